Context: an optimization exercise on an open-source flow, tuned for small area. The choices shown serve that exercise and are no tape-out recipe. The RTL was checked by simulation tests, not by an equivalence proof against the original design. The runs stand in the order in which they began. Some may have run side by side, so a run need not build on the results above it, and the first need not be the original design. The series may have gaps, and a smaller design here may also do less where the tests do not look. No activity file was given, so power comes from the tool's default toggle rates.

[design/flow/config.mk]
export PLATFORM = sky130hd
export DESIGN_NAME = note_priority_list
export DESIGN_NICKNAME = note_priority_list
export VERILOG_FILES = /design/flow/design.v
export SDC_FILE = /design/flow/constraint.sdc
export NUM_CORES = 4
export LEC_CHECK = 0
export CAP_MARGIN = 20
export CORE_MARGIN = 2
export CORE_UTILIZATION = 40
export PLACE_DENSITY = 0.6
export SLEW_MARGIN = 20
[design/flow/constraint.sdc]
create_clock -name core_clock -period 5.0 [get_ports {clk}]
set_input_delay 1.0000 -clock core_clock [delete_from_list [all_inputs] [get_ports {clk}]]
set_output_delay 1.0000 -clock core_clock [all_outputs]
set_load 0.01 [all_outputs]
[design/flow/design.v]
module npl_cell #(
	parameter int DEPTH = 16
) (
	input  logic        clk,
	input  logic [13:0] d,
	output logic [13:0] last,
	output logic [13:0] next
);
	logic [13:0] stage_q [0:DEPTH-1];
	always_ff @(posedge clk) begin
		stage_q[0] <= d;
		for (int s = 1; s < DEPTH; s++)
			stage_q[s] <= stage_q[s-1];
	end
	assign last = stage_q[DEPTH-1];
	assign next = stage_q[DEPTH-2];
endmodule
module npl_ctrl (
	input  logic        clk,
	input  logic        arst_n,
	input  logic        in_valid,
	output logic        in_ready,
	input  logic        in_op,
	input  logic [6:0]  in_pitch,
	input  logic [6:0]  in_velocity,
	output logic        out_valid,
	input  logic        out_ready,
	output logic        out_new_valid,
	output logic [6:0]  out_new_pitch,
	output logic [6:0]  out_new_velocity,
	output logic        out_old_valid,
	output logic [6:0]  out_old_pitch,
	output logic        out_dropped,
	input  logic        cfg_valid,
	output logic        cfg_ready,
	input  logic        cfg_index,
	input  logic [4:0]  cfg_data,
	output logic [13:0] ring_d,
	input  logic [13:0] ring_last,
	input  logic [13:0] ring_next
);
	localparam logic [1:0] ST_IDLE = 2'd0;
	localparam logic [1:0] ST_PASS = 2'd1;
	localparam logic [1:0] ST_DONE = 2'd2;
	logic [1:0]  st_q;
	logic [3:0]  idx_q;
	logic [4:0]  len_q;
	logic [1:0]  mode_q;
	logic [4:0]  mv_q;
	logic        placed_q;
	logic        rm_q;
	logic        snd_q;
	logic        ov_q;
	logic        onv_q;
	logic [13:0] onew_q;
	logic        oov_q;
	logic [6:0]  oold_q;
	logic        odr_q;
	logic [6:0]  q;
	logic        gt, lt, eq, outranks;
	logic        in_pass, last_cyc, at_v, before_v, past_len, in_len;
	logic        place_now, rm_now, matched;
	logic        new_ok, old_ok;
	logic [3:0]  len_m1;
	assign q        = ring_next[13:7];
	assign gt       = in_pitch > q;
	assign lt       = in_pitch < q;
	assign eq       = in_pitch == q;
	always_comb begin
		case (mode_q)
			2'd0:    outranks = 1'b1;
			2'd1:    outranks = gt;
			2'd2:    outranks = lt;
			default: outranks = 1'b0;
		endcase
	end
	assign in_pass  = (st_q == ST_PASS);
	assign last_cyc = (idx_q == 4'd15);
	assign at_v     = (idx_q == mv_q[3:0]);
	assign before_v = ({1'b0, idx_q} < mv_q);
	assign in_len   = ({1'b0, idx_q} < len_q);
	assign past_len = len_q[4] ? last_cyc : !in_len;
	assign place_now = !placed_q && (past_len || outranks);
	assign rm_now    = in_len && eq;
	assign matched   = rm_q || rm_now;
	always_comb begin
		if (in_pass && !in_op && !placed_q && place_now)
			ring_d = {in_pitch, in_velocity};
		else if (in_pass && (in_op ? rm_q : !placed_q))
			ring_d = ring_next;
		else
			ring_d = ring_last;
	end
	assign new_ok = in_op ? ((mv_q != 5'd0) && (mv_q <= len_q))
	                      : ((mv_q == 5'd0) || snd_q || before_v);
	assign len_m1 = len_q[4] ? 4'd15 : len_q[3:0];
	assign old_ok = !in_op && snd_q && !mv_q[4] && (mv_q[3:0] <= len_m1);
	assign in_ready  = (st_q == ST_DONE);
	assign cfg_ready = 1'b1;
	always_ff @(posedge clk or negedge arst_n) begin
		if (!arst_n) begin
			st_q     <= ST_IDLE;
			idx_q    <= 4'd0;
			len_q    <= 5'd0;
			mode_q   <= 2'd0;
			mv_q     <= 5'd0;
			placed_q <= 1'b0;
			rm_q     <= 1'b0;
			snd_q    <= 1'b0;
			ov_q     <= 1'b0;
		end else begin
			idx_q <= idx_q + 4'd1;
			if (cfg_valid) begin
				if (cfg_index)
					mv_q   <= cfg_data;
				else
					mode_q <= cfg_data[1:0];
			end
			if (ov_q && out_ready)
				ov_q <= 1'b0;
			case (st_q)
				ST_IDLE: begin
					if (in_valid && !ov_q && last_cyc)
						st_q <= ST_PASS;
				end
				ST_PASS: begin
					if (!in_op) begin
						placed_q <= placed_q || place_now;
						snd_q    <= snd_q || (before_v && (eq || place_now));
					end else begin
						rm_q     <= matched;
					end
					if (last_cyc) begin
						placed_q <= 1'b0;
						rm_q     <= 1'b0;
						snd_q    <= 1'b0;
						if (!in_op) begin
							idx_q <= 4'd1;
							if (!len_q[4])
								len_q <= len_q + 5'd1;
							st_q  <= ST_DONE;
						end else if (matched) begin
							len_q <= len_q - 5'd1;
						end else begin
							st_q  <= ST_DONE;
						end
					end
				end
				default: begin
					ov_q <= 1'b1;
					st_q <= ST_IDLE;
				end
			endcase
		end
	end
	always_ff @(posedge clk) begin
		if (in_pass) begin
			if (in_op ? at_v : place_now && !placed_q) begin
				onv_q  <= new_ok;
				onew_q <= new_ok ? ring_d : 14'd0;
			end
			if (at_v) begin
				oov_q  <= old_ok;
				oold_q <= old_ok ? ring_d[13:7] : 7'd0;
			end
			if (last_cyc)
				odr_q  <= !in_op && len_q[4];
		end
	end
	assign out_valid        = ov_q;
	assign out_new_valid    = onv_q;
	assign out_new_pitch    = onew_q[13:7];
	assign out_new_velocity = onew_q[6:0];
	assign out_old_valid    = oov_q;
	assign out_old_pitch    = oold_q;
	assign out_dropped      = odr_q;
endmodule
module note_priority_list (
	input  logic       clk,
	input  logic       arst_n,
	input  logic       in_valid,
	output logic       in_ready,
	input  logic       in_op,
	input  logic [6:0] in_pitch,
	input  logic [6:0] in_velocity,
	output logic       out_valid,
	input  logic       out_ready,
	output logic       out_new_valid,
	output logic [6:0] out_new_pitch,
	output logic [6:0] out_new_velocity,
	output logic       out_old_valid,
	output logic [6:0] out_old_pitch,
	output logic       out_dropped,
	input  logic       cfg_valid,
	output logic       cfg_ready,
	input  logic       cfg_index,
	input  logic [4:0] cfg_data
);
	logic [13:0] ring_d;
	logic [13:0] ring_last;
	logic [13:0] ring_next;
	npl_ctrl u_ctrl (
		.clk              (clk),
		.arst_n           (arst_n),
		.in_valid         (in_valid),
		.in_ready         (in_ready),
		.in_op            (in_op),
		.in_pitch         (in_pitch),
		.in_velocity      (in_velocity),
		.out_valid        (out_valid),
		.out_ready        (out_ready),
		.out_new_valid    (out_new_valid),
		.out_new_pitch    (out_new_pitch),
		.out_new_velocity (out_new_velocity),
		.out_old_valid    (out_old_valid),
		.out_old_pitch    (out_old_pitch),
		.out_dropped      (out_dropped),
		.cfg_valid        (cfg_valid),
		.cfg_ready        (cfg_ready),
		.cfg_index        (cfg_index),
		.cfg_data         (cfg_data),
		.ring_d           (ring_d),
		.ring_last        (ring_last),
		.ring_next        (ring_next)
	);
	npl_cell #(
		.DEPTH (16)
	) u_list (
		.clk  (clk),
		.d    (ring_d),
		.last (ring_last),
		.next (ring_next)
	);
endmodule
[design/flow/run.sh]
#!/bin/bash
# synth_recipe.tcl (not shown) runs the flow's synth.tcl, then flattens the netlist and writes it again
# the make line also repeats each setting of config.mk as NAME=value (left out here)
make -C /OpenROAD-flow-scripts/flow DESIGN_CONFIG=/design/flow/config.mk WORK_HOME=/design/flow/orfs CLKGATE_MAP_FILE= SYNTH_SCRIPT=/design/flow/synth_recipe.tcl finish
==> impl_metrics.ini, run 1 <==
[run_status]
status = complete, no violations

[critical_path]
ff2ff_path_depth = 8
crit_fanout = 15
crit_slowest_cell = nand2_1
slowest_delay_ns = 0.64
startpoint = in_pitch[6]
cp-start-kind = primary input
r2r_start = u_list.stage_q[14][13]$_DFF_P_
required_ns = 5.14
path_class = in -> reg
path_cells = clkdlybuf4s50_1, ha_1, a21oi_1, o21ai_0, o21a_1, o22ai_2, nand2_2, nand2_1
critical_path_arrival_ns = 3.79
crit_buf_inv = 1
crit_path_end_kind = flip-flop
crit_cells = 8
critical-path-top-delay-family = compound AO/OA/AOI/OAI gates

[routing]
firstDrtPassIters = 4
ant_nets = 0
drc_errors = 0
viasPerCell = 4.68
drt-wirelength-per-cell_um = 15.4
wirelength_um = 13000
vias = 3944
drt_iter0_drc = 163

[floorplanning]
start_util = 0.407
die_h_um = 142
fp.dieArea_um2 = 20100
die_w_um = 142
coreArea_um2 = 18600
row_count = 50
ios = 53

[clocking]
postCtsHoldBufs = 0
clk_pin_slew_ns = 0.06
cts_setup_buffers = 0
cts_resized = 0
cts_buffers = 26
root_buffer = clkbuf_16
cts_tree = built
cts_buffer_depth = 3
insertion_delay_ns = 0.52
cts.sinks = 270
htreeDepth = 1

[min_path]
hp-class = reg -> reg
hold_path_depth = 0
hp-start = u_list.stage_q[8][5]$_DFF_P_

[synthesis]
synth_comb_area_leader = compound AO/OA/AOI/OAI gates
avgSynthCellArea_um2 = 14.6
synth_xor_area_frac = 0.00692
synthAdderAreaFrac = 0.0428
synthSimpleGateAreaFrac = 0.0669
synth_top_flop_cell = dfxtp_1
ys_seq_area_frac = 0.758
ys_types = 55
muxShareOfSynthArea = 0.0209
ys_seq_elements = 270
synth_nets = 573
synth_warnings = 3
async_reset_ff_frac = 0.0815
netlist_area_um2 = 7590
synth_edf_count = 24
synth_compound_area_frac = 0.0814
synthCells = 521

[global_routing]
grt_overflow = 0
grt_pass1_vias = 4010
antenna_found_initial = 0
grt_max_degree = 23
grt_pass1_wl_um = 21000
grt_use_total = 0.133

[sta]
timing.fmax_mhz = 275
tightest_slew_ns = 0.919
finalCriticalPeriod_ns = 3.64
max-slew-margin-rel = 0.385
fin_setup_tns_ns = 0
holdWs_ns = 0.322
finalClockSkew_ns = 0.0115
fin_crit_sh = 0.728
hold_viol_final = 0
setup_viol = 0
rsz0062_at_grt = no
maxSlewViolCount = 0

[layout]
diodes = 0
drive_above_1_share = 0.128
final_cells = 842
finalInstanceArea_um2 = 9240
syn_to_final_growth_pct = 21.6
nNetsFinal = 641

[power_and_ir_drop]
total_power_mw = 5.49
power_density_nw_per_um2 = 594
vdd_drop_max_uv = 310
p_leak_nw = 3.68

[place]
dp_hpwl_um = 8610
routabilityCongestion = 0.801
port_buffers = 51
placed_cell_area_um2 = 8340
dpl.cell_count = 795

[flow_run]
drv_cap = 0
[Yosys cell counts (3+ instances only)]
master	instances	area share
nor2_1	20	0.0099
nand4_1	3	0.0025
a211oi_2	3	0.0049
inv_1	22	0.011
nand3_1	4	0.0026
nand2_1	5	0.0025
o31ai_1	7	0.0069
a221oi_2	7	0.014
mux2_2	7	0.010
ha_1	26	0.043
nor3b_1	14	0.014
buf_4	5	0.0049
clkbuf_1	4	0.0020
dfxtp_1	224	0.59
nor2b_1	11	0.0091
o21a_1	6	0.0059
xnor2_1	4	0.0046
mux2i_1	8	0.011
nand2b_1	4	0.0033
edfxtp_1	24	0.095
dfrtp_1	22	0.072
nor3_1	16	0.011
a21oi_1	25	0.016
o21ai_0	9	0.0059
[layer usage]
| layer | GRT usage | routed length, µm | vias to the layer above |
|---|---|---|---|
| met5 | 0 | 0 | - |
| met4 | 0.0495 | 315 | 0 |
| met3 | 0.0304 | 565 | 19 |
| met2 | 0.208 | 5780 | 82 |
| met1 | 0.182 | 6320 | 1902 |
| li1 | - | - | 1941 |
[cells by family (layout without fill, tap and decap cells)]
| family | Yosys count | count (layout) |
|---|---|---|
| other | 1 | 1 |
| XOR/XNOR | 6 | 6 |
| adder cells (fa/ha/maj) | 26 | 26 |
| AND/OR/NAND/NOR | 90 | 90 |
| AO/OA/AOI/OAI | 77 | 77 |
| flip-flops | 270 | 270 |
| buffers and inverters | 36 | 123 |
| multiplexers | 15 | 15 |
[where the power goes]
| part | total [mW] | switching [mW] | internal, mW | leakage [nW] |
|---|---|---|---|---|
| clock network | 1.99 | 0.812 | 1.18 | 0.452 |
| registers | 2.85 | 0.180 | 2.67 | 2.31 |
| logic | 0.651 | 0.378 | 0.273 | 0.913 |
[through the flow]
step / setup WS (ns) / util
floorplan: 1.87 / -
global placement: 0.927 / 0.447
detailed placement: 0.832 / 0.447
CTS: 1.36 / 0.496
global route: 1.12 / 0.496
finish: 1.36 / 0.496
[cells in the final DEF (no fill, tap or decap), drive strengths merged, types with 8 or more instances in the layout]
cell,instances
nor2b,11
ha,26
nor3b,14
a21oi,25
dfxtp,224
nor2,21
o21ai,11
dfrtp,22
inv,28
clkdlybuf4s50,50
clkbuf,31
mux2i,8
nor3,17
edfxtp,24
[registers in the layout, summed over array words and instances (netlist names), 2 cells and up]
signal and count:
u_ctrl.idx_q 4, u_ctrl.len_q 5, u_ctrl.mode_q 2, u_ctrl.mv_q 5
u_ctrl.onew_q 14, u_ctrl.oold_q 7, u_ctrl.st_q 2, u_list.stage_q 224
[final timing paths]
| kind | to | slack [ns] |
|---|---|---|
| max in group asynchronous | u_ctrl.st_q[1]$_DFFE_PN0P_ | 4.17 |
| worst max-delay path | u_ctrl.onew_q[2]$_SDFFCE_PN0P_ | 1.36 |
| worst min register to register | u_list.stage_q[9][5]$_DFF_P_ | 0.32 |
| worst min-delay path | u_list.stage_q[9][5]$_DFF_P_ | 0.32 |
| min in group asynchronous | u_ctrl.mv_q[3]$_DFFE_PN0P_ | 0.45 |
| worst max register to register | u_ctrl.onew_q[2]$_SDFFCE_PN0P_ | 1.91 |
[cell type report]
class	instances	area [µm²]
Clock buffer	31	742
Clock inverter	16	163
Fill cell	1603	9410
Inverter	22	82.6
Multi-Input combinational cell	215	1670
Sequential cell	270	5760
Tap cell	234	293
Timing Repair Buffer	54	528
==> run 2, diff against run 1 <==
--- a/design/flow/design.v
+++ b/design/flow/design.v
@@ -49,17 +49,9 @@
 	logic [4:0]  mv_q;
-	logic        placed_q;
-	logic        rm_q;
+	logic        flag_q;
 	logic        snd_q;
-	logic        ov_q;
-	logic        onv_q;
-	logic [13:0] onew_q;
-	logic        oov_q;
-	logic [6:0]  oold_q;
-	logic        odr_q;
 	logic [6:0]  q;
 	logic        gt, lt, eq, outranks;
-	logic        in_pass, last_cyc, at_v, before_v, past_len, in_len;
-	logic        place_now, rm_now, matched;
-	logic        new_ok, old_ok;
-	logic [3:0]  len_m1;
+	logic        in_pass, done, last_cyc, at_v, before_v, past_len, in_len;
+	logic        place_now, matched, adv;
+	logic        new_ok, old_ok, show;
 	assign q        = ring_next[13:7];
@@ -77,2 +69,3 @@
 	assign in_pass  = (st_q == ST_PASS);
+	assign done     = (st_q == ST_DONE);
 	assign last_cyc = (idx_q == 4'd15);
@@ -82,9 +75,9 @@
 	assign past_len = len_q[4] ? last_cyc : !in_len;
-	assign place_now = !placed_q && (past_len || outranks);
-	assign rm_now    = in_len && eq;
-	assign matched   = rm_q || rm_now;
+	assign place_now = !in_op && !flag_q && (past_len || outranks);
+	assign matched   = flag_q || (in_len && eq);
+	assign adv       = in_pass && (in_op == flag_q);
 	always_comb begin
-		if (in_pass && !in_op && !placed_q && place_now)
+		if (in_pass && place_now)
 			ring_d = {in_pitch, in_velocity};
-		else if (in_pass && (in_op ? rm_q : !placed_q))
+		else if (adv)
 			ring_d = ring_next;
@@ -93,7 +86,5 @@
 	end
-	assign new_ok = in_op ? ((mv_q != 5'd0) && (mv_q <= len_q))
-	                      : ((mv_q == 5'd0) || snd_q || before_v);
-	assign len_m1 = len_q[4] ? 4'd15 : len_q[3:0];
-	assign old_ok = !in_op && snd_q && !mv_q[4] && (mv_q[3:0] <= len_m1);
-	assign in_ready  = (st_q == ST_DONE);
+	assign show      = done && at_v && out_ready;
+	assign in_ready  = show;
+	assign out_valid = show;
 	assign cfg_ready = 1'b1;
@@ -101,11 +92,9 @@
 		if (!arst_n) begin
-			st_q     <= ST_IDLE;
-			idx_q    <= 4'd0;
-			len_q    <= 5'd0;
-			mode_q   <= 2'd0;
-			mv_q     <= 5'd0;
-			placed_q <= 1'b0;
-			rm_q     <= 1'b0;
-			snd_q    <= 1'b0;
-			ov_q     <= 1'b0;
+			st_q   <= ST_IDLE;
+			idx_q  <= 4'd0;
+			len_q  <= 5'd0;
+			mode_q <= 2'd0;
+			mv_q   <= 5'd0;
+			flag_q <= 1'b0;
+			snd_q  <= 1'b0;
 		end else begin
@@ -118,7 +107,7 @@
 			end
-			if (ov_q && out_ready)
-				ov_q <= 1'b0;
 			case (st_q)
 				ST_IDLE: begin
-					if (in_valid && !ov_q && last_cyc)
+					flag_q <= 1'b0;
+					snd_q  <= 1'b0;
+					if (in_valid && last_cyc)
 						st_q <= ST_PASS;
@@ -127,20 +116,20 @@
 					if (!in_op) begin
-						placed_q <= placed_q || place_now;
-						snd_q    <= snd_q || (before_v && (eq || place_now));
+						flag_q <= flag_q || place_now;
+						snd_q  <= snd_q || (before_v && (eq || place_now));
 					end else begin
-						rm_q     <= matched;
+						flag_q <= matched;
 					end
 					if (last_cyc) begin
-						placed_q <= 1'b0;
-						rm_q     <= 1'b0;
-						snd_q    <= 1'b0;
 						if (!in_op) begin
-							idx_q <= 4'd1;
+							idx_q  <= 4'd1;
+							flag_q <= len_q[4];
 							if (!len_q[4])
 								len_q <= len_q + 5'd1;
-							st_q  <= ST_DONE;
-						end else if (matched) begin
-							len_q <= len_q - 5'd1;
+							st_q   <= ST_DONE;
 						end else begin
-							st_q  <= ST_DONE;
+							flag_q <= 1'b0;
+							if (matched)
+								len_q <= len_q - 5'd1;
+							else
+								st_q  <= ST_DONE;
 						end
@@ -149,4 +138,4 @@
 				default: begin
-					ov_q <= 1'b1;
-					st_q <= ST_IDLE;
+					if (show)
+						st_q <= ST_IDLE;
 				end
@@ -155,23 +144,10 @@
 	end
-	always_ff @(posedge clk) begin
-		if (in_pass) begin
-			if (in_op ? at_v : place_now && !placed_q) begin
-				onv_q  <= new_ok;
-				onew_q <= new_ok ? ring_d : 14'd0;
-			end
-			if (at_v) begin
-				oov_q  <= old_ok;
-				oold_q <= old_ok ? ring_d[13:7] : 7'd0;
-			end
-			if (last_cyc)
-				odr_q  <= !in_op && len_q[4];
-		end
-	end
-	assign out_valid        = ov_q;
-	assign out_new_valid    = onv_q;
-	assign out_new_pitch    = onew_q[13:7];
-	assign out_new_velocity = onew_q[6:0];
-	assign out_old_valid    = oov_q;
-	assign out_old_pitch    = oold_q;
-	assign out_dropped      = odr_q;
+	assign new_ok = in_op ? ((mv_q != 5'd0) && (mv_q <= len_q)) : ((mv_q == 5'd0) || snd_q);
+	assign old_ok = !in_op && snd_q && (mv_q < len_q);
+	assign out_new_valid                     = new_ok;
+	assign {out_new_pitch, out_new_velocity} = !new_ok ? 14'd0 :
+	                                           in_op ? ring_last : {in_pitch, in_velocity};
+	assign out_old_valid                     = old_ok;
+	assign out_old_pitch                     = old_ok ? ring_next[13:7] : 7'd0;
+	assign out_dropped                       = !in_op && flag_q;
 endmodule
--- a/design/flow/config.mk
+++ b/design/flow/config.mk
@@ -7,2 +7,3 @@
 export LEC_CHECK = 0
+export ABC_AREA = 1
 export CAP_MARGIN = 20
==> impl_metrics.ini, run 2 <==
[run_status]
status = complete, no violations

[layout]
top_register = u_list.stage_q
drive_above_1_share = 0.0890
fin_util = 0.508
syn_to_final_growth_pct = 24.3
largest_reg_flops = 224
diodes = 0
final_common_cell = dfxtp_1
reg_top3 = u_list.stage_q (224), u_ctrl.len_q (5), u_ctrl.mv_q (5)
nNetsFinal = 696
num-fill-cells = 1410
finalInstanceArea_um2 = 8390
mostFrequentLayoutCells = 224 x dfxtp_1, 118 x nand2_1, 50 x clkdlybuf4s50_1

[synthesis]
synth_top_flop_cell = dfxtp_1
synth_warnings = 3
avgSynthCellArea_um2 = 11.6
synth_nets = 631
synth.top_cell.area_share = 0.664
async_reset_ff_frac = 0.0820
synth_edf_count = 0
ys_types = 29
ys_top_cells_by_area = dfxtp_1 66%, dfrtp_1 7.4%, nand2_1 6.6%, ha_1 4.4%, inv_1 2.3%
ys_seq_area_frac = 0.738
yosysTopAreaCell = dfxtp_1
yosysMostFrequentCell = dfxtp_1
netlist_area_um2 = 6750
synthCells = 581
synth_commonest_cells = 224 x dfxtp_1, 118 x nand2_1, 42 x inv_1, 26 x a21oi_1, 25 x o21ai_0
ys_seq_elements = 244

[critical_path]
cp-start-kind = flip-flop
crit_buf_inv = 2
required_ns = 4.00
reg2reg_to = u_list.stage_q[0][9]$_DFF_P_
critical-path-top-delay-family = simple AND/OR/NAND/NOR gates
crit_path_end_kind = output pin
slowest_delay_ns = 0.68
crit_slowest_cell = and2_1
ff2ff_path_depth = 13
critical_path_arrival_ns = 3.50
critPathMostFrequentCell = nand2_1
crit_fanout = 15
r2r_start = u_ctrl.len_q[2]$_DFFE_PN0P_
path_cells = clkinv_1, ha_1, nand2_1, nor2_1, nand2_1, o211ai_1, nand2_1, nand3_1, and2_1, a21oi_1, clkdlybuf4s50_1
path_class = reg -> out
reg2reg_slack_ns = 2.74

[routing]
drt-wirelength-per-cell_um = 14.0
viasPerCell = 4.49
drt_iter0_drc = 193
ant_nets = 0
vias = 3962
drc_errors = 0
wirelength_um = 12300
firstDrtPassIters = 4

[global_routing]
antenna_found_initial = 0
grt_pass1_vias = 4031
grt_pass1_wl_um = 20400
grt_max_degree = 24
grt_overflow = 0
grt_use_total = 0.143

[min_path]
hp-class = reg -> reg
min_to = u_list.stage_q[6][3]$_DFF_P_
hold_path_depth = 0
hp-start = u_list.stage_q[5][3]$_DFF_P_

[floorplanning]
die_h_um = 134
coreArea_um2 = 16500
start_util = 0.409
row_count = 47
ios = 53
die_w_um = 134
fp.dieArea_um2 = 17900

[sta]
max-slew-margin-rel = 0.436
finalCriticalPeriod_ns = 4.50
tightest_slew_ns = 0.846
finalClockSkew_ns = 0.00817
fin_crit_sh = 0.899
rsz0062_at_grt = no
setup_viol = 0
maxSlewViolCount = 0
hold_viol_final = 0
holdWs_ns = 0.323
fin_setup_tns_ns = 0
timing.fmax_mhz = 222

[place]
placed_cell_area_um2 = 7490
dp_hpwl_um = 7980
routabilityCongestion = 0.793
port_buffers = 51

[power_and_ir_drop]
total_power_mw = 5.12
vdd_drop_max_uv = 266
power_density_nw_per_um2 = 610
p_leak_nw = 3.60

[clocking]
root_buffer = clkbuf_16
cts_resized = 0
cts_setup_buffers = 0
htreeDepth = 1
postCtsHoldBufs = 0
cts_tree = built
cts_buffers = 24
insertion_delay_ns = 0.50
cts.sinks = 244
cts_buffer_depth = 3
clk_pin_slew_ns = 0.06

[flow_run]
drv_cap = 0
## run 2: area by class of cell
cell class              count  area (µm²)  share of cell area
clock inverters            12         206              0.0246
flip-flops and latches    244        4980               0.594
repair buffers             56         543              0.0647
multi-input cells         275        1510               0.180
well taps                 220         275              0.0328
clock buffers              31         699              0.0833
inverters                  45         169              0.0201
## run 2: kinds of logic (layout without fill, tap and decap cells)
kind of cell,after synthesis,after routing,share of synthesized area
flops,244,244,0.738
fa+ha+maj,24,24,0.0445
xor+xnor,6,6,0.00778
compound gates,54,54,0.0409
mux,8,8,0.0167
other cells,1,1,0.000555
buf+inv,62,144,0.0376
simple gates,182,182,0.114
## run 2: worst max-delay path by stage
stage	start	end	slack, ns	cells after the start
after floorplan	in_op	out_new_pitch[1]	1.98	6
after CTS	u_ctrl.len_q[4]$_DFFE_PN0P_	out_new_velocity[0]	0.48	11
final	u_ctrl.len_q[4]$_DFFE_PN0P_	out_new_velocity[0]	0.50	11
after detailed placement	in_op	out_new_velocity[0]	0.85	6
after global placement	in_op	out_new_velocity[0]	0.88	6
after global routing	u_ctrl.len_q[4]$_DFFE_PN0P_	out_new_velocity[2]	0.14	11
## run 2: where the power goes
group	total, mW	internal, mW	switching [mW]
Sequential	2.54	2.38	0.160
Combinational	0.610	0.247	0.363
Clock	1.97	1.25	0.717
## run 2: metal layers
layer,GRT usage,wire (µm)
met2,0.226,5420
met3,0.0291,547
met4,0.0431,287
met5,0,0
met1,0.199,6070
## run 2: through the flow
stage / cells / setup slack [ns]
global placement: 840 / 0.879
finish: 883 / 0.505
CTS: 883 / 0.477
global route: 883 / 0.144
floorplan: 581 / 1.98
detailed placement: 840 / 0.847
==> run 3, diff against run 2 <==
--- a/design/flow/config.mk
+++ b/design/flow/config.mk
@@ -11,2 +11,5 @@
 export CORE_UTILIZATION = 40
+export CTS_BUF_LIST = sky130_fd_sc_hd__clkbuf_8
+export CTS_CLUSTER_DIAMETER = 100
+export CTS_CLUSTER_SIZE = 18
 export PLACE_DENSITY = 0.6
==> impl_metrics.ini, run 3 <==
[global_routing]
grt_max_degree = 24
grt_pass1_wl_um = 20100
grt_use_total = 0.140
antenna_found_initial = 0
grt_overflow = 0
grt_pass1_vias = 3906

[clocking]
clk_pin_slew_ns = 0.12
root_buffer = clkbuf_8
cts_resized = 0
cts_buffers = 17
cts_buffer_depth = 3
htreeDepth = 1
postCtsHoldBufs = 0
cts_tree = built
cts_setup_buffers = 0
insertion_delay_ns = 0.50
cts.sinks = 244

[place]
placed_cell_area_um2 = 7490
port_buffers = 51
dp_hpwl_um = 7980
dpl.cell_count = 840
routabilityCongestion = 0.793

[synthesis]
synth_top_flop_cell = dfxtp_1
ys_seq_elements = 244
ys_top_cells_by_area = dfxtp_1 66%, dfrtp_1 7.4%, nand2_1 6.6%, ha_1 4.4%, inv_1 2.3%
synthCells = 581
avgSynthCellArea_um2 = 11.6
ys_seq_area_frac = 0.738
netlist_area_um2 = 6750
synth_commonest_cells = 224 x dfxtp_1, 118 x nand2_1, 42 x inv_1, 26 x a21oi_1, 25 x o21ai_0
synth_warnings = 3
async_reset_ff_frac = 0.0820
synth.top_cell.area_share = 0.664
yosysMostFrequentCell = dfxtp_1
synth_edf_count = 0
ys_types = 29
yosysTopAreaCell = dfxtp_1
synth_nets = 631

[critical_path]
crit_fanout = 15
cp-start-kind = flip-flop
critPathMostFrequentCell = nand2_1
slowest_delay_ns = 0.67
crit_path_end_kind = output pin
crit_slowest_cell = and2_1
path_cells = clkinv_1, ha_1, nand2_1, nor2_1, nand2_1, o211ai_1, nand2_1, nand3_1, and2_1, a21oi_1, clkdlybuf4s50_1
path_class = reg -> out
critical_path_arrival_ns = 3.43
required_ns = 4.00

[flow_run]
drv_cap = 0

[floorplanning]
die_w_um = 134
die_h_um = 134
row_count = 47
fp.dieArea_um2 = 17900
ios = 53
coreArea_um2 = 16500
start_util = 0.409

[run_status]
status = complete, no violations

[routing]
drt-wirelength-per-cell_um = 13.9
drt_iter0_drc = 259
drc_errors = 0
firstDrtPassIters = 5
vias = 3851
ant_nets = 0
viasPerCell = 4.47
wirelength_um = 12000

[power_and_ir_drop]
p_leak_nw = 3.30
vdd_drop_max_uv = 212
total_power_mw = 4.02
power_density_nw_per_um2 = 519

[sta]
finalClockSkew_ns = 0.0193
fin_crit_sh = 0.885
setup_viol = 0
tightest_slew_ns = 0.819
timing.fmax_mhz = 226
finalCriticalPeriod_ns = 4.43
max-slew-margin-rel = 0.454
fin_setup_tns_ns = 0
hold_viol_final = 0
maxSlewViolCount = 0
rsz0062_at_grt = no

[layout]
reg_top3 = u_list.stage_q (224), u_ctrl.len_q (5), u_ctrl.mv_q (5)
largest_reg_flops = 224
top_register = u_list.stage_q
diodes = 0
final_cells = 861
final_common_cell = dfxtp_1
nNetsFinal = 689
mostFrequentLayoutCells = 224 x dfxtp_1, 118 x nand2_1, 50 x clkdlybuf4s50_1
drive_above_1_share = 0.0577
finalInstanceArea_um2 = 7740
syn_to_final_growth_pct = 14.7
fin_util = 0.469

[min_path]
hp-class = reg -> reg
## run 3: metal layers
layer	part of all wire	wire [µm]	vias to the layer above	global-route usage
li1	-	-	1946	-
met1	0.50	6020	1807	0.197
met2	0.44	5220	79	0.223
met3	0.048	573	19	0.0287
met4	0.015	181	0	0.0355
met5	0	0	-	0
## run 3: logic make-up after synthesis
| kind of cell | after synthesis | synth area share |
|---|---|---|
| AO/OA/AOI/OAI | 54 | 0.0409 |
| XOR/XNOR | 6 | 0.00778 |
| adder cells (fa/ha/maj) | 24 | 0.0445 |
| buffers and inverters | 62 | 0.0376 |
| flip-flops | 244 | 0.738 |
| multiplexers | 8 | 0.0167 |
| other | 1 | 0.000555 |
| AND/OR/NAND/NOR | 182 | 0.114 |
## run 3: worst max-delay path: cells and delay by family (launching register included)
| kind | cells | cell delay, ns |
|---|---|---|
| flip-flops | 1 | 0.42 |
| AO/OA/AOI/OAI | 2 | 0.24 |
| buffers and inverters | 2 | 0.79 |
| AND/OR/NAND/NOR | 6 | 1.07 |
| adder cells (fa/ha/maj) | 1 | 0.40 |
## run 3: per-stage QoR
stage	hold slack, ns	setup slack (ns)
global placement	0.311	0.879
floorplan	0.310	1.98
CTS	0.315	0.487
detailed placement	0.312	0.847
finish	0.316	0.574
global route	0.329	0.158
## run 3: layout make-up
type | count | area (µm²)
fillers | 1475 | 8780
multi-input cells | 275 | 1510
well taps | 220 | 275
inverters | 45 | 169
repair buffers | 56 | 543
clock inverters | 4 | 23.8
clock buffers | 17 | 234
flip-flops and latches | 244 | 4980
## run 3: final timing paths
| path | start | endpoint | slack, ns | cells past startpoint |
|---|---|---|---|---|
| setup / recovery | u_ctrl.len_q[4]$_DFFE_PN0P_ | out_new_velocity[0] | 0.57 | 11 |
| hold / removal | u_list.stage_q[10][7]$_DFF_P_ | u_list.stage_q[11][7]$_DFF_P_ | 0.32 | 0 |
| setup reg to reg | u_ctrl.len_q[2]$_DFFE_PN0P_ | u_list.stage_q[0][9]$_DFF_P_ | 2.71 | 13 |
| hold reg to reg | u_list.stage_q[10][7]$_DFF_P_ | u_list.stage_q[11][7]$_DFF_P_ | 0.32 | 0 |
| max in group asynchronous | arst_n | u_ctrl.snd_q$_DFFE_PN0P_ | 4.24 | 1 |
| min in group asynchronous | arst_n | u_ctrl.mv_q[4]$_DFFE_PN0P_ | 0.43 | 1 |
## run 3: power breakdown
part / internal, mW / switching (mW) / total, mW
Sequential: 2.38 / 0.158 / 2.54
Combinational: 0.247 / 0.360 / 0.607
Clock: 0.317 / 0.554 / 0.872
==> run 4, diff against run 3 <==
==> design/flow/flow/run.sh (new file) <==
#!/bin/bash
# Standard layout, with plain buf_1 cells as the port buffers.
set -euo pipefail
bash standard.sh "BUFFER_PORTS_ARGS=-buffer_cell sky130_fd_sc_hd__buf_1" finish > flow.log 2>&1
==> design/flow/standard.sh (new file) <==
#!/bin/bash
# synth_recipe.tcl (not shown) runs the flow's synth.tcl, then flattens the netlist and writes it again
# the make line also repeats each setting of config.mk as NAME=value (left out here)
make -C /OpenROAD-flow-scripts/flow DESIGN_CONFIG=/design/flow/config.mk WORK_HOME=/design/flow/orfs CLKGATE_MAP_FILE= SYNTH_SCRIPT=/design/flow/synth_recipe.tcl "${@:-finish}"
removed: design/flow/run.sh
==> impl_metrics.ini, run 4 <==
[synthesis]
yosysTopAreaCell = dfxtp_1
ys_top_cells_by_area = dfxtp_1 66%, dfrtp_1 7.4%, nand2_1 6.6%, ha_1 4.4%, inv_1 2.3%
netlist_area_um2 = 6750
synth_warnings = 3
ys_seq_area_frac = 0.738
ys_types = 29
synth_top_flop_cell = dfxtp_1
synth_commonest_cells = 224 x dfxtp_1, 118 x nand2_1, 42 x inv_1, 26 x a21oi_1, 25 x o21ai_0
yosysMostFrequentCell = dfxtp_1
synthCells = 581
synth.top_cell.area_share = 0.664
synth_nets = 631
synth_edf_count = 0
ys_seq_elements = 244
async_reset_ff_frac = 0.0820
avgSynthCellArea_um2 = 11.6

[power_and_ir_drop]
p_leak_nw = 3.17
power_density_nw_per_um2 = 537
vdd_drop_max_uv = 235
seqPwrFrac = 0.637
swShare = 0.272
p_int_mw = 2.90
power.share.clock = 0.219
p_sw_mw = 1.08
pwr-share-comb = 0.144

[routing]
firstDrtPassIters = 6
drt_iter0_drc = 174
drc_errors = 0
wirelength_um = 12100
drt-wirelength-per-cell_um = 14.0
viasPerCell = 4.46
vias = 3837
ant_nets = 0

[floorplanning]
start_util = 0.409
row_count = 47
fp.dieArea_um2 = 17900
die_w_um = 134
ios = 53
die_h_um = 134
coreArea_um2 = 16500

[place]
dp_slack_ns = 1.18
dp_hpwl_um = 8070
routabilityCongestion = 0.819
port_buffers = 51

[global_routing]
grt_use_total = 0.139
grt_max_degree = 24
grt_pass1_wl_um = 19900
grt_pass1_vias = 3966
antenna_found_initial = 0
grt_overflow = 0

[sta]
fin_setup_tns_ns = 0
tightest_slew_ns = 0.979
rsz0062_at_grt = no
timing.fmax_mhz = 236
setup_viol = 0
maxSlewViolCount = 0
hold_viol_final = 0
max-slew-margin-rel = 0.347
finalClockSkew_ns = 0.0171
finalCriticalPeriod_ns = 4.23
fin_crit_sh = 0.846
fin_ws_ns = 0.769

[layout]
reg_top3 = u_list.stage_q (224), u_ctrl.len_q (5), u_ctrl.mv_q (5)
mostFrequentLayoutCells = 224 x dfxtp_1, 118 x nand2_1, 50 x buf_1
final_common_cell = dfxtp_1
largest_reg_flops = 224
diodes = 0
nNetsFinal = 688
num-fill-cells = 1557
drive_above_1_share = 0.0563
syn_to_final_growth_pct = 9.93
top_register = u_list.stage_q

[clocking]
cts_setup_buffers = 0
postCtsHoldBufs = 0
cts.sinks = 244
root_buffer = clkbuf_8
cts_tree = built
clk_pin_slew_ns = 0.11
cts_buffer_depth = 3
cts_buffers = 17
insertion_delay_ns = 0.50
htreeDepth = 1
cts_resized = 0

[critical_path]
path_class = reg -> out
r2r_start = u_ctrl.len_q[2]$_DFFE_PN0P_
crit_path_end_kind = output pin
required_ns = 4.00
startpoint = u_ctrl.len_q[4]$_DFFE_PN0P_
crit_fanout = 15
cp-start-kind = flip-flop
critical_path_arrival_ns = 3.23

[flow_run]
drv_cap = 0

[min_path]
hp-class = reg -> reg
hp-start = u_list.stage_q[7][8]$_DFF_P_

[run_status]
status = complete, no violations
run 4: per-layer routing:
layer	global-route usage	wire, µm	vias up
met4	0.0390	242	0
met3	0.0291	794	21
met1	0.193	5760	1770
li1	-	-	1949
met2	0.219	5270	97
met5	0	0	-
run 4: cell type report:
type,instances,area (µm²),share of cell area
well taps,220,275,0.0371
clock inverters,4,23.8,0.00320
inverters,45,169,0.0228
multi-input cells,275,1510,0.204
flip-flops and latches,244,4980,0.671
clock buffers,17,234,0.0315
repair buffers,55,223,0.0300
run 4: power by group through the flow:
stage | registers [mW] | clock network (mW) | logic [mW]
finish | 2.54 | 0.871 | 0.574
global route | 2.59 | 0.990 | 0.659
CTS | 2.55 | 0.918 | 0.573
detailed placement | 2.58 | 0 | 0.568
global placement | 2.57 | 0 | 0.547
floorplan | 2.52 | 0 | 0.414
run 4: logic make-up after synthesis:
logic type | share of synthesized area
DFF | 0.738
AOI/OAI and AO/OA | 0.0409
muxes | 0.0167
and+or+nand+nor | 0.114
adders and majority gates | 0.0445
other | 0.000555
xor gates and xnor gates | 0.00778
buffers and inverters | 0.0376
run 4: metrics by stage:
step	std cells	util	area [µm²]	hold slack, ns	total power, mW
6_report	860	0.449	7420	0.321	3.98
5_1_grt	860	0.449	7420	0.323	4.24
4_1_cts	860	0.449	7420	0.320	4.04
3_5_place_dp	839	0.434	7160	0.312	3.15
3_3_place_gp	839	0.434	7160	0.310	3.11
2_1_floorplan	581	-	6750	0.310	2.93
run 4: worst paths after layout:
kind	to	slack (ns)	cells after the start
setup reg to reg	u_list.stage_q[0][10]$_DFF_P_	2.32	12
max in group asynchronous	u_ctrl.len_q[1]$_DFFE_PN0P_	4.20	1
hold / removal	u_list.stage_q[8][8]$_DFF_P_	0.32	0
min in group asynchronous	u_ctrl.mv_q[3]$_DFFE_PN0P_	0.44	1
hold reg to reg	u_list.stage_q[8][8]$_DFF_P_	0.32	0
setup / recovery	out_new_velocity[3]	0.77	11
run 4: worst max-delay path, cell delays in order, from the launching register on:
cell	delay (ns)
dfrtp_1	0.41
clkinv_1	0.27
ha_1	0.41
nand2_1	0.08
nor2_1	0.13
nand2_1	0.07
o211ai_1	0.14
nand2_1	0.08
nand3_1	0.08
and2_1	0.79
a21oi_1	0.10
buf_1	0.18
==> run 5, diff against run 4 <==
==> design/flow/flow/run.sh (replaced) <==
#!/bin/bash
# The standard layout with two changes:
# - synthesis maps the logic with an area-only ABC script (flow/area.abc) and without the
#   full/half-adder extraction; everything up to and including flip-flop mapping is unchanged,
#   so the registers keep the standard synthesis's names and cells;
# - the port buffers are plain buf_1 cells.
# make's output goes to flow.log; each ORFS step keeps its own log under orfs/logs.
set -euo pipefail
here=$PWD
# synthesis script: the standard flow's, sourcing a copy of ORFS's synth.tcl whose abc call uses area.abc
sed 's#log_cmd abc {\*}$abc_args$#log_cmd abc -script $::env(NPL_ABC_SCRIPT) {*}$lib_args {*}$lib_dont_use_args#' \
	"$FLOW_HOME/scripts/synth.tcl" > "$here/npl_synth_body.tcl"
grep -q 'NPL_ABC_SCRIPT' "$here/npl_synth_body.tcl"
sed "s#source \$::env(SCRIPTS_DIR)/synth.tcl#source $here/npl_synth_body.tcl#" \
	"$here/synth_recipe.tcl" > "$here/npl_synth.tcl"
grep -q 'npl_synth_body.tcl' "$here/npl_synth.tcl"
bash standard.sh \
	"SYNTH_SCRIPT=$here/npl_synth.tcl" \
	"NPL_ABC_SCRIPT=$here/flow/area.abc" \
	"ADDER_MAP_FILE=" \
	"BUFFER_PORTS_ARGS=-buffer_cell sky130_fd_sc_hd__buf_1" \
	finish > "$here/flow.log" 2>&1
==> design/flow/flow/area.abc (new file) <==
strash
balance
rewrite
refactor
balance
rewrite
rewrite -z
balance
refactor -z
rewrite -z
balance
dch -f
amap
==> impl_metrics.ini, run 5 <==
[run_status]
status = complete, no violations

[layout]
fin_util = 0.457
mostFrequentLayoutCells = 224 x dfxtp_1, 50 x buf_1, 42 x nor2_1
reg_top3 = u_list.stage_q (224), u_ctrl.len_q (5), u_ctrl.mv_q (5)
nNetsFinal = 565
drive_above_1_share = 0.0496
top_register = u_list.stage_q
final_cells = 732
finalInstanceArea_um2 = 6930
syn_to_final_growth_pct = 11.8
final_common_cell = dfxtp_1
largest_reg_flops = 224
diodes = 0

[place]
placed_cell_area_um2 = 6660
dpl.cell_count = 708
routabilityCongestion = 0.769
port_buffers = 51
dp_slack_ns = 1.14
dp_hpwl_um = 7250

[synthesis]
synth_edf_count = 0
yosysMostFrequentCell = dfxtp_1
ys_top_cells_by_area = dfxtp_1 72%, dfrtp_1 8.1%, o221a_1 2.7%, nor2_1 2.5%, clkinv_1 2.4%
synth.top_cell.area_share = 0.724
ys_seq_elements = 244
synth_commonest_cells = 224 x dfxtp_1, 42 x nor2_1, 40 x clkinv_1, 24 x o22ai_1, 22 x nand2_1
ys_seq_area_frac = 0.805
async_reset_ff_frac = 0.0820
synth_nets = 492
synth_warnings = 3
ys_types = 31
synthCells = 466
avgSynthCellArea_um2 = 13.3
yosysTopAreaCell = dfxtp_1
netlist_area_um2 = 6190
synth_top_flop_cell = dfxtp_1

[sta]
rsz0062_at_grt = no
fin_setup_tns_ns = 0
setup_viol = 0
fin_crit_sh = 0.806
maxSlewViolCount = 0
hold_viol_final = 0
finalCriticalPeriod_ns = 4.03
finalClockSkew_ns = 0.0268
fin_ws_ns = 0.968
tightest_slew_ns = 0.846
timing.fmax_mhz = 248
max-slew-margin-rel = 0.422

[global_routing]
grt_use_total = 0.136
grt_pass1_vias = 3429
grt_pass1_wl_um = 17600
antenna_found_initial = 0
grt_max_degree = 26
grt_overflow = 0

[critical_path]
cp-start-kind = flip-flop
r2r_start = u_list.stage_q[14][13]$_DFF_P_
critical_path_arrival_ns = 3.03
path_class = reg -> out
reg2reg_slack_ns = 1.96
crit_fanout = 7
startpoint = u_ctrl.len_q[2]$_DFFE_PN0P_
crit_path_end_kind = output pin
required_ns = 4.00

[min_path]
hp-class = reg -> reg
hp-start = u_list.stage_q[5][12]$_DFF_P_

[clocking]
cts_buffers = 17
insertion_delay_ns = 0.52
cts_buffer_depth = 3
root_buffer = clkbuf_8
cts.sinks = 244
postCtsHoldBufs = 0
clk_pin_slew_ns = 0.11
htreeDepth = 1
cts_tree = built
cts_resized = 0
cts_setup_buffers = 0

[routing]
viasPerCell = 4.76
wl_met3_um = 682
ant_nets = 0
met1_length_um = 5460
wl_met2_um = 4700
top_layer = met4
firstDrtPassIters = 4
drc_errors = 0
wirelength_um = 11100
drt-wirelength-per-cell_um = 15.2
drt_iter0_drc = 164
vias = 3484

[power_and_ir_drop]
p_int_mw = 3.32
power.share.clock = 0.195
swShare = 0.270
p_sw_mw = 1.23
pwr-share-comb = 0.140
vdd_drop_max_uv = 192
p_leak_nw = 2.70
power_density_nw_per_um2 = 656
seqPwrFrac = 0.666

[floorplanning]
die_w_um = 128
start_util = 0.409
die_h_um = 128
coreArea_um2 = 15100
fp.dieArea_um2 = 16500
row_count = 45
ios = 53

[flow_run]
drv_cap = 0
[run 5: changes by cell type after synthesis, moves of 14 or more]
| cell | delta |
|---|---|
| nand4_1 | -14 |
| o22ai_1 | +23 |
| clkinv_1 | +39 |
| nor2_1 | +20 |
| ha_1 | -24 |
| nand2_1 | -96 |
| o221a_1 | +15 |
| inv_1 | -42 |
| nand3_1 | -16 |
[run 5: layout make-up]
type | count | area, µm²
timing repair buffer | 56 | 230
multi-input combinational | 180 | 1060
inverter | 40 | 150
clock inverter | 7 | 35.0
sequential | 244 | 4980
clock buffer | 17 | 234
tap | 188 | 235
fill | 1361 | 8220
[run 5: cells by family (layout without fill, tap and decap cells)]
kind of cell	count (synthesis)	after routing	synth area share
other	1	1	0.000605
AND/OR/NAND/NOR	80	80	0.0537
AO/OA/AOI/OAI	99	99	0.114
flip-flops	244	244	0.805
buffers and inverters	42	120	0.0267
[run 5: metrics by stage]
stage,hold slack (ns),total power [mW]
floorplan,0.310,3.39
global placement,0.310,3.67
detailed placement,0.312,3.70
CTS,0.324,4.60
global route,0.330,4.81
finish,0.320,4.55
[run 5: per-layer routing]
layer	global-route usage	up-vias
met5	0	-
met3	0.0316	24
li1	-	1735
met1	0.191	1636
met2	0.202	89
met4	0.0582	0
[run 5: power groups by stage]
stage | registers [mW] | clock network, mW | logic [mW]
finish | 3.03 | 0.885 | 0.635
global route | 3.11 | 0.993 | 0.706
CTS | 3.04 | 0.923 | 0.636
detailed placement | 3.07 | 0 | 0.631
global placement | 3.05 | 0 | 0.620
floorplan | 2.96 | 0 | 0.430
[run 5: final timing paths]
kind                            cells after the start                             to
worst min register to register                      0  u_list.stage_q[6][12]$_DFF_P_
worst max-delay path                                9               out_old_pitch[2]
worst max register to register                     11   u_list.stage_q[0][1]$_DFF_P_
max in group asynchronous                           1     u_ctrl.mv_q[1]$_DFFE_PN0P_
min in group asynchronous                           1     u_ctrl.mv_q[4]$_DFFE_PN0P_
worst min-delay path                                0  u_list.stage_q[6][12]$_DFF_P_
[run 5: worst max-delay path: stages (launching register included)]
cell      delay [ns]
dfrtp_1         0.44
clkinv_1        0.20
o22ai_1         0.25
a221oi_1        0.10
a211oi_1        0.27
a21oi_1         0.09
nor4_1          0.37
clkinv_1        0.37
nor2_1          0.24
buf_1           0.19
==> run 6, diff against run 5 <==
--- a/design/flow/config.mk
+++ b/design/flow/config.mk
@@ -11,5 +11,5 @@
 export CORE_UTILIZATION = 40
-export CTS_BUF_LIST = sky130_fd_sc_hd__clkbuf_8
+export CTS_BUF_LIST = sky130_fd_sc_hd__clkbuf_16
 export CTS_CLUSTER_DIAMETER = 100
-export CTS_CLUSTER_SIZE = 18
+export CTS_CLUSTER_SIZE = 30
 export PLACE_DENSITY = 0.6
==> impl_metrics.ini, run 6 <==
[run_status]
status = complete, no violations

[critical_path]
reg2reg_slack_ns = 1.91
startpoint = u_ctrl.len_q[2]$_DFFE_PN0P_
required_ns = 4.00
ff2ff_path_depth = 12
endpoint = out_old_pitch[2]
crit_path_end_kind = output pin
critical_path_arrival_ns = 3.00
path_class = reg -> out
reg2reg_to = u_list.stage_q[0][9]$_DFF_P_
cp-start-kind = flip-flop
crit_fanout = 7
r2r_start = u_list.stage_q[14][13]$_DFF_P_

[clocking]
cts_resized = 0
clk_pin_slew_ns = 0.10
cts_setup_buffers = 0
postCtsHoldBufs = 0
root_buffer = clkbuf_16
cts_buffers = 12
htreeDepth = 1
insertion_delay_ns = 0.46
cts.sinks = 244
cts_tree = built
cts_buffer_depth = 3

[layout]
syn_to_final_growth_pct = 13.4
reg_top3 = u_list.stage_q (224), u_ctrl.len_q (5), u_ctrl.mv_q (5)
drive_above_1_share = 0.0410
top_register = u_list.stage_q
diodes = 0
finalInstanceArea_um2 = 7020
fin_util = 0.464
mostFrequentLayoutCells = 224 x dfxtp_1, 50 x buf_1, 42 x nor2_1
largest_reg_flops = 224
final_common_cell = dfxtp_1
final_cells = 725
nNetsFinal = 560

[floorplanning]
row_count = 45
fp.dieArea_um2 = 16500
coreArea_um2 = 15100
die_h_um = 128
ios = 53
die_w_um = 128
start_util = 0.409

[global_routing]
grt_max_degree = 32
grt_pass1_vias = 3321
grt_overflow = 0
grt_use_total = 0.134
grt_pass1_wl_um = 17400
antenna_found_initial = 0

[routing]
viasPerCell = 4.77
drt_iter0_drc = 153
drc_errors = 0
vias = 3461
wirelength_um = 11100
ant_nets = 0
firstDrtPassIters = 4
drt-wirelength-per-cell_um = 15.3

[sta]
finalClockSkew_ns = 0.0277
tightest_slew_ns = 0.872
finalCriticalPeriod_ns = 4.00
setup_viol = 0
fin_setup_tns_ns = 0
max-slew-margin-rel = 0.403
hold_viol_final = 0
rsz0062_at_grt = no
maxSlewViolCount = 0
timing.fmax_mhz = 250
fin_crit_sh = 0.801

[synthesis]
ys_seq_elements = 244
synth_top_flop_cell = dfxtp_1
yosysMostFrequentCell = dfxtp_1
ys_top_cells_by_area = dfxtp_1 72%, dfrtp_1 8.1%, o221a_1 2.7%, nor2_1 2.5%, clkinv_1 2.4%
async_reset_ff_frac = 0.0820
ys_seq_area_frac = 0.805
synth_commonest_cells = 224 x dfxtp_1, 42 x nor2_1, 40 x clkinv_1, 24 x o22ai_1, 22 x nand2_1
avgSynthCellArea_um2 = 13.3
yosysTopAreaCell = dfxtp_1
synth.top_cell.area_share = 0.724
synth_edf_count = 0
synthCells = 466
netlist_area_um2 = 6190
synth_warnings = 3
ys_types = 31
synth_nets = 492

[place]
port_buffers = 51
routabilityCongestion = 0.769
dpl.cell_count = 708
placed_cell_area_um2 = 6660
dp_hpwl_um = 7250

[power_and_ir_drop]
vdd_drop_max_uv = 233
p_leak_nw = 2.74
power_density_nw_per_um2 = 672

[min_path]
hp-start = u_list.stage_q[3][5]$_DFF_P_
hp-class = reg -> reg

[flow_run]
drv_cap = 0
run 6: metal layers:
metal / vias up / part of all wire / GRT usage
met2: 83 / 0.42 / 0.203
li1: 1727 / - / -
met4: 0 / 0.026 / 0.0388
met3: 22 / 0.049 / 0.0266
met5: - / 0 / 0
met1: 1629 / 0.50 / 0.196
run 6: stage by stage:
step | total power, mW | hold slack (ns) | setup slack (ns)
after floorplan | 3.39 | 0.310 | 0.601
after detailed placement | 3.70 | 0.312 | 1.14
final | 4.72 | 0.300 | 0.996
after global placement | 3.67 | 0.310 | 1.18
after global routing | 4.98 | 0.299 | 0.847
after CTS | 4.77 | 0.300 | 0.998
run 6: worst min path at each step:
stage / endpoint / slack [ns] / cells after the start
after floorplan: u_list.stage_q[10][0]$_DFF_P_ / 0.31 / 0
after global placement: u_list.stage_q[11][1]$_DFF_P_ / 0.31 / 0
after detailed placement: u_list.stage_q[11][4]$_DFF_P_ / 0.31 / 0
after CTS: u_list.stage_q[4][5]$_DFF_P_ / 0.30 / 0
after global routing: u_list.stage_q[8][5]$_DFF_P_ / 0.30 / 0
final: u_list.stage_q[4][5]$_DFF_P_ / 0.30 / 0
run 6: kinds of logic after synthesis:
family,count (synthesis),share of synthesized area
and+or+nand+nor,80,0.0537
buffers and inverters,42,0.0267
other,1,0.000605
AOI/OAI and AO/OA,99,0.114
DFF,244,0.805
run 6: area by class of cell:
type | count | area [µm²]
multi-input combinational | 180 | 1060
clock buffer | 13 | 325
clock inverter | 4 | 41.3
timing repair buffer | 56 | 230
sequential | 244 | 4980
tap | 188 | 235
inverter | 40 | 150
fill | 1354 | 8120
run 6: critical path, cell delays in order (launching register included):
cell and delay (ns):
dfrtp_1 0.44, clkinv_1 0.22, o22ai_1 0.26, a221oi_1 0.10
a211oi_1 0.27, a21oi_1 0.09, nor4_1 0.37, clkinv_1 0.36
nor2_1 0.24, buf_1 0.19
run 6: where the power goes:
part	internal [mW]	switching, mW
logic	0.238	0.401
registers	2.76	0.266
clock network	0.483	0.570
total	3.48	1.24
==> run 7, diff against run 6 <==
--- a/design/flow/config.mk
+++ b/design/flow/config.mk
@@ -11,5 +11,5 @@
 export CORE_UTILIZATION = 40
-export CTS_BUF_LIST = sky130_fd_sc_hd__clkbuf_16
-export CTS_CLUSTER_DIAMETER = 100
-export CTS_CLUSTER_SIZE = 30
+export CTS_BUF_LIST = sky130_fd_sc_hd__clkbuf_4
+export CTS_CLUSTER_DIAMETER = 60
+export CTS_CLUSTER_SIZE = 10
 export PLACE_DENSITY = 0.6
==> impl_metrics.ini, run 7 <==
[run_status]
status = complete, no violations

[routing]
drc_errors = 0
ant_nets = 0
drt-wirelength-per-cell_um = 15.1
firstDrtPassIters = 4
drt_iter0_drc = 156
wirelength_um = 11200
viasPerCell = 4.77
vias = 3557

[global_routing]
grt_use_total = 0.139
antenna_found_initial = 1
grt_pass1_vias = 3549
grt_pass1_wl_um = 18000
grt_overflow = 0
grt_max_degree = 26

[layout]
finalInstanceArea_um2 = 6930
mostFrequentLayoutCells = 224 x dfxtp_1, 50 x buf_1, 42 x nor2_1
diodes = 0
final-seq-area_um2 = 4980
num-fill-cells = 1360
syn_to_final_growth_pct = 12.0
top_register = u_list.stage_q
final_common_cell = dfxtp_1
reg_top3 = u_list.stage_q (224), u_ctrl.len_q (5), u_ctrl.mv_q (5)
nNetsFinal = 576
final_cells = 745
drive_above_1_share = 0.0808
largest_reg_flops = 224
multiInputGateArea_um2 = 1060

[clocking]
clk_pin_slew_ns = 0.11
root_buffer = clkbuf_4
htreeDepth = 1
cts_resized = 0
cts.sinks = 244
cts_tree = built
insertion_delay_ns = 0.65
postCtsHoldBufs = 0
cts_setup_buffers = 0
cts_buffer_depth = 3
cts_buffers = 28

[synthesis]
synthCells = 466
netlist_area_um2 = 6190
synth_top_flop_cell = dfxtp_1
ys_seq_elements = 244
synth_commonest_cells = 224 x dfxtp_1, 42 x nor2_1, 40 x clkinv_1, 24 x o22ai_1, 22 x nand2_1
yosysMostFrequentCell = dfxtp_1
ys_seq_area_frac = 0.805
avgSynthCellArea_um2 = 13.3
synth_edf_count = 0
ys_top_cells_by_area = dfxtp_1 72%, dfrtp_1 8.1%, o221a_1 2.7%, nor2_1 2.5%, clkinv_1 2.4%
synth.top_cell.area_share = 0.724
ys_types = 31
async_reset_ff_frac = 0.0820
yosysTopAreaCell = dfxtp_1
synth_nets = 492
synth_warnings = 3

[floorplanning]
ios = 53
fp.dieArea_um2 = 16500
row_count = 45
coreArea_um2 = 15100
die_w_um = 128
die_h_um = 128
start_util = 0.409

[sta]
timing.fmax_mhz = 244
holdWs_ns = 0.298
fin_setup_tns_ns = 0
max-slew-margin-rel = 0.431
setup_viol = 0
finalCriticalPeriod_ns = 4.09
maxSlewViolCount = 0
finalClockSkew_ns = 0.0360
fin_crit_sh = 0.819
rsz0062_at_grt = no
tightest_slew_ns = 0.832
hold_viol_final = 0

[place]
port_buffers = 51
dp_hpwl_um = 7250
dpl.cell_count = 708
placed_cell_area_um2 = 6660
routabilityCongestion = 0.769

[flow_run]
drv_cap = 0

[power_and_ir_drop]
p_sw_mw = 1.23
p_leak_nw = 2.72
power.share.clock = 0.197
p_int_mw = 3.32
pwr-share-comb = 0.139
vdd_drop_max_uv = 202
total_power_mw = 4.55
power_density_nw_per_um2 = 657
seqPwrFrac = 0.664
swShare = 0.270

[critical_path]
crit_fanout = 7
required_ns = 4.00
crit_path_end_kind = output pin
path_class = reg -> out
critical_path_arrival_ns = 3.09
cp-start-kind = flip-flop

[min_path]
hp-class = in -> async
==> run 7: cell counts after synthesis <==
Identical to the previous run, type by type.
==> run 7: logic make-up after synthesis <==
kind of cell	synth area share
and+or+nand+nor	0.0537
DFF	0.805
buffers and inverters	0.0267
other	0.000605
AOI/OAI and AO/OA	0.114
==> run 7: cell type report <==
class                           instances  area share
Inverter                               40      0.0217
Clock buffer                           35      0.0379
Multi-Input combinational cell        180       0.152
Timing Repair Buffer                   56      0.0332
Clock inverter                          2     0.00217
Sequential cell                       244       0.719
Tap cell                              188      0.0339
==> run 7: layer usage <==
metal | up-vias | GRT usage | share of wire
met5 | - | 0 | 0.0012
met4 | 2 | 0.0595 | 0.031
met3 | 36 | 0.0362 | 0.061
met2 | 93 | 0.207 | 0.42
met1 | 1658 | 0.193 | 0.49
li1 | 1768 | - | -
==> run 7: final timing paths <==
kind                                                start                            end  slack, ns  cells after the start
max in group asynchronous                          arst_n    u_ctrl.len_q[3]$_DFFE_PN0P_       4.34                      1
max reg2reg                u_list.stage_q[14][13]$_DFF_P_   u_list.stage_q[0][1]$_DFF_P_       1.97                     11
max                           u_ctrl.len_q[2]$_DFFE_PN0P_               out_old_pitch[2]       0.91                      9
min                                                arst_n   u_ctrl.mode_q[0]$_DFFE_PN0P_       0.30                      1
min in group core_clock      u_list.stage_q[9][0]$_DFF_P_  u_list.stage_q[10][0]$_DFF_P_       0.31                      0
min reg2reg                  u_list.stage_q[9][0]$_DFF_P_  u_list.stage_q[10][0]$_DFF_P_       0.31                      0
==> run 7: power groups by stage <==
stage	clock, mW	combinational [mW]	sequential [mW]
4_1_cts	0.944	0.636	3.04
2_1_floorplan	0	0.430	2.96
3_3_place_gp	0	0.620	3.05
5_1_grt	1.03	0.706	3.11
6_report	0.896	0.633	3.02
3_5_place_dp	0	0.631	3.07
==> run 7: per-stage QoR <==
step,util,setup slack (ns)
detailed placement,0.439,1.14
CTS,0.458,0.820
global placement,0.439,1.18
finish,0.458,0.907
global route,0.458,0.648
floorplan,-,0.601
==> run 7: worst max-delay path, stage by stage, from the launching register on <==
cell      delay [ns]
dfrtp_1         0.44
clkinv_1        0.20
o22ai_1         0.25
a221oi_1        0.10
a211oi_1        0.27
a21oi_1         0.09
nor4_1          0.35
clkinv_1        0.35
nor2_1          0.23
buf_1           0.19
==> run 8, diff against run 7 <==
--- a/design/flow/config.mk
+++ b/design/flow/config.mk
@@ -11,5 +11,5 @@
 export CORE_UTILIZATION = 40
-export CTS_BUF_LIST = sky130_fd_sc_hd__clkbuf_4
+export CTS_BUF_LIST = sky130_fd_sc_hd__clkbuf_8
 export CTS_CLUSTER_DIAMETER = 60
-export CTS_CLUSTER_SIZE = 10
+export CTS_CLUSTER_SIZE = 20
 export PLACE_DENSITY = 0.6
==> impl_metrics.ini, run 8 <==
[power_and_ir_drop]
vdd_drop_max_uv = 165
power_density_nw_per_um2 = 660
p_leak_nw = 2.71

[place]
dpl.cell_count = 708
routabilityCongestion = 0.769
dp_hpwl_um = 7250
dp_slack_ns = 1.14
port_buffers = 51

[routing]
ant_nets = 0
firstDrtPassIters = 4
drt-wirelength-per-cell_um = 15.2
drc_errors = 0
vias = 3496
drt_iter0_drc = 167
viasPerCell = 4.78
wirelength_um = 11100

[synthesis]
ys_seq_elements = 244
synth_top_flop_cell = dfxtp_1
ys_seq_area_frac = 0.805
synth_warnings = 3
ys_types = 31
netlist_area_um2 = 6190
synth_edf_count = 0
synth_commonest_cells = 224 x dfxtp_1, 42 x nor2_1, 40 x clkinv_1, 24 x o22ai_1, 22 x nand2_1
yosysTopAreaCell = dfxtp_1
synthCells = 466
synth.top_cell.area_share = 0.724
avgSynthCellArea_um2 = 13.3
async_reset_ff_frac = 0.0820
synth_nets = 492
ys_top_cells_by_area = dfxtp_1 72%, dfrtp_1 8.1%, o221a_1 2.7%, nor2_1 2.5%, clkinv_1 2.4%
yosysMostFrequentCell = dfxtp_1

[clocking]
cts_setup_buffers = 0
cts_buffers = 17
insertion_delay_ns = 0.52
cts.sinks = 244
clk_pin_slew_ns = 0.11
htreeDepth = 1
cts_buffer_depth = 3
root_buffer = clkbuf_8
cts_resized = 0
cts_tree = built
postCtsHoldBufs = 0

[layout]
final_common_cell = dfxtp_1
syn_to_final_growth_pct = 12.3
mostFrequentLayoutCells = 224 x dfxtp_1, 50 x buf_1, 42 x nor2_1
nNetsFinal = 565
reg_top3 = u_list.stage_q (224), u_ctrl.len_q (5), u_ctrl.mv_q (5)
final_cells = 732
fin_util = 0.459
drive_above_1_share = 0.0533
largest_reg_flops = 224
num-fill-cells = 1357
diodes = 0
top_register = u_list.stage_q

[sta]
tightest_slew_ns = 0.850
finalClockSkew_ns = 0.0263
max-slew-margin-rel = 0.418
maxSlewViolCount = 0
rsz0062_at_grt = no
hold_viol_final = 0
fin_ws_ns = 1.01
fin_crit_sh = 0.799
finalCriticalPeriod_ns = 3.99
fin_setup_tns_ns = 0
timing.fmax_mhz = 250
setup_viol = 0

[critical_path]
slowest_delay_ns = 0.46
crit_path_end_kind = output pin
critical_path_arrival_ns = 2.99
path_class = reg -> out
critPathMostFrequentCell = clkinv_1
crit_fanout = 7
cp-start-kind = flip-flop
required_ns = 4.00
crit_buf_inv = 3
crit_slowest_cell = dfrtp_1
critical-path-top-delay-family = buffers and inverters
path_cells = clkinv_1, o22ai_1, a221oi_1, a211oi_1, a21oi_1, nor4_1, clkinv_1, nor2_1, buf_1

[global_routing]
grt_overflow = 0
grt_use_met2 = 0.203
grt_pass1_wl_um = 17500
antenna_found_initial = 0
grt-busiest-layer = met2
grt_use_total = 0.135
grt_max_degree = 26
met3_usage = 0.0312
grt_pass1_vias = 3418
grt_use_met1 = 0.191

[flow_run]
drv_cap = 0

[floorplanning]
coreArea_um2 = 15100
start_util = 0.409
fp.dieArea_um2 = 16500
die_w_um = 128
ios = 53
die_h_um = 128
row_count = 45

[min_path]
hp-class = reg -> reg

[run_status]
status = complete, no violations
==> run 8: cells by family (layout without fill, tap and decap cells) <==
family                 Yosys count  after routing  synth area share
flip-flops                     244            244             0.805
AO/OA/AOI/OAI                   99             99             0.114
AND/OR/NAND/NOR                 80             80            0.0537
buffers and inverters           42            120            0.0267
other                            1              1          0.000605
==> run 8: worst paths after layout <==
kind                            cells after the start                            to  slack [ns]                            from
worst min-delay path                                0  u_list.stage_q[3][0]$_DFF_P_        0.32    u_list.stage_q[2][0]$_DFF_P_
min in group asynchronous                           1  u_ctrl.mode_q[0]$_DFFE_PN0P_        0.43                          arst_n
max in group asynchronous                           1    u_ctrl.mv_q[3]$_DFFE_PN0P_        4.21                          arst_n
worst max-delay path                                9              out_old_pitch[2]        1.01     u_ctrl.len_q[3]$_DFFE_PN0P_
worst min register to register                      0  u_list.stage_q[3][0]$_DFF_P_        0.32    u_list.stage_q[2][0]$_DFF_P_
worst max register to register                     12  u_list.stage_q[0][9]$_DFF_P_        1.95  u_list.stage_q[14][13]$_DFF_P_
==> run 8: final cells by class <==
class	count	area [µm²]	share of cell area
clock buffer	17	234	0.0337
multi-input combinational	180	1060	0.152
sequential	244	4980	0.717
timing repair buffer	56	230	0.0331
inverter	40	150	0.0216
clock inverter	7	62.6	0.00900
tap	188	235	0.0338
==> run 8: through the flow <==
stage / cell area (µm²) / total power [mW] / hold WS, ns
2_1_floorplan: 6190 / 3.39 / 0.310
3_3_place_gp: 6660 / 3.67 / 0.310
3_5_place_dp: 6660 / 3.70 / 0.312
4_1_cts: 6950 / 4.64 / 0.315
5_1_grt: 6950 / 4.85 / 0.316
6_report: 6950 / 4.59 / 0.318
==> run 8: power breakdown <==
part	total (mW)	internal (mW)	switching, mW	leakage, nW
Combinational	0.636	0.238	0.398	0.440
Clock	0.930	0.336	0.594	0.159
Sequential	3.03	2.76	0.265	2.11
==> run 8: worst reg2reg max path, stage by stage, from the launching register on <==
cell,delay (ns)
dfxtp_1,0.44
clkinv_1,0.17
a22oi_1,0.32
o2111ai_1,0.21
a2111oi_0,0.71
o21ai_0,0.15
o21ai_0,0.13
o211ai_1,0.13
nand3_1,0.13
nor2_1,0.05
buf_4,0.23
clkinv_1,0.16
o22ai_1,0.11
==> run 8: layer usage <==
| metal | vias up | wire length [µm] |
|---|---|---|
| met1 | 1636 | 5500 |
| met2 | 92 | 4650 |
| met4 | 0 | 317 |
| li1 | 1738 | - |
| met5 | - | 0 |
| met3 | 30 | 666 |
==> run 9, diff against run 8 <==
==> design/flow/design.v: back to that of run 1 <==
--- a/design/flow/config.mk
+++ b/design/flow/config.mk
@@ -12,4 +12,4 @@
 export CTS_BUF_LIST = sky130_fd_sc_hd__clkbuf_8
-export CTS_CLUSTER_DIAMETER = 60
-export CTS_CLUSTER_SIZE = 20
+export CTS_CLUSTER_DIAMETER = 100
+export CTS_CLUSTER_SIZE = 18
 export PLACE_DENSITY = 0.6
==> impl_metrics.ini, run 9 <==
[routing]
drt-wirelength-per-cell_um = 13.6
firstDrtPassIters = 4
wirelength_um = 11000
vias = 3638
drt_iter0_drc = 261
viasPerCell = 4.49
ant_nets = 0
drc_errors = 0

[layout]
multiInputGateArea_um2 = 960
finalInstanceArea_um2 = 7700
final_cells = 810
fin_util = 0.451
final_common_cell = dfxtp_1
num-fill-cells = 1581
nNetsFinal = 601
diodes = 0
top_register = u_list.stage_q
syn_to_final_growth_pct = 11.6
largest_reg_flops = 224
drive_above_1_share = 0.0427
mostFrequentLayoutCells = 224 x dfxtp_1, 65 x nor2_1, 51 x buf_1
reg_top3 = u_list.stage_q (224), u_ctrl.onew_q (14), u_ctrl.oold_q (7)
final-seq-area_um2 = 5760

[synthesis]
ys_types = 33
synth_warnings = 3
async_reset_ff_frac = 0.0815
ys_top_cells_by_area = dfxtp_1 65%, edfxtp_1 10%, dfrtp_1 8.0%, nor2_1 3.5%, clkinv_1 2.7%
avgSynthCellArea_um2 = 13.8
yosysTopAreaCell = dfxtp_1
synth_nets = 527
synth.top_cell.area_share = 0.650
ys_seq_elements = 270
yosysMostFrequentCell = dfxtp_1
netlist_area_um2 = 6900
synth_edf_count = 24
synthCells = 501
synth_top_flop_cell = dfxtp_1
ys_seq_area_frac = 0.834
synth_commonest_cells = 224 x dfxtp_1, 65 x nor2_1, 49 x clkinv_1, 24 x edfxtp_1

[global_routing]
grt_use_total = 0.124
grt_pass1_wl_um = 17900
grt_pass1_vias = 3589
antenna_found_initial = 0
grt_overflow = 0
grt_max_degree = 24

[critical_path]
crit_path_end_kind = flip-flop
ff2ff_path_depth = 10
endpoint = u_ctrl.onv_q$_DFFE_PP_
critical_path_arrival_ns = 3.52
reg2reg_slack_ns = 1.79
reg2reg_to = u_ctrl.onv_q$_DFFE_PP_
required_ns = 5.14
path_class = in -> reg
cp-start-kind = primary input
startpoint = in_pitch[5]
crit_fanout = 23
r2r_start = u_ctrl.idx_q[1]$_DFF_PN0_

[flow_run]
drv_cap = 0

[floorplanning]
coreArea_um2 = 17100
fp.dieArea_um2 = 18300
die_h_um = 135
die_w_um = 135
row_count = 48
ios = 53
start_util = 0.404

[sta]
fin_setup_tns_ns = 0
finalCriticalPeriod_ns = 3.38
tightest_slew_ns = 0.847
fin_ws_ns = 1.62
finalClockSkew_ns = 0.0186
setup_viol = 0
maxSlewViolCount = 0
timing.fmax_mhz = 296
fin_crit_sh = 0.676
holdWs_ns = 0.324
rsz0062_at_grt = no
hold_viol_final = 0
max-slew-margin-rel = 0.435

[clocking]
cts_tree = built
cts_resized = 0
clk_pin_slew_ns = 0.11
insertion_delay_ns = 0.51
htreeDepth = 1
postCtsHoldBufs = 0
cts.sinks = 270
cts_buffer_depth = 3
root_buffer = clkbuf_8
cts_buffers = 18
cts_setup_buffers = 0

[min_path]
hp-class = reg -> reg

[power_and_ir_drop]
vdd_drop_max_uv = 292
total_power_mw = 4.01
p_leak_nw = 2.95
power_density_nw_per_um2 = 521

[place]
routabilityCongestion = 0.827
placed_cell_area_um2 = 7400
dp_hpwl_um = 7360
dpl.cell_count = 780
port_buffers = 51
dp_slack_ns = 1.12

[run_status]
status = complete, no violations
-- run 9: changes by cell type after synthesis, sizes merged, moves of 6 or more --
cell	before	now
nor2	42	65
clkinv	40	49
nand2	22	12
a21oi	14	22
o221a	15	0
o21ai	18	12
a22oi	2	10
edfxtp	0	24
-- run 9: power breakdown --
group	internal [mW]	total (mW)	switching, mW
Sequential	2.50	2.62	0.128
Combinational	0.148	0.434	0.287
Clock	0.342	0.950	0.608
Total	2.99	4.01	1.02
-- run 9: cells by family (layout without fill, tap and decap cells) --
logic type	count (synthesis)	in the layout	share of synthesized area
and+or+nand+nor	96	96	0.0579
AOI/OAI and AO/OA	84	84	0.0795
other	1	1	0.000544
DFF	270	270	0.834
buffers and inverters	50	134	0.0278
-- run 9: layer usage --
metal,part of all wire,global-route usage
met5,0,0
met1,0.46,0.170
met2,0.45,0.197
met3,0.063,0.0299
met4,0.025,0.0394
-- run 9: worst min-delay path by stage --
stage                                   start                              to  slack (ns)  depth (start not counted)
3_3_place_gp     u_list.stage_q[4][7]$_DFF_P_    u_list.stage_q[5][7]$_DFF_P_        0.31                          0
2_1_floorplan    u_list.stage_q[9][0]$_DFF_P_   u_list.stage_q[10][0]$_DFF_P_        0.31                          0
6_report       u_list.stage_q[12][13]$_DFF_P_  u_list.stage_q[13][13]$_DFF_P_        0.32                          0
3_5_place_dp    u_list.stage_q[10][7]$_DFF_P_   u_list.stage_q[11][7]$_DFF_P_        0.31                          0
4_1_cts          u_list.stage_q[7][2]$_DFF_P_    u_list.stage_q[8][2]$_DFF_P_        0.33                          0
5_1_grt          u_list.stage_q[7][2]$_DFF_P_    u_list.stage_q[8][2]$_DFF_P_        0.33                          0
-- run 9: final cells by class --
cell class / count / share of cell area
flip-flops and latches: 270 / 0.747
multi-input cells: 181 / 0.125
well taps: 225 / 0.0366
clock buffers: 18 / 0.0322
repair buffers: 55 / 0.0288
inverters: 49 / 0.0239
clock inverters: 12 / 0.00650
-- run 9: worst max-delay path, stage by stage --
cell	delay, ns
buf_1	0.08
clkinv_1	0.07
nor2_1	0.04
a21oi_1	0.16
nand2_1	0.12
a2111o_1	0.32
nor2_1	0.12
nor3_1	0.06
o21ai_0	0.15
o21ai_0	0.12
o211a_1	0.16
nor3_2	0.16
buf_4	0.29
clkinv_1	0.26
o21ai_2	0.40
==> run 10, diff against run 9 <==
==> design/flow/design.v: back to that of run 2 <==
--- a/design/flow/config.mk
+++ b/design/flow/config.mk
@@ -8,3 +8,3 @@
 export ABC_AREA = 1
-export CAP_MARGIN = 20
+export CAP_MARGIN = 0
 export CORE_MARGIN = 2
@@ -15,2 +15,2 @@
 export PLACE_DENSITY = 0.6
-export SLEW_MARGIN = 20
+export SLEW_MARGIN = 0
==> impl_metrics.ini, run 10 <==
[clocking]
cts_tree = built
insertion_delay_ns = 0.52
cts_setup_buffers = 0
root_buffer = clkbuf_8
cts_buffer_depth = 3
clk_pin_slew_ns = 0.11
htreeDepth = 1
cts_buffers = 17
cts_resized = 0
postCtsHoldBufs = 0
cts.sinks = 244

[synthesis]
synth.top_cell.area_share = 0.724
synth_warnings = 3
avgSynthCellArea_um2 = 13.3
synth_commonest_cells = 224 x dfxtp_1, 42 x nor2_1, 40 x clkinv_1, 24 x o22ai_1, 22 x nand2_1
synth_top_flop_cell = dfxtp_1
ys_types = 31
yosysTopAreaCell = dfxtp_1
synth_edf_count = 0
synth_nets = 492
async_reset_ff_frac = 0.0820
ys_seq_area_frac = 0.805
ys_top_cells_by_area = dfxtp_1 72%, dfrtp_1 8.1%, o221a_1 2.7%, nor2_1 2.5%, clkinv_1 2.4%
netlist_area_um2 = 6190
synthCells = 466
yosysMostFrequentCell = dfxtp_1
ys_seq_elements = 244

[critical_path]
critPathMostFrequentCell = clkinv_1
crit_fanout = 7
path_class = reg -> out
path_cells = clkinv_1, o22ai_1, a221oi_1, a211oi_1, a21oi_1, nor4_1, clkinv_1, nor2_1, buf_1
slowest_delay_ns = 0.44
crit_path_end_kind = output pin
crit_buf_inv = 3
cp-start-kind = flip-flop
crit_slowest_cell = dfrtp_1
required_ns = 4.00
critical-path-top-delay-family = buffers and inverters
critical_path_arrival_ns = 3.03

[floorplanning]
ios = 53
start_util = 0.409
coreArea_um2 = 15100
die_h_um = 128
fp.dieArea_um2 = 16500
die_w_um = 128
row_count = 45

[sta]
tightest_slew_ns = 1.16
timing.fmax_mhz = 248
hold_viol_final = 0
max-slew-margin-rel = 0.229
fin_setup_tns_ns = 0
rsz0062_at_grt = no
finalCriticalPeriod_ns = 4.03
maxSlewViolCount = 0
setup_viol = 0
fin_crit_sh = 0.806
fin_ws_ns = 0.968
finalClockSkew_ns = 0.0274

[global_routing]
grt_pass1_vias = 3429
grt_max_degree = 26
grt_overflow = 0
grt_pass1_wl_um = 17600
grt_use_total = 0.136
antenna_found_initial = 0

[run_status]
status = complete, no violations

[layout]
final_cells = 732
mostFrequentLayoutCells = 224 x dfxtp_1, 51 x buf_1, 42 x nor2_1
largest_reg_flops = 224
diodes = 0
syn_to_final_growth_pct = 11.8
final_common_cell = dfxtp_1
drive_above_1_share = 0.0478
nNetsFinal = 565
reg_top3 = u_list.stage_q (224), u_ctrl.len_q (5), u_ctrl.mv_q (5)
finalInstanceArea_um2 = 6920
top_register = u_list.stage_q

[flow_run]
drv_cap = 0

[place]
dpl.cell_count = 708
routabilityCongestion = 0.769
dp_hpwl_um = 7250
placed_cell_area_um2 = 6660
dp_slack_ns = 1.14
port_buffers = 51

[routing]
wl_met3_um = 682
firstDrtPassIters = 4
drt-wirelength-per-cell_um = 15.2
viasPerCell = 4.76
vias = 3486
wl_met2_um = 4700
drc_errors = 0
top_layer = met4
met1_length_um = 5460
drt_iter0_drc = 164
wirelength_um = 11100
ant_nets = 0

[power_and_ir_drop]
vdd_drop_max_uv = 192
total_power_mw = 4.55
power_density_nw_per_um2 = 657
p_leak_nw = 2.70

[min_path]
hp-class = reg -> reg
[run 10: worst register-to-register path: stages, from the launching register on]
cell	delay, ns
dfxtp_1	0.44
clkinv_1	0.17
a22oi_1	0.32
o2111ai_1	0.21
a2111oi_0	0.71
o21ai_0	0.15
o21ai_0	0.13
o211ai_1	0.13
nand3_1	0.13
nor2_1	0.05
buf_4	0.22
o21ai_0	0.29
[run 10: worst paths after layout]
check,to,start,cells after the start,slack (ns)
min reg2reg,u_list.stage_q[6][12]$_DFF_P_,u_list.stage_q[5][12]$_DFF_P_,0,0.32
max reg2reg,u_list.stage_q[0][1]$_DFF_P_,u_list.stage_q[14][13]$_DFF_P_,11,1.95
min in group asynchronous,u_ctrl.mv_q[4]$_DFFE_PN0P_,arst_n,1,0.68
max in group asynchronous,u_ctrl.mv_q[1]$_DFFE_PN0P_,arst_n,1,3.61
max,out_old_pitch[2],u_ctrl.len_q[2]$_DFFE_PN0P_,9,0.97
min,u_list.stage_q[6][12]$_DFF_P_,u_list.stage_q[5][12]$_DFF_P_,0,0.32
[run 10: cell type report]
type                            count  area [µm²]
Tap cell                          188         235
Sequential cell                   244        4980
Clock buffer                       17         234
Multi-Input combinational cell    180        1060
Clock inverter                      7        35.0
Fill cell                        1362        8220
Timing Repair Buffer               56         229
Inverter                           40         150
[run 10: kinds of logic after synthesis]
logic type             Yosys count  synth area share
DFF                            244             0.805
other                            1          0.000605
buffers and inverters           42            0.0267
AOI/OAI and AO/OA               99             0.114
and+or+nand+nor                 80            0.0537
[run 10: report_power, final]
group	leakage (nW)	internal, mW	switching [mW]	total [mW]
clock network	0.154	0.320	0.565	0.886
registers	2.11	2.76	0.264	3.03
logic	0.437	0.238	0.397	0.635
total	2.70	3.32	1.23	4.55
[run 10: per-stage QoR]
stage	hold slack, ns	utilization
floorplan	0.310	-
global placement	0.310	0.439
detailed placement	0.312	0.439
CTS	0.324	0.457
global route	0.330	0.457
finish	0.320	0.457
[run 10: per-layer routing]
metal  GRT usage  up-vias
li1            -     1735
met1       0.191     1638
met2       0.202       89
met3      0.0316       24
met4      0.0582        0
met5           0        -
==> run 11, diff against run 10 <==
--- a/design/flow/flow/area.abc
+++ b/design/flow/flow/area.abc
@@ -11,2 +11,5 @@
 balance
+&get -n
+&deepsyn -I 1 -J 100
+&put
 dch -f
--- a/design/flow/config.mk
+++ b/design/flow/config.mk
@@ -8,3 +8,3 @@
 export ABC_AREA = 1
-export CAP_MARGIN = 0
+export CAP_MARGIN = 20
 export CORE_MARGIN = 2
@@ -15,2 +15,2 @@
 export PLACE_DENSITY = 0.6
-export SLEW_MARGIN = 0
+export SLEW_MARGIN = 20
==> impl_metrics.ini, run 11 <==
[global_routing]
antenna_found_initial = 0
grt_pass1_vias = 3214
grt_use_total = 0.122
grt_pass1_wl_um = 15800
grt_overflow = 0
grt_max_degree = 21

[sta]
max-slew-margin-rel = 0.371
tightest_slew_ns = 0.939
hold_viol_final = 0
fin_crit_sh = 0.782
rsz0062_at_grt = no
setup_viol = 0
finalCriticalPeriod_ns = 3.91
fin_setup_tns_ns = 0
timing.fmax_mhz = 256
maxSlewViolCount = 0
finalClockSkew_ns = 0.0222

[routing]
drt-wirelength-per-cell_um = 13.6
vias = 3294
ant_nets = 0
wirelength_um = 9830
drc_errors = 0
viasPerCell = 4.57
firstDrtPassIters = 5
drt_iter0_drc = 205

[power_and_ir_drop]
power.share.clock = 0.240
seqPwrFrac = 0.663
swShare = 0.250
p_sw_mw = 0.901
pwr-share-comb = 0.097
p_int_mw = 2.70
p_leak_nw = 2.62
vdd_drop_max_uv = 214
power_density_nw_per_um2 = 528

[clocking]
clk_pin_slew_ns = 0.10
cts_setup_buffers = 0
cts_tree = built
root_buffer = clkbuf_8
cts_resized = 0
cts_buffers = 17
cts_buffer_depth = 3
cts.sinks = 244
insertion_delay_ns = 0.50
htreeDepth = 1
postCtsHoldBufs = 0

[critical_path]
startpoint = in_op
critical_path_arrival_ns = 2.91
crit_path_end_kind = output pin
crit_fanout = 15
path_class = in -> out
r2r_start = u_list.stage_q[14][11]$_DFF_P_
reg2reg_to = u_list.stage_q[0][13]$_DFF_P_
cp-start-kind = primary input
ff2ff_path_depth = 14
reg2reg_slack_ns = 1.75
required_ns = 4.00
endpoint = out_new_pitch[2]

[layout]
nNetsFinal = 556
final-seq-area_um2 = 4980
syn_to_final_growth_pct = 11.7
top_register = u_list.stage_q
largest_reg_flops = 224
reg_top3 = u_list.stage_q (224), u_ctrl.len_q (5), u_ctrl.mv_q (5)
final_common_cell = dfxtp_1
fin_util = 0.453
mostFrequentLayoutCells = 224 x dfxtp_1, 59 x clkinv_1, 50 x buf_1
num-fill-cells = 1372
diodes = 0
multiInputGateArea_um2 = 890
drive_above_1_share = 0.0488

[synthesis]
synthAdderAreaFrac = 0
ys_top_cells_by_area = dfxtp_1 74%, dfrtp_1 8.2%, clkinv_1 3.6%, a222oi_1 2.3%, o21ai_0 2.2%
synth_top_flop_cell = dfxtp_1
synth_commonest_cells = 224 x dfxtp_1, 59 x clkinv_1, 28 x nor2_1, 27 x o21ai_0, 26 x nand2_1
avgSynthCellArea_um2 = 13.3
synth_edf_count = 0
async_reset_ff_frac = 0.0820
synth.top_cell.area_share = 0.736
yosysTopAreaCell = dfxtp_1
synth_compound_area_frac = 0.0930
synthCells = 459
netlist_area_um2 = 6090
ys_seq_elements = 244
ys_types = 32
ys_seq_area_frac = 0.818
synthSimpleGateAreaFrac = 0.0497
yosysMostFrequentCell = dfxtp_1
synth_xor_area_frac = 0
synth_comb_area_leader = compound AO/OA/AOI/OAI gates
synth_nets = 485
synth_warnings = 3
muxShareOfSynthArea = 0

[floorplanning]
ios = 53
coreArea_um2 = 15000
die_w_um = 127
die_h_um = 127
start_util = 0.405
row_count = 45
fp.dieArea_um2 = 16200

[place]
routabilityCongestion = 0.848
port_buffers = 51
dp_hpwl_um = 6660

[flow_run]
drv_cap = 0

[min_path]
hp-class = reg -> reg

[run_status]
status = complete, no violations
run 11: cell count changes after synthesis, sizes merged, moves of 3 or more:
cell    previous run  this run
a21oi             14         6
a222oi             1        14
clkinv            40        59
nand2             22        26
nor2              42        28
o211ai             4         1
o21ai             18        27
o221a             15         1
o22ai             24        11
run 11: kinds of logic after synthesis:
logic type	Yosys count
buffers and inverters	61
and+or+nand+nor	71
other	1
AOI/OAI and AO/OA	82
DFF	244
run 11: through the flow:
step	instance area [µm²]	hold slack (ns)	total power, mW	cells	worst slack (ns)
finish	6810	0.316	3.60	721	1.09
floorplan	6090	0.310	2.62	459	0.761
detailed placement	6540	0.312	2.78	699	0.856
CTS	6800	0.321	3.64	721	1.06
global route	6810	0.316	3.79	721	0.908
global placement	6540	0.310	2.76	699	1.00
run 11: power groups by stage:
| stage | Combinational [mW] | Sequential [mW] | Clock, mW |
|---|---|---|---|
| 6_report | 0.349 | 2.38 | 0.865 |
| 5_1_grt | 0.397 | 2.42 | 0.972 |
| 4_1_cts | 0.350 | 2.39 | 0.904 |
| 3_5_place_dp | 0.349 | 2.43 | 0 |
| 3_3_place_gp | 0.339 | 2.42 | 0 |
| 2_1_floorplan | 0.240 | 2.38 | 0 |
run 11: layout make-up:
| type | instances | share of cell area |
|---|---|---|
| clock buffer | 17 | 0.0344 |
| inverter | 59 | 0.0325 |
| tap | 188 | 0.0346 |
| clock inverter | 5 | 0.00404 |
| sequential | 244 | 0.732 |
| multi-input combinational | 154 | 0.131 |
| timing repair buffer | 54 | 0.0316 |
run 11: worst min path at each step:
stage                                   from                             to  slack (ns)  depth (start not counted)
2_1_floorplan   u_list.stage_q[9][0]$_DFF_P_  u_list.stage_q[10][0]$_DFF_P_        0.31                          0
3_3_place_gp    u_list.stage_q[8][3]$_DFF_P_   u_list.stage_q[9][3]$_DFF_P_        0.31                          0
3_5_place_dp   u_list.stage_q[11][4]$_DFF_P_  u_list.stage_q[12][4]$_DFF_P_        0.31                          0
4_1_cts         u_list.stage_q[2][6]$_DFF_P_   u_list.stage_q[3][6]$_DFF_P_        0.32                          0
5_1_grt         u_list.stage_q[9][3]$_DFF_P_  u_list.stage_q[10][3]$_DFF_P_        0.32                          0
6_report        u_list.stage_q[9][3]$_DFF_P_  u_list.stage_q[10][3]$_DFF_P_        0.32                          0
run 11: routing by layer:
layer / up-vias / GRT usage / routed length (µm)
met5: - / 0 / 0
li1: 1655 / - / -
met3: 15 / 0.0281 / 443
met1: 1543 / 0.169 / 4870
met2: 81 / 0.188 / 4330
met4: 0 / 0.0440 / 184
run 11: critical path: stages:
cell       delay [ns]
buf_1            0.37
clkinv_1         0.36
a2111oi_2        0.47
buf_4            0.30
nand2_1          0.07
o21ai_0          0.15
buf_1            0.19
==> run 12, diff against run 11 <==
--- a/design/flow/config.mk
+++ b/design/flow/config.mk
@@ -14,2 +14,3 @@
 export CTS_CLUSTER_SIZE = 18
+export GPL_TIMING_DRIVEN = 0
 export PLACE_DENSITY = 0.6
==> impl_metrics.ini, run 12 <==
[place]
port_buffers = 51
dp_hpwl_um = 6510
placed_cell_area_um2 = 6570
dpl.cell_count = 702
routabilityCongestion = 0.885

[floorplanning]
fp.dieArea_um2 = 16200
row_count = 45
die_h_um = 127
coreArea_um2 = 15000
start_util = 0.405
ios = 53
die_w_um = 127

[min_path]
hold_path_depth = 0
hp-class = reg -> reg
min_to = u_list.stage_q[14][7]$_DFF_P_
hp-start = u_list.stage_q[13][7]$_DFF_P_

[synthesis]
async_reset_ff_frac = 0.0820
synth.top_cell.area_share = 0.736
synth_commonest_cells = 224 x dfxtp_1, 59 x clkinv_1, 28 x nor2_1, 27 x o21ai_0, 26 x nand2_1
synthCells = 459
netlist_area_um2 = 6090
avgSynthCellArea_um2 = 13.3
yosysMostFrequentCell = dfxtp_1
ys_seq_elements = 244
synth_nets = 485
yosysTopAreaCell = dfxtp_1
synth_edf_count = 0
synth_top_flop_cell = dfxtp_1
ys_types = 32
ys_seq_area_frac = 0.818
ys_top_cells_by_area = dfxtp_1 74%, dfrtp_1 8.2%, clkinv_1 3.6%, a222oi_1 2.3%, o21ai_0 2.2%
synth_warnings = 3

[power_and_ir_drop]
power_density_nw_per_um2 = 527
p_leak_nw = 2.64
vdd_drop_max_uv = 220
total_power_mw = 3.59

[routing]
firstDrtPassIters = 5
drc_errors = 0
wirelength_um = 9840
drt-wirelength-per-cell_um = 13.6
vias = 3347
ant_nets = 0
viasPerCell = 4.63
drt_iter0_drc = 240

[critical_path]
crit_fanout = 10
crit_path_end_kind = output pin
r2r_start = u_list.stage_q[14][12]$_DFF_P_
critical_path_arrival_ns = 3.28
path_class = in -> out
ff2ff_path_depth = 13
reg2reg_to = u_list.stage_q[0][10]$_DFF_P_
cp-start-kind = primary input
required_ns = 4.00
reg2reg_slack_ns = 1.08

[sta]
maxSlewViolCount = 0
tightest_slew_ns = 0.823
finalClockSkew_ns = 0.0248
finalCriticalPeriod_ns = 4.28
fin_crit_sh = 0.855
fin_setup_tns_ns = 0
rsz0062_at_grt = no
hold_viol_final = 0
timing.fmax_mhz = 234
max-slew-margin-rel = 0.451
setup_viol = 0

[clocking]
cts_tree = built
cts_buffer_depth = 3
clk_pin_slew_ns = 0.11
cts_resized = 0
root_buffer = clkbuf_8
postCtsHoldBufs = 0
insertion_delay_ns = 0.49
cts_setup_buffers = 0
cts.sinks = 244
htreeDepth = 1
cts_buffers = 17

[run_status]
status = complete, no violations

[global_routing]
grt_pass1_vias = 3254
antenna_found_initial = 0
grt_overflow = 0
grt_use_total = 0.124
grt_pass1_wl_um = 16200
grt_max_degree = 21

[layout]
mostFrequentLayoutCells = 224 x dfxtp_1, 59 x clkinv_1, 50 x buf_1
num-fill-cells = 1361
reg_top3 = u_list.stage_q (224), u_ctrl.len_q (5), u_ctrl.mv_q (5)
top_register = u_list.stage_q
diodes = 0
final_cells = 723
finalInstanceArea_um2 = 6820
drive_above_1_share = 0.0561
largest_reg_flops = 224
syn_to_final_growth_pct = 11.9
final_common_cell = dfxtp_1
nNetsFinal = 559

[flow_run]
drv_cap = 0
==> run 12: cell count changes in the layout (fill, tap and decap cells not counted) <==
| cell | change |
|---|---|
| buf_2 | +3 |
| clkinvlp_4 | -1 |
| nor2_2 | +2 |
| nor2_1 | -2 |
==> run 12: per-layer routing <==
metal | track usage | part of all wire | vias to the layer above | wire length (µm)
li1 | - | - | 1652 | -
met1 | 0.175 | 0.48 | 1582 | 4750
met2 | 0.191 | 0.45 | 94 | 4390
met3 | 0.0264 | 0.054 | 19 | 527
met4 | 0.0407 | 0.017 | 0 | 170
met5 | 0 | 0 | - | 0
==> run 12: area by class of cell <==
type / instances / area [µm²] / share of cell area
clock inverters: 4 / 20.0 / 0.00294
clock buffers: 17 / 234 / 0.0343
flip-flops and latches: 244 / 4980 / 0.731
repair buffers: 55 / 215 / 0.0316
multi-input cells: 154 / 895 / 0.131
plain buffers: 2 / 15.0 / 0.00220
inverters: 59 / 221 / 0.0325
well taps: 188 / 235 / 0.0345
==> run 12: how the worst max path moves through the flow <==
stage          slack [ns]        start                             to  depth (start not counted)
4_1_cts              0.67        in_op               out_new_pitch[1]                          8
3_5_place_dp         0.24  in_pitch[4]  u_list.stage_q[0][10]$_DFF_P_                         15
5_1_grt              0.42  in_pitch[5]  u_list.stage_q[0][10]$_DFF_P_                         15
6_report             0.72        in_op               out_new_pitch[5]                          8
2_1_floorplan        0.76        in_op                  out_new_valid                          3
3_3_place_gp        -2.15        in_op            out_new_velocity[0]                          6
==> run 12: kinds of logic (layout without fill, tap and decap cells) <==
group / after synthesis / in the layout / synth area share
DFF: 244 / 244 / 0.818
AOI/OAI and AO/OA: 82 / 82 / 0.0930
and+or+nand+nor: 71 / 71 / 0.0497
buffers and inverters: 61 / 137 / 0.0388
other: 1 / 1 / 0.000615
==> run 12: per-stage QoR <==
stage          hold WS (ns)   util  worst slack (ns)
6_report              0.313  0.454             0.724
5_1_grt               0.335  0.454             0.425
4_1_cts               0.321  0.454             0.672
3_5_place_dp          0.312  0.437             0.239
3_3_place_gp          0.311  0.434             -2.15
2_1_floorplan         0.310      -             0.761
==> run 12: worst max-delay path, cell delays in order <==
cell and delay, ns:
buf_1 0.35, clkinv_1 0.33, a2111oi_2 0.74, buf_2 0.31, buf_2 0.21, nand2_1 0.06
o21ai_0 0.09, buf_1 0.18
==> run 12: report_power, final <==
group / internal, mW / total, mW / leakage (nW) / switching, mW
sequential: 2.26 / 2.38 / 2.06 / 0.123
clock: 0.316 / 0.853 / 0.143 / 0.537
combinational: 0.122 / 0.360 / 0.436 / 0.238
==> run 13, diff against run 12 <==
==> design/flow/design.v: back to that of run 1 <==
--- a/design/flow/config.mk
+++ b/design/flow/config.mk
@@ -14,3 +14,2 @@
 export CTS_CLUSTER_SIZE = 18
-export GPL_TIMING_DRIVEN = 0
 export PLACE_DENSITY = 0.6
==> impl_metrics.ini, run 13 <==
[run_status]
status = complete, no violations

[floorplanning]
start_util = 0.407
coreArea_um2 = 16500
die_h_um = 134
die_w_um = 134
fp.dieArea_um2 = 17800
ios = 53
row_count = 47

[global_routing]
grt_pass1_vias = 3508
met3_usage = 0.0270
grt_pass1_wl_um = 18000
antenna_found_initial = 0
grt_use_met1 = 0.172
grt_overflow = 0
grt_use_total = 0.127
grt_use_met2 = 0.204
grt-busiest-layer = met2
grt_max_degree = 23

[place]
port_buffers = 51
dp_slack_ns = 0.812
routabilityCongestion = 0.791
dpl.cell_count = 730
dp_hpwl_um = 7210

[sta]
timing.fmax_mhz = 271
rsz0062_at_grt = no
hold_viol_final = 0
max-slew-margin-rel = 0.358
fin_setup_tns_ns = 0
finalClockSkew_ns = 0.0338
maxSlewViolCount = 0
finalCriticalPeriod_ns = 3.69
fin_crit_sh = 0.738
fin_ws_ns = 1.31
tightest_slew_ns = 0.963
setup_viol = 0

[synthesis]
synth.top_cell.area_share = 0.668
ys_top_cells_by_area = dfxtp_1 67%, edfxtp_1 11%, dfrtp_1 8.2%, nor2_1 2.6%, clkinv_1 2.5%
synth_edf_count = 24
netlist_area_um2 = 6720
synth_top_flop_cell = dfxtp_1
synthCells = 455
ys_types = 32
async_reset_ff_frac = 0.0815
synth_nets = 481
avgSynthCellArea_um2 = 14.8
yosysTopAreaCell = dfxtp_1
synth_warnings = 3
yosysMostFrequentCell = dfxtp_1
ys_seq_area_frac = 0.857
synth_commonest_cells = 224 x dfxtp_1, 47 x nor2_1, 45 x clkinv_1, 24 x edfxtp_1, 22 x dfrtp_1
ys_seq_elements = 270

[clocking]
cts_setup_buffers = 0
cts_buffer_depth = 3
postCtsHoldBufs = 0
clk_pin_slew_ns = 0.10
cts.sinks = 270
insertion_delay_ns = 0.52
htreeDepth = 1
root_buffer = clkbuf_8
cts_buffers = 18
cts_tree = built
cts_resized = 0

[layout]
syn_to_final_growth_pct = 12.1
nNetsFinal = 556
final_common_cell = dfxtp_1
final_cells = 760
reg_top3 = u_list.stage_q (224), u_ctrl.onew_q (14), u_ctrl.oold_q (7)
mostFrequentLayoutCells = 224 x dfxtp_1, 51 x buf_1, 47 x nor2_1
drive_above_1_share = 0.0481
diodes = 0
largest_reg_flops = 224
num-fill-cells = 1479
top_register = u_list.stage_q

[critical_path]
cp-start-kind = primary input
path_class = in -> reg
crit_fanout = 16
required_ns = 5.26
crit_path_end_kind = flip-flop
critical_path_arrival_ns = 3.95

[flow_run]
drv_cap = 0

[power_and_ir_drop]
power_density_nw_per_um2 = 496
vdd_drop_max_uv = 278
p_leak_nw = 2.91
total_power_mw = 3.74

[min_path]
hp-class = reg -> reg

[routing]
drc_errors = 0
drt-wirelength-per-cell_um = 14.5
firstDrtPassIters = 5
ant_nets = 0
wirelength_um = 11000
viasPerCell = 4.55
vias = 3456
drt_iter0_drc = 223
==> run 13: layer usage <==
layer	share of wire	vias up
li1	-	1683
met1	0.47	1646
met2	0.45	101
met3	0.061	26
met4	0.024	0
met5	0	-
==> run 13: cells by family (layout without fill, tap and decap cells) <==
logic type / count (synthesis) / after routing / share of synthesized area
other: 1 / 1 / 0.000558
DFF: 270 / 270 / 0.857
buffers and inverters: 46 / 131 / 0.0263
AOI/OAI and AO/OA: 68 / 68 / 0.0743
and+or+nand+nor: 70 / 70 / 0.0421
==> run 13: through the flow <==
stage | hold slack (ns) | cell area (µm²) | util
final | 0.315 | 7530 | 0.456
after global routing | 0.321 | 7530 | 0.456
after CTS | 0.314 | 7530 | 0.456
after detailed placement | 0.312 | 7230 | 0.437
after global placement | 0.310 | 7230 | 0.437
after floorplan | 0.310 | 6720 | -
==> run 13: final timing paths <==
check	start	to	slack (ns)	cells after the start
worst max-delay path	in_pitch[4]	u_ctrl.oold_q[1]$_SDFFCE_PN0P_	1.31	13
worst min-delay path	u_list.stage_q[12][7]$_DFF_P_	u_list.stage_q[13][7]$_DFF_P_	0.31	0
worst max register to register	u_list.stage_q[14][12]$_DFF_P_	u_ctrl.oold_q[1]$_SDFFCE_PN0P_	1.52	12
worst min register to register	u_list.stage_q[12][7]$_DFF_P_	u_list.stage_q[13][7]$_DFF_P_	0.31	0
max in group asynchronous	arst_n	u_ctrl.idx_q[3]$_DFF_PN0_	4.30	2
min in group asynchronous	arst_n	u_ctrl.mv_q[2]$_DFFE_PN0P_	0.45	2
==> run 13: critical path: stages <==
cell and delay, ns:
buf_1 0.11, clkinv_1 0.08, a21oi_1 0.19, o221a_1 0.19, o21ai_0 0.10, nor4b_1 0.48, o21ai_0 0.14, o21ai_0 0.12
nand3_1 0.10, nand2_1 0.15, clkinv_1 0.48, a222oi_1 0.70, nor2_1 0.10
==> run 13: cell type report <==
cell class,count,area (µm²),area share
Clock buffer,18,248,0.0329
Clock inverter,12,57.6,0.00764
Tap cell,220,275,0.0366
Inverter,45,169,0.0224
Multi-Input combinational cell,139,797,0.106
Sequential cell,270,5760,0.764
Timing Repair Buffer,56,229,0.0304
==> run 13: power breakdown <==
group	switching [mW]	internal [mW]	total, mW	leakage (nW)
Combinational	0.203	0.0965	0.300	0.406
Clock	0.606	0.344	0.950	0.195
Sequential	0.0916	2.40	2.49	2.31
==> run 14, diff against run 13 <==
==> design/flow/design.v: back to that of run 2 <==
--- a/design/flow/config.mk
+++ b/design/flow/config.mk
@@ -10,7 +10,7 @@
 export CORE_MARGIN = 2
-export CORE_UTILIZATION = 40
+export CORE_UTILIZATION = 70
 export CTS_BUF_LIST = sky130_fd_sc_hd__clkbuf_8
 export CTS_CLUSTER_DIAMETER = 100
-export CTS_CLUSTER_SIZE = 18
-export PLACE_DENSITY = 0.6
+export CTS_CLUSTER_SIZE = 20
+export PLACE_DENSITY = 0.85
 export SLEW_MARGIN = 20
==> impl_metrics.ini, run 14 <==
[power_and_ir_drop]
p_int_mw = 2.69
swShare = 0.258
vdd_drop_max_uv = 401
p_leak_nw = 2.63
power.share.clock = 0.239
pwr-share-comb = 0.098
power_density_nw_per_um2 = 540
seqPwrFrac = 0.662
p_sw_mw = 0.935

[routing]
firstDrtPassIters = 6
drt_iter0_drc = 282
wirelength_um = 10500
viasPerCell = 5.37
drt-wirelength-per-cell_um = 16.4
drc_errors = 0
ant_nets = 0
vias = 3447

[layout]
syn_to_final_growth_pct = 10.1
final_cells = 642
mostFrequentLayoutCells = 224 x dfxtp_1, 59 x clkinv_1, 50 x buf_1
reg_top3 = u_list.stage_q (224), u_ctrl.len_q (5), u_ctrl.mv_q (5)
largest_reg_flops = 224
nNetsFinal = 556
num-fill-cells = 503
drive_above_1_share = 0.0468
fin_util = 0.781
top_register = u_list.stage_q
final-seq-area_um2 = 4980
final_common_cell = dfxtp_1
multiInputGateArea_um2 = 886
diodes = 0

[critical_path]
path_class = in -> reg
critical_path_arrival_ns = 4.29
required_ns = 5.36
crit_slowest_cell = a222oi_1
crit_path_end_kind = flip-flop
ff2ff_path_depth = 14
crit_fanout = 15
cp-start-kind = primary input
slowest_delay_ns = 0.41
critPathMostFrequentCell = nor2_1
path_cells = buf_1, clkinv_1, a22oi_1, o221a_1, o21ai_0, nor4_1, nor2_1, o22a_1, nor3_1, and3_1, a21oi_1, nor2_1, buf_4, nor2_1, a222oi_1, clkinv_1

[synthesis]
synth_top_flop_cell = dfxtp_1
netlist_area_um2 = 6090
ys_top_cells_by_area = dfxtp_1 74%, dfrtp_1 8.2%, clkinv_1 3.6%, a222oi_1 2.3%, o21ai_0 2.2%
synth_nets = 485
yosysMostFrequentCell = dfxtp_1
avgSynthCellArea_um2 = 13.3
synth_warnings = 3
synthCells = 459
synth_commonest_cells = 224 x dfxtp_1, 59 x clkinv_1, 28 x nor2_1, 27 x o21ai_0, 26 x nand2_1
ys_seq_elements = 244
synth.top_cell.area_share = 0.736
async_reset_ff_frac = 0.0820
synth_edf_count = 0
ys_types = 32
ys_seq_area_frac = 0.818
yosysTopAreaCell = dfxtp_1

[floorplanning]
die_h_um = 97.3
die_w_um = 97.3
start_util = 0.709
row_count = 34
coreArea_um2 = 8590
ios = 53
fp.dieArea_um2 = 9470

[sta]
finalClockSkew_ns = 0.0303
tightest_slew_ns = 0.991
maxSlewViolCount = 0
hold_viol_final = 0
fin_setup_tns_ns = 0
rsz0062_at_grt = no
max-slew-margin-rel = 0.337
timing.fmax_mhz = 255
fin_crit_sh = 0.785
fin_ws_ns = 1.07
setup_viol = 0
finalCriticalPeriod_ns = 3.93

[place]
dp_hpwl_um = 6880
dp_slack_ns = 0.709
routabilityCongestion = 0.896
dpl.cell_count = 619
port_buffers = 51

[global_routing]
grt_overflow = 0
antenna_found_initial = 0
grt_max_degree = 22
grt_use_total = 0.227
grt_pass1_vias = 3439
grt_pass1_wl_um = 17000

[clocking]
cts_buffer_depth = 3
clk_pin_slew_ns = 0.11
cts_buffers = 16
cts.sinks = 244
cts_tree = built
root_buffer = clkbuf_8
htreeDepth = 1
cts_setup_buffers = 0
insertion_delay_ns = 0.51
postCtsHoldBufs = 0
cts_resized = 0

[flow_run]
drv_cap = 0

[min_path]
hp-class = reg -> reg
hold_path_depth = 0

[run_status]
status = complete, no violations
## run 14: cell types whose count changed in the layout (fill, tap and decap cells not counted), moves of 3 or more
cell      change
edfxtp_1     -24
nor2_1       -19
clkinv_1     +14
nand2_1      +13
o21ai_0      +12
o22ai_1       +8
inv_1         -7
a21oi_1       -5
nor2b_1       +4
nand3_1       -3
nor3_1        +3
## run 14: final timing paths
check | from | endpoint | slack (ns)
max reg2reg | u_list.stage_q[14][11]$_DFF_P_ | u_list.stage_q[0][12]$_DFF_P_ | 1.44
max in group asynchronous | arst_n | u_ctrl.mode_q[0]$_DFFE_PN0P_ | 4.21
min | u_list.stage_q[3][0]$_DFF_P_ | u_list.stage_q[4][0]$_DFF_P_ | 0.31
max | in_pitch[4] | u_list.stage_q[0][12]$_DFF_P_ | 1.07
min reg2reg | u_list.stage_q[3][0]$_DFF_P_ | u_list.stage_q[4][0]$_DFF_P_ | 0.31
min in group asynchronous | arst_n | u_ctrl.idx_q[0]$_DFF_PN0_ | 0.43
## run 14: kinds of logic after synthesis
logic type,share of synthesized area
DFF,0.818
AOI/OAI and AO/OA,0.0930
and+or+nand+nor,0.0497
other,0.000615
buffers and inverters,0.0388
## run 14: critical path, delay by kind of cell
family                 cells  cell delay (ns)
buffers and inverters      4             0.62
AOI/OAI and AO/OA          6             1.31
and+or+nand+nor            6             1.35
## run 14: power groups by stage
| stage | clock [mW] | combinational, mW | sequential, mW |
|---|---|---|---|
| CTS | 0.891 | 0.348 | 2.40 |
| finish | 0.868 | 0.357 | 2.40 |
| floorplan | 0 | 0.240 | 2.38 |
| global route | 0.961 | 0.398 | 2.43 |
| detailed placement | 0 | 0.345 | 2.43 |
| global placement | 0 | 0.326 | 2.42 |
## run 14: final cells by class
class                           count  share of cell area
Clock buffer                       16              0.0328
Clock inverter                      6             0.00597
Inverter                           59              0.0330
Multi-Input combinational cell    154               0.132
Sequential cell                   244               0.743
Tap cell                          108              0.0201
Timing Repair Buffer               55              0.0332
## run 14: metrics by stage
stage	power, mW	area, µm²	hold WS, ns
after floorplan	2.62	6090	0.310
after global placement	2.74	6440	0.310
after detailed placement	2.78	6440	0.312
after CTS	3.64	6700	0.309
after global routing	3.79	6710	0.301
final	3.62	6710	0.308
## run 14: routing by layer
metal  GRT usage  vias up  wire length (µm)
li1            -     1653                 -
met1       0.304     1628              4580
met2       0.379      132              5040
met3      0.0367       34               564
met4      0.0876        0               364
met5           0        -                 0
==> run 15, diff against run 14 <==
--- a/design/flow/design.v
+++ b/design/flow/design.v
@@ -56,2 +56,3 @@
 	logic        new_ok, old_ok, show;
+	logic        in_len_q;
 	assign q        = ring_next[13:7];
@@ -144,4 +145,7 @@
 	end
-	assign new_ok = in_op ? ((mv_q != 5'd0) && (mv_q <= len_q)) : ((mv_q == 5'd0) || snd_q);
-	assign old_ok = !in_op && snd_q && (mv_q < len_q);
+	always_ff @(posedge clk)
+		in_len_q <= in_len;
+	assign new_ok = in_op ? (mv_q[4] ? (mv_q[3:0] == 4'd0) : (mv_q[3:0] != 4'd0)) && in_len_q
+	                      : (mv_q == 5'd0) || snd_q;
+	assign old_ok = !in_op && snd_q && !mv_q[4] && in_len;
 	assign out_new_valid                     = new_ok;
--- a/design/flow/config.mk
+++ b/design/flow/config.mk
@@ -10,7 +10,7 @@
 export CORE_MARGIN = 2
-export CORE_UTILIZATION = 70
+export CORE_UTILIZATION = 40
 export CTS_BUF_LIST = sky130_fd_sc_hd__clkbuf_8
-export CTS_CLUSTER_DIAMETER = 100
-export CTS_CLUSTER_SIZE = 20
-export PLACE_DENSITY = 0.85
+export CTS_CLUSTER_DIAMETER = 40
+export CTS_CLUSTER_SIZE = 18
+export PLACE_DENSITY = 0.6
 export SLEW_MARGIN = 20
==> impl_metrics.ini, run 15 <==
[run_status]
status = complete, no violations

[routing]
firstDrtPassIters = 5
vias = 3390
wirelength_um = 10300
viasPerCell = 4.61
drt-wirelength-per-cell_um = 13.9
drc_errors = 0
drt_iter0_drc = 164
ant_nets = 0

[sta]
max-slew-margin-rel = 0.464
tightest_slew_ns = 0.802
fin_setup_tns_ns = 0
hold_viol_final = 0
rsz0062_at_grt = no
timing.fmax_mhz = 254
fin_crit_sh = 0.788
finalClockSkew_ns = 0.0371
finalCriticalPeriod_ns = 3.94
setup_viol = 0
maxSlewViolCount = 0
holdWs_ns = 0.310

[layout]
diodes = 0
multiInputGateArea_um2 = 856
drive_above_1_share = 0.102
largest_reg_flops = 224
fin_util = 0.492
final_common_cell = dfxtp_1
top_register = u_list.stage_q
num-fill-cells = 1291
reg_top3 = u_list.stage_q (224), u_ctrl.len_q (5), u_ctrl.mv_q (5)
nNetsFinal = 555
final-seq-area_um2 = 5000
syn_to_final_growth_pct = 18.9
mostFrequentLayoutCells = 225 x dfxtp_1, 51 x clkinv_1, 50 x buf_1

[floorplanning]
ios = 53
start_util = 0.414
coreArea_um2 = 14600
die_w_um = 127
row_count = 44
die_h_um = 127
fp.dieArea_um2 = 16200

[critical_path]
reg2reg_slack_ns = 1.77
r2r_start = u_list.stage_q[14][12]$_DFF_P_
reg2reg_to = u_ctrl.len_q[4]$_DFFE_PN0P_
required_ns = 4.00
ff2ff_path_depth = 12
critical_path_arrival_ns = 2.94
crit_path_end_kind = output pin
path_class = reg -> out
cp-start-kind = flip-flop
crit_fanout = 8

[synthesis]
synth_commonest_cells = 225 x dfxtp_1, 51 x clkinv_1, 31 x nand2_1, 20 x dfrtp_1, 20 x o22ai_1
synthCells = 447
ys_seq_elements = 245
synth_edf_count = 0
ys_types = 30
yosysMostFrequentCell = dfxtp_1
avgSynthCellArea_um2 = 13.6
synth_top_flop_cell = dfxtp_1
synth_nets = 473
synth.top_cell.area_share = 0.743
ys_top_cells_by_area = dfxtp_1 74%, dfrtp_1 8.3%, clkinv_1 3.2%, o22ai_1 2.1%, o221ai_1 2.0%
netlist_area_um2 = 6060
async_reset_ff_frac = 0.0816
yosysTopAreaCell = dfxtp_1
synth_warnings = 3
ys_seq_area_frac = 0.826

[clocking]
cts_buffer_depth = 3
insertion_delay_ns = 0.56
cts_resized = 0
root_buffer = clkbuf_8
cts_buffers = 28
htreeDepth = 1
cts.sinks = 245
postCtsHoldBufs = 0
cts_setup_buffers = 0
cts_tree = built
clk_pin_slew_ns = 0.10

[power_and_ir_drop]
seqPwrFrac = 0.584
p_int_mw = 3.57
swShare = 0.276
total_power_mw = 4.93
p_sw_mw = 1.36
pwr-share-comb = 0.093
power_density_nw_per_um2 = 684
vdd_drop_max_uv = 273
power.share.clock = 0.323
p_leak_nw = 2.87

[min_path]
min_to = u_list.stage_q[4][1]$_DFF_P_
hp-class = reg -> reg
hold_path_depth = 0
hp-start = u_list.stage_q[3][1]$_DFF_P_

[global_routing]
grt_use_total = 0.128
antenna_found_initial = 0
grt_max_degree = 21
grt_overflow = 0
grt_pass1_wl_um = 16500
grt_pass1_vias = 3384

[place]
port_buffers = 51
dp_hpwl_um = 6530
routabilityCongestion = 0.866

[flow_run]
drv_cap = 0
run 15: changes by cell type after synthesis, sizes merged, moves of 5 or more:
cell	before	now
a222oi	14	1
clkinv	59	51
nand2	26	31
nor2	28	19
o21ai	27	12
o221ai	3	14
o22ai	11	20
run 15: power groups by stage:
| stage | clock, mW | combinational, mW | sequential [mW] |
|---|---|---|---|
| after floorplan | 0 | 0.310 | 2.83 |
| after global placement | 0 | 0.451 | 2.91 |
| after detailed placement | 0 | 0.460 | 2.92 |
| after CTS | 1.64 | 0.462 | 2.89 |
| after global routing | 1.72 | 0.511 | 2.96 |
| final | 1.59 | 0.459 | 2.88 |
run 15: how the worst max path moves through the flow:
stage	start	to	slack [ns]	cells after the start
2_1_floorplan	in_pitch[5]	u_ctrl.len_q[4]$_DFFE_PN0P_	1.63	13
3_3_place_gp	in_pitch[5]	u_ctrl.len_q[4]$_DFFE_PN0P_	1.13	14
3_5_place_dp	in_pitch[5]	u_ctrl.len_q[4]$_DFFE_PN0P_	1.04	14
4_1_cts	u_ctrl.len_q[1]$_DFFE_PN0P_	out_old_pitch[6]	0.99	7
5_1_grt	u_ctrl.len_q[1]$_DFFE_PN0P_	out_old_pitch[6]	0.77	7
6_report	u_ctrl.len_q[1]$_DFFE_PN0P_	out_old_pitch[6]	1.06	7
run 15: kinds of logic after synthesis:
| group | after synthesis | synth area share |
|---|---|---|
| compound gates | 75 | 0.0865 |
| simple gates | 73 | 0.0533 |
| flops | 245 | 0.826 |
| other cells | 1 | 0.000619 |
| buf+inv | 53 | 0.0341 |
run 15: cell type report:
class	instances	share of cell area
Clock buffer	29	0.0554
Clock inverter	23	0.0436
Inverter	51	0.0265
Multi-Input combinational cell	149	0.119
Sequential cell	245	0.694
Tap cell	184	0.0319
Timing Repair Buffer	54	0.0298
run 15: worst max-delay path, cell delays in order, from the launching register on:
cell       delay [ns]
dfrtp_1          0.43
clkinv_1         0.17
a222oi_1         0.30
a2111oi_0        0.10
a31oi_1          0.40
nand4_1          0.52
nor2_1           0.30
buf_1            0.18
run 15: routing by layer:
layer	wire, µm	track usage	vias to the layer above
li1	-	-	1669
met1	4780	0.166	1605
met2	4730	0.208	85
met3	458	0.0297	31
met4	286	0.0569	0
met5	0	0	-
run 15: metrics by stage:
| stage | cell area, µm² | worst slack [ns] | instances |
|---|---|---|---|
| 2_1_floorplan | 6060 | 1.63 | 447 |
| 3_3_place_gp | 6500 | 1.13 | 683 |
| 3_5_place_dp | 6500 | 1.04 | 683 |
| 4_1_cts | 7210 | 0.989 | 735 |
| 5_1_grt | 7210 | 0.774 | 735 |
| 6_report | 7210 | 1.06 | 735 |
==> run 16, diff against run 15 <==
--- a/design/flow/config.mk
+++ b/design/flow/config.mk
@@ -12,4 +12,4 @@
 export CTS_BUF_LIST = sky130_fd_sc_hd__clkbuf_8
-export CTS_CLUSTER_DIAMETER = 40
-export CTS_CLUSTER_SIZE = 18
+export CTS_CLUSTER_DIAMETER = 100
+export CTS_CLUSTER_SIZE = 16
 export PLACE_DENSITY = 0.6
==> impl_metrics.ini, run 16 <==
[routing]
firstDrtPassIters = 4
viasPerCell = 4.67
ant_nets = 0
drt-wirelength-per-cell_um = 14.0
drt_iter0_drc = 188
vias = 3301
wirelength_um = 9880
drc_errors = 0

[place]
port_buffers = 51
dpl.cell_count = 683
dp_hpwl_um = 6530
routabilityCongestion = 0.866

[power_and_ir_drop]
pwr-share-comb = 0.107
power.share.clock = 0.218
seqPwrFrac = 0.675
p_leak_nw = 2.67
vdd_drop_max_uv = 296
swShare = 0.254
p_sw_mw = 1.08
p_int_mw = 3.18
total_power_mw = 4.26
power_density_nw_per_um2 = 627

[clocking]
cts_tree = built
cts_buffer_depth = 3
cts.sinks = 245
insertion_delay_ns = 0.52
htreeDepth = 1
cts_setup_buffers = 0
clk_pin_slew_ns = 0.11
cts_buffers = 19
postCtsHoldBufs = 0
root_buffer = clkbuf_8
cts_resized = 0

[flow_run]
drv_cap = 0

[sta]
tightest_slew_ns = 0.790
timing.fmax_mhz = 256
rsz0062_at_grt = no
fin_crit_sh = 0.782
finalClockSkew_ns = 0.0345
hold_viol_final = 0
fin_setup_tns_ns = 0
maxSlewViolCount = 0
setup_viol = 0
finalCriticalPeriod_ns = 3.91
max-slew-margin-rel = 0.472

[floorplanning]
ios = 53
start_util = 0.414
coreArea_um2 = 14600
die_w_um = 127
row_count = 44
fp.dieArea_um2 = 16200
die_h_um = 127

[layout]
final_common_cell = dfxtp_1
top_register = u_list.stage_q
largest_reg_flops = 224
reg_top3 = u_list.stage_q (224), u_ctrl.len_q (5), u_ctrl.mv_q (5)
diodes = 0
mostFrequentLayoutCells = 225 x dfxtp_1, 51 x clkinv_1, 50 x buf_1
final_cells = 707
syn_to_final_growth_pct = 12.1
drive_above_1_share = 0.0497
nNetsFinal = 546
num-fill-cells = 1335

[synthesis]
synth_compound_area_frac = 0.0865
yosysTopAreaCell = dfxtp_1
ys_types = 30
synthAdderAreaFrac = 0
synthSimpleGateAreaFrac = 0.0533
synth.top_cell.area_share = 0.743
synth_xor_area_frac = 0
async_reset_ff_frac = 0.0816
yosysMostFrequentCell = dfxtp_1
avgSynthCellArea_um2 = 13.6
synth_warnings = 3
netlist_area_um2 = 6060
ys_seq_area_frac = 0.826
ys_seq_elements = 245
muxShareOfSynthArea = 0
synthCells = 447
synth_edf_count = 0
synth_comb_area_leader = compound AO/OA/AOI/OAI gates
synth_nets = 473
synth_commonest_cells = 225 x dfxtp_1, 51 x clkinv_1, 31 x nand2_1, 20 x dfrtp_1, 20 x o22ai_1
ys_top_cells_by_area = dfxtp_1 74%, dfrtp_1 8.3%, clkinv_1 3.2%, o22ai_1 2.1%, o221ai_1 2.0%
synth_top_flop_cell = dfxtp_1

[global_routing]
grt_overflow = 0
grt_pass1_vias = 3235
grt_use_total = 0.125
antenna_found_initial = 0
grt_pass1_wl_um = 16000
grt_max_degree = 21

[run_status]
status = complete, no violations

[min_path]
hp-class = reg -> reg

[critical_path]
required_ns = 4.00
critical_path_arrival_ns = 2.91
crit_slowest_cell = nand4_1
path_cells = clkinv_1, a222oi_1, a2111oi_0, a31oi_1, nand4_1, nor2_1, buf_1
reg2reg_slack_ns = 1.84
path_class = reg -> out
crit_path_end_kind = output pin
crit_fanout = 8
slowest_delay_ns = 0.52
cp-start-kind = flip-flop
[run 16: cell type report]
cell class,instances,area (µm²),area share
sequential,245,5000,0.737
multi-input combinational,149,856,0.126
clock buffer,19,262,0.0385
tap,184,230,0.0339
timing repair buffer,54,215,0.0317
inverter,51,191,0.0282
clock inverter,5,35.0,0.00516
[run 16: metal layers]
layer | up-vias | part of all wire | track usage | wire [µm]
li1 | 1627 | - | - | -
met1 | 1565 | 0.47 | 0.165 | 4650
met2 | 77 | 0.46 | 0.201 | 4520
met3 | 32 | 0.043 | 0.0289 | 422
met4 | 0 | 0.029 | 0.0472 | 286
met5 | - | 0 | 0 | 0
[run 16: critical path: cells and delay by family, from the launching register on]
family                 cells  cell delay (ns)
DFF                        1             0.43
and+or+nand+nor            2             0.83
AOI/OAI and AO/OA          3             0.79
buffers and inverters      2             0.34
[run 16: path summary, 6_finish.rpt]
path                       depth (start not counted)                            from                            to
setup / recovery                                   7     u_ctrl.len_q[1]$_DFFE_PN0P_              out_old_pitch[6]
hold / removal                                     0    u_list.stage_q[4][2]$_DFF_P_  u_list.stage_q[5][2]$_DFF_P_
setup reg to reg                                  12  u_list.stage_q[14][12]$_DFF_P_   u_ctrl.len_q[4]$_DFFE_PN0P_
hold reg to reg                                    0    u_list.stage_q[4][2]$_DFF_P_  u_list.stage_q[5][2]$_DFF_P_
max in group asynchronous                          1                          arst_n    u_ctrl.st_q[0]$_DFFE_PN0P_
min in group asynchronous                          1                          arst_n    u_ctrl.mv_q[3]$_DFFE_PN0P_
[run 16: metrics by stage]
stage	worst slack (ns)	area [µm²]	util	hold slack [ns]
after floorplan	1.63	6060	-	0.310
after global placement	1.13	6500	0.444	0.311
after detailed placement	1.04	6500	0.444	0.312
after CTS	1.01	6790	0.464	0.318
after global routing	0.782	6790	0.464	0.310
final	1.09	6790	0.464	0.310
[run 16: kinds of logic (layout without fill, tap and decap cells)]
kind of cell / count (synthesis) / in the layout
flops: 245 / 245
simple gates: 73 / 73
buf+inv: 53 / 129
other cells: 1 / 1
compound gates: 75 / 75
[run 16: power by group through the flow]
stage          sequential, mW  combinational, mW  clock [mW]
2_1_floorplan            2.83              0.310           0
3_3_place_gp             2.91              0.451           0
3_5_place_dp             2.92              0.460           0
4_1_cts                  2.89              0.461       0.962
5_1_grt                  2.95              0.510        1.04
6_report                 2.88              0.458       0.927
==> run 17, diff against run 16 <==
--- a/design/flow/flow/run.sh
+++ b/design/flow/flow/run.sh
@@ -5,3 +5,4 @@
 #   so the registers keep the standard synthesis's names and cells;
-# - the port buffers are plain buf_1 cells.
+# - the port buffers are plain buf_1 cells;
+# - clock tree synthesis inserts no dummy loads.
 # make's output goes to flow.log; each ORFS step keeps its own log under orfs/logs.
@@ -21,2 +22,3 @@
 	"BUFFER_PORTS_ARGS=-buffer_cell sky130_fd_sc_hd__buf_1" \
+	"CTS_ARGS=-sink_clustering_enable -repair_clock_nets -sink_clustering_size 16 -sink_clustering_max_diameter 100 -buf_list sky130_fd_sc_hd__clkbuf_8 -dont_use_dummy_load" \
 	finish > "$here/flow.log" 2>&1
==> impl_metrics.ini, run 17 <==
[place]
port_buffers = 51
dp_hpwl_um = 6530
dpl.cell_count = 683
placed_cell_area_um2 = 6500
routabilityCongestion = 0.866
dp_slack_ns = 1.04

[layout]
final-seq-area_um2 = 5000
top_register = u_list.stage_q
final_common_cell = dfxtp_1
largest_reg_flops = 224
multiInputGateArea_um2 = 856
fin_util = 0.462
reg_top3 = u_list.stage_q (224), u_ctrl.len_q (5), u_ctrl.mv_q (5)
nNetsFinal = 546
num-fill-cells = 1333
diodes = 0
final_cells = 702
drive_above_1_share = 0.0463
finalInstanceArea_um2 = 6760
mostFrequentLayoutCells = 225 x dfxtp_1, 51 x clkinv_1, 50 x buf_1
syn_to_final_growth_pct = 11.5

[synthesis]
synth_nets = 473
avgSynthCellArea_um2 = 13.6
synth.top_cell.area_share = 0.743
netlist_area_um2 = 6060
ys_seq_area_frac = 0.826
synth_top_flop_cell = dfxtp_1
yosysMostFrequentCell = dfxtp_1
ys_top_cells_by_area = dfxtp_1 74%, dfrtp_1 8.3%, clkinv_1 3.2%, o22ai_1 2.1%, o221ai_1 2.0%
synth_edf_count = 0
async_reset_ff_frac = 0.0816
synth_commonest_cells = 225 x dfxtp_1, 51 x clkinv_1, 31 x nand2_1, 20 x dfrtp_1, 20 x o22ai_1
synthCells = 447
yosysTopAreaCell = dfxtp_1
ys_seq_elements = 245
synth_warnings = 3
ys_types = 30

[sta]
tightest_slew_ns = 0.791
max-slew-margin-rel = 0.471
maxSlewViolCount = 0
finalCriticalPeriod_ns = 3.89
holdWs_ns = 0.280
finalClockSkew_ns = 0.0465
rsz0062_at_grt = no
fin_setup_tns_ns = 0
timing.fmax_mhz = 257
fin_crit_sh = 0.777
fin_ws_ns = 1.11
hold_viol_final = 0
setup_viol = 0

[clocking]
cts_resized = 0
cts.sinks = 245
insertion_delay_ns = 0.50
cts_buffers = 19
root_buffer = clkbuf_8
htreeDepth = 1
clk_pin_slew_ns = 0.11
cts_setup_buffers = 0
postCtsHoldBufs = 0
cts_buffer_depth = 3
cts_tree = built

[global_routing]
grt_pass1_wl_um = 16000
grt_overflow = 0
grt_use_total = 0.125
grt_pass1_vias = 3229
antenna_found_initial = 0
grt_max_degree = 21

[floorplanning]
die_h_um = 127
die_w_um = 127
ios = 53
fp.dieArea_um2 = 16200
start_util = 0.414
row_count = 44
coreArea_um2 = 14600

[power_and_ir_drop]
p_leak_nw = 2.64
total_power_mw = 4.23
vdd_drop_max_uv = 296
power_density_nw_per_um2 = 625

[min_path]
hp-class = reg -> reg
min_to = u_list.stage_q[7][5]$_DFF_P_
hold_path_depth = 0
hp-start = u_list.stage_q[6][5]$_DFF_P_

[critical_path]
crit_path_end_kind = output pin
crit_fanout = 8
r2r_start = u_list.stage_q[14][12]$_DFF_P_
required_ns = 4.00
reg2reg_slack_ns = 1.84
critical_path_arrival_ns = 2.89
ff2ff_path_depth = 12
reg2reg_to = u_ctrl.len_q[4]$_DFFE_PN0P_
cp-start-kind = flip-flop
path_class = reg -> out

[routing]
drt_iter0_drc = 181
drc_errors = 0
wirelength_um = 9870
firstDrtPassIters = 4
vias = 3295
ant_nets = 0
drt-wirelength-per-cell_um = 14.1
viasPerCell = 4.69

[run_status]
status = complete, no violations

[flow_run]
drv_cap = 0
## run 17: kinds of logic (layout without fill, tap and decap cells)
| family | count (synthesis) | count (layout) | share of synthesized area |
|---|---|---|---|
| compound gates | 75 | 75 | 0.0865 |
| buf+inv | 53 | 124 | 0.0341 |
| flops | 245 | 245 | 0.826 |
| other cells | 1 | 1 | 0.000619 |
| simple gates | 73 | 73 | 0.0533 |
## run 17: per-layer routing
layer,global-route usage,wire length [µm],up-vias
li1,-,-,1624
met1,0.166,4650,1567
met2,0.201,4520,76
met3,0.0285,425,28
met4,0.0472,276,0
met5,0,0,-
## run 17: worst max-delay path, cell delays in order, from the launching register on
cell	delay [ns]
dfrtp_1	0.43
clkinv_1	0.16
a222oi_1	0.30
a2111oi_0	0.10
a31oi_1	0.38
nand4_1	0.52
nor2_1	0.31
buf_1	0.18
## run 17: cell type report
class / instances / share of cell area
clock buffers: 19 / 0.0387
well taps: 184 / 0.0341
flip-flops and latches: 245 / 0.740
inverters: 51 / 0.0283
multi-input cells: 149 / 0.127
repair buffers: 54 / 0.0318
## run 17: how the worst max path moves through the flow
stage | from | end | slack (ns)
after detailed placement | in_pitch[5] | u_ctrl.len_q[4]$_DFFE_PN0P_ | 1.04
after global routing | u_ctrl.len_q[1]$_DFFE_PN0P_ | out_old_pitch[6] | 0.80
after global placement | in_pitch[5] | u_ctrl.len_q[4]$_DFFE_PN0P_ | 1.13
final | u_ctrl.len_q[1]$_DFFE_PN0P_ | out_old_pitch[6] | 1.11
after CTS | u_ctrl.len_q[1]$_DFFE_PN0P_ | out_old_pitch[6] | 1.03
after floorplan | in_pitch[5] | u_ctrl.len_q[4]$_DFFE_PN0P_ | 1.63
## run 17: report_power, final
| part | total, mW | internal [mW] | switching [mW] |
|---|---|---|---|
| sequential | 2.88 | 2.66 | 0.218 |
| combinational | 0.458 | 0.166 | 0.292 |
| clock | 0.891 | 0.342 | 0.549 |
| total | 4.23 | 3.17 | 1.06 |
==> run 18, diff against run 17 <==
--- a/design/flow/flow/run.sh
+++ b/design/flow/flow/run.sh
@@ -22,3 +22,3 @@
 	"BUFFER_PORTS_ARGS=-buffer_cell sky130_fd_sc_hd__buf_1" \
-	"CTS_ARGS=-sink_clustering_enable -repair_clock_nets -sink_clustering_size 16 -sink_clustering_max_diameter 100 -buf_list sky130_fd_sc_hd__clkbuf_8 -dont_use_dummy_load" \
+	"CTS_ARGS=-sink_clustering_enable -repair_clock_nets -sink_clustering_size 16 -sink_clustering_max_diameter 100 -buf_list sky130_fd_sc_hd__clkbuf_8 -dont_use_dummy_load -root_buf sky130_fd_sc_hd__clkbuf_4" \
 	finish > "$here/flow.log" 2>&1
==> impl_metrics.ini, run 18 <==
[clocking]
cts_tree = built
cts_buffer_depth = 3
postCtsHoldBufs = 0
insertion_delay_ns = 0.61
cts_buffers = 19
clk_pin_slew_ns = 0.12
cts_setup_buffers = 0
cts.sinks = 245
cts_resized = 0
htreeDepth = 1
root_buffer = clkbuf_4

[layout]
reg_top3 = u_list.stage_q (224), u_ctrl.len_q (5), u_ctrl.mv_q (5)
largest_reg_flops = 224
drive_above_1_share = 0.0463
nNetsFinal = 546
mostFrequentLayoutCells = 225 x dfxtp_1, 51 x clkinv_1, 50 x buf_1
finalInstanceArea_um2 = 6740
fin_util = 0.460
num-fill-cells = 1336
final_cells = 702
final_common_cell = dfxtp_1
diodes = 0
top_register = u_list.stage_q
syn_to_final_growth_pct = 11.2

[synthesis]
synth.top_cell.area_share = 0.743
yosysTopAreaCell = dfxtp_1
ys_seq_elements = 245
ys_top_cells_by_area = dfxtp_1 74%, dfrtp_1 8.3%, clkinv_1 3.2%, o22ai_1 2.1%, o221ai_1 2.0%
yosysMostFrequentCell = dfxtp_1
async_reset_ff_frac = 0.0816
synthCells = 447
synth_edf_count = 0
avgSynthCellArea_um2 = 13.6
synth_commonest_cells = 225 x dfxtp_1, 51 x clkinv_1, 31 x nand2_1, 20 x dfrtp_1, 20 x o22ai_1
ys_types = 30
ys_seq_area_frac = 0.826
netlist_area_um2 = 6060
synth_warnings = 3
synth_top_flop_cell = dfxtp_1
synth_nets = 473

[sta]
rsz0062_at_grt = no
fin_setup_tns_ns = 0
timing.fmax_mhz = 251
setup_viol = 0
maxSlewViolCount = 0
finalClockSkew_ns = 0.0463
fin_ws_ns = 1.02
holdWs_ns = 0.280
tightest_slew_ns = 0.798
finalCriticalPeriod_ns = 3.98
hold_viol_final = 0
fin_crit_sh = 0.795
max-slew-margin-rel = 0.466

[critical_path]
crit_fanout = 8
critical_path_arrival_ns = 2.98
crit_slowest_cell = nand4_1
slowest_delay_ns = 0.52
reg2reg_slack_ns = 1.84
crit_path_end_kind = output pin
path_class = reg -> out
path_cells = clkinv_1, a222oi_1, a2111oi_0, a31oi_1, nand4_1, nor2_1, buf_1
required_ns = 4.00
cp-start-kind = flip-flop

[floorplanning]
start_util = 0.414
row_count = 44
die_w_um = 127
ios = 53
die_h_um = 127
coreArea_um2 = 14600
fp.dieArea_um2 = 16200

[place]
dp_slack_ns = 1.04
routabilityCongestion = 0.866
port_buffers = 51
placed_cell_area_um2 = 6500
dpl.cell_count = 683
dp_hpwl_um = 6530

[global_routing]
grt_overflow = 0
grt_pass1_wl_um = 16000
grt_max_degree = 21
grt_use_total = 0.125
antenna_found_initial = 0
grt_pass1_vias = 3239

[routing]
drc_errors = 0
drt-wirelength-per-cell_um = 14.1
drt_iter0_drc = 180
viasPerCell = 4.69
wirelength_um = 9880
vias = 3291
ant_nets = 0
firstDrtPassIters = 4

[run_status]
status = complete, no violations

[power_and_ir_drop]
p_leak_nw = 2.64
total_power_mw = 4.19
vdd_drop_max_uv = 295
power_density_nw_per_um2 = 622

[min_path]
hp-class = reg -> reg

[flow_run]
drv_cap = 0
## run 18: cell counts after synthesis
Identical to the previous run, type by type.
## run 18: path summary, 6_finish.rpt
kind | start | endpoint | cells after the start
setup / recovery | u_ctrl.len_q[1]$_DFFE_PN0P_ | out_old_pitch[6] | 7
hold / removal | u_list.stage_q[6][5]$_DFF_P_ | u_list.stage_q[7][5]$_DFF_P_ | 0
setup reg to reg | u_list.stage_q[14][12]$_DFF_P_ | u_ctrl.len_q[4]$_DFFE_PN0P_ | 12
hold reg to reg | u_list.stage_q[6][5]$_DFF_P_ | u_list.stage_q[7][5]$_DFF_P_ | 0
max in group asynchronous | arst_n | u_ctrl.st_q[0]$_DFFE_PN0P_ | 1
min in group asynchronous | arst_n | u_ctrl.mv_q[2]$_DFFE_PN0P_ | 1
## run 18: kinds of logic (layout without fill, tap and decap cells)
family / count (synthesis) / after routing / share of synthesized area
flops: 245 / 245 / 0.826
compound gates: 75 / 75 / 0.0865
simple gates: 73 / 73 / 0.0533
buf+inv: 53 / 124 / 0.0341
other cells: 1 / 1 / 0.000619
## run 18: worst max-delay path: cells and delay by family (launching register included)
kind | cells | cell delay [ns]
buffers and inverters | 2 | 0.34
AOI/OAI and AO/OA | 3 | 0.78
and+or+nand+nor | 2 | 0.84
DFF | 1 | 0.43
## run 18: final cells by class
cell class	instances	area, µm²	share of cell area
flip-flops and latches	245	5000	0.743
multi-input cells	149	856	0.127
clock buffers	19	243	0.0360
well taps	184	230	0.0342
repair buffers	54	215	0.0319
inverters	51	191	0.0284
## run 18: per-layer routing
layer,up-vias,share of wire,GRT usage
met3,27,0.043,0.0293
met2,71,0.46,0.201
met1,1570,0.47,0.166
met5,-,0,0
met4,0,0.028,0.0452
li1,1623,-,-
## run 18: report_power, final
group          internal [mW]  switching (mW)
clock network          0.313           0.546
registers               2.66           0.218
logic                  0.166           0.292
total                   3.14            1.06
==> run 19, diff against run 18 <==
--- a/design/flow/flow/run.sh
+++ b/design/flow/flow/run.sh
@@ -6,3 +6,3 @@
 # - the port buffers are plain buf_1 cells;
-# - clock tree synthesis inserts no dummy loads.
+# - clock tree synthesis inserts no dummy loads and uses a clkbuf_4 at the root.
 # make's output goes to flow.log; each ORFS step keeps its own log under orfs/logs.
==> impl_metrics.ini, run 19 <==
[power_and_ir_drop]
seqPwrFrac = 0.686
swShare = 0.252
vdd_drop_max_uv = 295
power.share.clock = 0.205
pwr-share-comb = 0.109
power_density_nw_per_um2 = 622
p_sw_mw = 1.06
p_leak_nw = 2.64
p_int_mw = 3.14

[synthesis]
synthCells = 447
synth_nets = 473
ys_types = 30
ys_top_cells_by_area = dfxtp_1 74%, dfrtp_1 8.3%, clkinv_1 3.2%, o22ai_1 2.1%, o221ai_1 2.0%
yosysMostFrequentCell = dfxtp_1
synth_edf_count = 0
ys_seq_elements = 245
netlist_area_um2 = 6060
ys_seq_area_frac = 0.826
synth_commonest_cells = 225 x dfxtp_1, 51 x clkinv_1, 31 x nand2_1, 20 x dfrtp_1, 20 x o22ai_1
synth_top_flop_cell = dfxtp_1
yosysTopAreaCell = dfxtp_1
synth_warnings = 3
avgSynthCellArea_um2 = 13.6
async_reset_ff_frac = 0.0816
synth.top_cell.area_share = 0.743

[layout]
multiInputGateArea_um2 = 856
reg_top3 = u_list.stage_q (224), u_ctrl.len_q (5), u_ctrl.mv_q (5)
num-fill-cells = 1336
top_register = u_list.stage_q
nNetsFinal = 546
largest_reg_flops = 224
diodes = 0
syn_to_final_growth_pct = 11.2
drive_above_1_share = 0.0463
mostFrequentLayoutCells = 225 x dfxtp_1, 51 x clkinv_1, 50 x buf_1
final-seq-area_um2 = 5000
final_common_cell = dfxtp_1

[routing]
ant_nets = 0
vias = 3291
firstDrtPassIters = 4
drt-wirelength-per-cell_um = 14.1
drt_iter0_drc = 180
viasPerCell = 4.69
drc_errors = 0
wirelength_um = 9880

[critical_path]
crit_fanout = 8
crit_buf_inv = 2
required_ns = 4.00
r2r_start = u_list.stage_q[14][12]$_DFF_P_
reg2reg_to = u_ctrl.len_q[4]$_DFFE_PN0P_
reg2reg_slack_ns = 1.84
crit_slowest_cell = nand4_1
critical_path_arrival_ns = 2.98
path_class = reg -> out
slowest_delay_ns = 0.52
crit_path_end_kind = output pin
path_cells = clkinv_1, a222oi_1, a2111oi_0, a31oi_1, nand4_1, nor2_1, buf_1
cp-start-kind = flip-flop
crit_cells = 7
ff2ff_path_depth = 12
critical-path-top-delay-family = simple AND/OR/NAND/NOR gates

[min_path]
hp-class = reg -> reg
hp-start = u_list.stage_q[6][5]$_DFF_P_
min_to = u_list.stage_q[7][5]$_DFF_P_
hold_path_depth = 0

[sta]
finalClockSkew_ns = 0.0463
rsz0062_at_grt = no
fin_setup_tns_ns = 0
hold_viol_final = 0
setup_viol = 0
maxSlewViolCount = 0
tightest_slew_ns = 0.798
fin_crit_sh = 0.795
finalCriticalPeriod_ns = 3.98
max-slew-margin-rel = 0.466
holdWs_ns = 0.280
timing.fmax_mhz = 251

[global_routing]
grt_max_degree = 21
antenna_found_initial = 0
grt_overflow = 0
grt_use_total = 0.125
grt_pass1_wl_um = 16000
grt_pass1_vias = 3239

[clocking]
cts.sinks = 245
cts_setup_buffers = 0
cts_buffer_depth = 3
cts_tree = built
postCtsHoldBufs = 0
root_buffer = clkbuf_4
insertion_delay_ns = 0.61
cts_buffers = 19
htreeDepth = 1
cts_resized = 0
clk_pin_slew_ns = 0.12

[flow_run]
drv_cap = 0

[floorplanning]
fp.dieArea_um2 = 16200
ios = 53
die_h_um = 127
die_w_um = 127
row_count = 44
start_util = 0.414
coreArea_um2 = 14600

[run_status]
status = complete, no violations

[place]
routabilityCongestion = 0.866
dp_hpwl_um = 6530
port_buffers = 51
## run 19: cell counts in the layout (fill, tap and decap cells not counted)
No cell type changed its count.
## run 19: power by group through the flow
| stage | clock (mW) | combinational (mW) | sequential, mW |
|---|---|---|---|
| 6_report | 0.859 | 0.458 | 2.88 |
| 5_1_grt | 0.968 | 0.510 | 2.96 |
| 4_1_cts | 0.891 | 0.461 | 2.89 |
| 3_5_place_dp | 0 | 0.460 | 2.92 |
| 3_3_place_gp | 0 | 0.451 | 2.91 |
| 2_1_floorplan | 0 | 0.310 | 2.83 |
## run 19: cell type report
class	count	share of cell area
Timing Repair Buffer	54	0.0319
Multi-Input combinational cell	149	0.127
Tap cell	184	0.0342
Inverter	51	0.0284
Clock buffer	19	0.0360
Sequential cell	245	0.743
## run 19: logic make-up (layout without fill, tap and decap cells)
family,after synthesis,count (layout),synth area share
buffers and inverters,53,124,0.0341
and+or+nand+nor,73,73,0.0533
AOI/OAI and AO/OA,75,75,0.0865
other,1,1,0.000619
DFF,245,245,0.826
## run 19: worst max path at each step
stage | slack, ns | startpoint | endpoint
after floorplan | 1.63 | in_pitch[5] | u_ctrl.len_q[4]$_DFFE_PN0P_
after global placement | 1.13 | in_pitch[5] | u_ctrl.len_q[4]$_DFFE_PN0P_
after detailed placement | 1.04 | in_pitch[5] | u_ctrl.len_q[4]$_DFFE_PN0P_
after CTS | 0.93 | u_ctrl.len_q[1]$_DFFE_PN0P_ | out_old_pitch[6]
after global routing | 0.70 | u_ctrl.len_q[1]$_DFFE_PN0P_ | out_old_pitch[6]
final | 1.02 | u_ctrl.len_q[1]$_DFFE_PN0P_ | out_old_pitch[6]
## run 19: per-layer routing
layer / GRT usage / part of all wire / vias to the layer above
li1: - / - / 1623
met4: 0.0452 / 0.028 / 0
met1: 0.166 / 0.47 / 1570
met3: 0.0293 / 0.043 / 27
met5: 0 / 0 / -
met2: 0.201 / 0.46 / 71
## run 19: per-stage QoR
| stage | utilization | instance area (µm²) | power, mW | std cells | setup WS [ns] |
|---|---|---|---|---|---|
| floorplan | - | 6060 | 3.14 | 447 | 1.63 |
| global placement | 0.444 | 6500 | 3.36 | 683 | 1.13 |
| detailed placement | 0.444 | 6500 | 3.38 | 683 | 1.04 |
| global route | 0.460 | 6740 | 4.43 | 702 | 0.698 |
| finish | 0.460 | 6740 | 4.19 | 702 | 1.02 |
| CTS | 0.460 | 6740 | 4.24 | 702 | 0.933 |
## run 19: worst reg2reg max path, stage by stage, from the launching register on
cell     delay (ns)
dfxtp_1        0.38
a22oi_1        0.29
o221a_1        0.21
o21ai_0        0.12
nor4_1         0.45
a21oi_1        0.12
or2_0          0.28
or3_1          0.43
nor3_1         0.25
or2_0          0.17
nand2_1        0.09
o21a_1         0.11
a31o_1         0.18

[separate check: timing with driven ports]
In the flow no input, the clock included, has a driving cell. The finished layouts below were timed again as built, in two steps. Step 1, drivers: a clkbuf_16 drives clk and a buf_2 each remaining input, both assumed. Step 2 moves the port delays by t, midway between the first and last clock arrival at a register: inputs arrive t later, outputs are due t later. That takes back most of the time a late clock gives input paths. Three values: ideal, step 1, step 2; two values: the first two.
run	t (ns)	setup slack, ns	hold slack, ns
run 1	0.554	1.358 / 1.373 / 0.818	0.322 / 0.322 / 0.322
run 2	0.536	0.505 / 0.466 / 0.850	0.323 / 0.323 / 0.323
run 3	0.522	0.574 / 0.539 / 0.873	0.316 / 0.316 / 0.316
run 4	0.524	0.769 / 0.738 / 1.112	0.321 / 0.321 / 0.321
run 5	0.534	0.968 / 0.933 / 1.083	0.320 / 0.320 / 0.320
run 6	0.486	0.996 / 0.957 / 1.095	0.300 / 0.300 / 0.300
run 7	0.663	0.907 / 0.875 / 1.139	0.298 / 0.290 / 0.313
run 8	0.540	1.006 / 0.971 / 1.112	0.318 / 0.318 / 0.318
run 9	0.535	1.620 / 1.634 / 1.099	0.324 / 0.324 / 0.324
run 10	0.534	0.968 / 0.933 / 1.084	0.320 / 0.320 / 0.320
run 11	0.513	1.089 / 1.052 / 0.880	0.316 / 0.316 / 0.316
run 12	0.508	0.724 / 0.696 / 0.230	0.313 / 0.313 / 0.313
run 13	0.533	1.310 / 1.303 / 0.770	0.315 / 0.315 / 0.315
run 14	0.521	1.073 / 1.071 / 0.550	0.308 / 0.308 / 0.308
run 15	0.578	1.058 / 1.023 / 0.971	0.310 / 0.310 / 0.310
run 16	0.532	1.092 / 1.059 / 1.031	0.310 / 0.310 / 0.310
run 17	0.510	1.115 / 1.082 / 1.031	0.280 / 0.280 / 0.280
run 18	0.617	1.024 / 0.993 / 0.999	0.280 / 0.280 / 0.280
run 19	0.617	1.024 / 0.993 / 0.999	0.280 / 0.280 / 0.280
After both steps setup and hold are still met in every run listed.
